Source: an optimization exercise on an open RTL-to-GDS flow (aim: small area). Production flows keep margins and buffers that such runs may drop.
The RTL was checked by simulation tests, not by an equivalence proof against the original design.
Order is by start time. A run may have started before the one above it ended, and the first run may already hold edits.
Not every run is shown, and edits may drop behaviour that the tests do not exercise.
Power and IR drop assume default switching activity.

--- design/flow/config.mk ---
export PLATFORM = sky130hd
export DESIGN_NAME = conv_sample_mem
export DESIGN_NICKNAME = conv_sample_mem
export VERILOG_FILES = /design/flow/design.v
export SDC_FILE = /design/flow/constraint.sdc
export NUM_CORES = 4
export LEC_CHECK = 0
export CAP_MARGIN = 20
export CORE_MARGIN = 2
export CORE_UTILIZATION = 35
export PLACE_DENSITY = 0.5
export SLEW_MARGIN = 20
--- design/flow/constraint.sdc ---
create_clock -name core_clock -period 6.0 [get_ports {clk}]
set_input_delay 1.2000 -clock core_clock [delete_from_list [all_inputs] [get_ports {clk}]]
set_output_delay 1.2000 -clock core_clock [all_outputs]
set_load 0.01 [all_outputs]
--- design/flow/design.v ---
package conv_mem_pkg;
  localparam int PIXEL_W    = 4;
  localparam int IMG_COLS   = 16;
  localparam int IMG_ROWS   = 16;
  localparam int ROW_STRIDE = IMG_COLS;
  localparam int IMG_PIXELS = IMG_COLS * IMG_ROWS;
  localparam int ADDR_W     = $clog2(IMG_PIXELS);
  localparam int LAST_ADDR  = IMG_PIXELS - 1;
  localparam int WIN_ROWS   = 4;
  localparam int WIN_COLS   = 4;
  localparam int WIN_PIXELS = WIN_ROWS * WIN_COLS;
  typedef logic [PIXEL_W-1:0]          pixel_t;
  typedef logic [ADDR_W-1:0]           pix_addr_t;
  typedef logic [WIN_COLS*PIXEL_W-1:0] win_row_t;
  typedef struct packed {
    win_row_t row0;
    win_row_t row1;
    win_row_t row2;
    win_row_t row3;
  } window_t;
  typedef logic [WIN_PIXELS*ADDR_W-1:0]  win_addrs_t;
  typedef logic [WIN_PIXELS*PIXEL_W-1:0] win_pixels_t;
  localparam pix_addr_t LAST_WIN_BASE =
    pix_addr_t'(LAST_ADDR - (WIN_ROWS - 1) * ROW_STRIDE - (WIN_COLS - 1));
  typedef enum logic [1:0] {
    OP_IDLE  = 2'd0,
    OP_WRITE = 2'd1,
    OP_READ  = 2'd2
  } cmd_op_t;
  typedef struct packed {
    cmd_op_t   op;
    pix_addr_t addr;
    pixel_t    pixel;
  } mem_cmd_t;
endpackage
module conv_sample_mem (
  input  logic                    clk,
  input  logic                    rst,
  input  logic                    ena,
  input  logic                    wr,
  input  logic                    rd,
  input  conv_mem_pkg::pix_addr_t addr,
  input  conv_mem_pkg::pixel_t    pixel,
  output conv_mem_pkg::window_t   window,
  output logic                    window_valid,
  output logic                    ack
);
  logic       wr1, rd1;
  logic [7:0] addr1;
  logic [3:0] pix1;
  always_ff @(posedge clk) begin
    wr1   <= ena & wr & ~rst;
    rd1   <= ena & rd & ~wr & ~rst;
    addr1 <= addr;
    pix1  <= pixel;
  end
  logic       wr2, rd2;
  logic [7:0] addr2;
  logic [3:0] pix2;
  always_ff @(posedge clk) begin
    wr2   <= wr1;
    rd2   <= rd1 & ~rst;
    addr2 <= addr1;
    pix2  <= pix1;
  end
  logic [3:0] img [16][16];
  always_ff @(posedge clk) begin
    if (wr2) img[addr2[7:4]][addr2[3:0]] <= pix2;
  end
  logic [3:0] C, R;
  assign C = addr2[3:0];
  assign R = addr2[7:4];
  logic [3:0] colsel [16][4];
  for (genvar i = 0; i < 16; i++) begin : g_rowc
    logic [3:0] seq [19];
    logic [3:0] crs [7];
    for (genvar j = 0; j < 19; j++) begin : g_seq
      if (j < 16) assign seq[j] = img[i][j];
      else        assign seq[j] = img[(i + 1) % 16][j - 16];
    end
    for (genvar j = 0; j < 7; j++) begin : g_crs
      assign crs[j] = seq[4 * C[3:2] + j];
    end
    for (genvar c = 0; c < 4; c++) begin : g_fine
      assign colsel[i][c] = crs[C[1:0] + c];
    end
  end
  logic [63:0] win;
  for (genvar c = 0; c < 4; c++) begin : g_col
    logic [3:0] rcrs [7];
    for (genvar j = 0; j < 7; j++) begin : g_rcrs
      assign rcrs[j] = colsel[(4 * R[3:2] + j) % 16][c];
    end
    for (genvar r = 0; r < 4; r++) begin : g_row
      assign win[(15 - (4 * r + c)) * 4 +: 4] = rcrs[R[1:0] + r];
    end
  end
  assign window       = rd2 ? win : 64'd0;
  assign window_valid = rd2;
  assign ack          = rd2 & (addr2 == conv_mem_pkg::LAST_WIN_BASE);
endmodule
--- design/flow/run.sh ---
#!/bin/bash
# synth_recipe.tcl (not shown) runs the flow's synth.tcl, then flattens the netlist and writes it again
# the make line also repeats each setting of config.mk as NAME=value (left out here)
make -C /OpenROAD-flow-scripts/flow DESIGN_CONFIG=/design/flow/config.mk WORK_HOME=/design/flow/orfs CLKGATE_MAP_FILE= SYNTH_SCRIPT=/design/flow/synth_recipe.tcl finish
==> results of run 1 <==
-- power breakdown --
part	total [mW]	switching [mW]	internal, mW
clock	7.31	3.31	4.00
combinational	3.09	2.02	1.07
sequential	8.11	0.0458	8.07
-- what timing repair did --
| action | in CTS | in global routing |
|---|---|---|
| setup endpoints to repair | 63 | 53 |
| hold buffers | 0 | 0 |
| setup buffers | 28 | 15 |
| cloned | 4 | 4 |
| pin swaps | 6 | 9 |
| gates resized for setup | 79 | 71 |
-- cell usage after synthesis, drive strengths merged, types with 37 or more instances --
| master | n | area [um^2] |
|---|---|---|
| edfxtp | 1024 | 30700 |
| mux2i | 436 | 4370 |
| mux4 | 416 | 9380 |
| nor2 | 398 | 1500 |
| nand2 | 365 | 1370 |
| buf | 277 | 2180 |
| mux2 | 160 | 1810 |
| clkbuf | 158 | 608 |
| a22oi | 156 | 1170 |
| o21ai | 121 | 606 |
| o22ai | 121 | 757 |
| a21oi | 102 | 510 |
| nand3 | 88 | 440 |
| a221oi | 73 | 652 |
| o211ai | 73 | 548 |
| a211oi | 47 | 358 |
| a31oi | 37 | 231 |
-- layout make-up --
cell class              count  area [um^2]
fillers                 16600       104000
flip-flops and latches   1052        31300
multi-input cells        3131        28800
repair buffers            604         5840
clock buffers             135         2960
well taps                2340         2930
clock inverters            78          826
inverters                  18         90.1
diodes                     17         42.5
-- logic make-up (layout without fill, tap and decap cells) --
family | count (synthesis) | in the layout | share of synthesized area
compound gates | 1055 | 1055 | 0.125
buf+inv | 454 | 835 | 0.0459
simple gates | 1056 | 1056 | 0.0748
fa+ha+maj | 8 | 8 | 0.00161
other cells | 0 | 17 | 0
flops | 1052 | 1052 | 0.503
mux | 1012 | 1012 | 0.250
-- stage by stage --
stage / hold slack (ps) / std cells / cell area (um^2) / setup TNS (ps)
6_report: 325 / 7375 / 72900 / -675
5_1_grt: 336 / 7359 / 72800 / -44.4
4_1_cts: 327 / 7339 / 72300 / -10.0
3_5_place_dp: 312 / 7094 / 67700 / 0
3_3_place_gp: 311 / 7093 / 67700 / -101
2_1_floorplan: 310 / 4637 / 62300 / 0
-- cell usage in the layout, fill, tap and decap left out, types with 15 or more instances in the layout --
master | netlist | final
and2_1 | 31 | 29
buf_12 | 4 | 55
nor2_1 | 397 | 390
mux2_2 | 159 | 159
a221oi_1 | 71 | 58
a31oi_1 | 37 | 36
nor3_1 | 33 | 31
a22oi_1 | 156 | 148
a211oi_1 | 46 | 39
o2bb2ai_1 | 18 | 17
a22o_1 | 21 | 21
buf_6 | 82 | 16
a32oi_1 | 26 | 25
o2111ai_1 | 21 | 21
o211ai_1 | 73 | 73
mux4_2 | 413 | 413
diode_2 | 0 | 17
clkinv_1 | 4 | 24
and3_1 | 34 | 34
nand3_1 | 88 | 74
o221ai_1 | 26 | 24
a211o_1 | 19 | 18
buf_4 | 84 | 432
a21oi_1 | 102 | 101
o22ai_1 | 121 | 118
mux2i_1 | 435 | 421
clkbuf_16 | 0 | 118
nand2b_1 | 20 | 17
clkdlybuf4s50_1 | 0 | 77
a221o_1 | 21 | 20
o21ai_1 | 4 | 16
edfxtp_1 | 1024 | 1024
dfxtp_1 | 28 | 18
o21ai_0 | 117 | 105
nand2_1 | 364 | 362
a221oi_2 | 2 | 15
clkinv_2 | 0 | 16
clkbuf_1 | 154 | 18
-- flip-flops by register name, summed over array words and instances, names as in the netlist --
register,cells
addr1,8
addr2,8
img,1024
pix1,4
pix2,4
rd1,1
rd2,1
wr1,1
wr2,1
-- metal layers --
metal | wire length, um | track usage | part of all wire | up-vias
li1 | - | - | - | 19600
met1 | 134000 | 0.504 | 0.38 | 27000
met5 | 162 | 0 | 0.00045 | -
met3 | 44400 | 0.118 | 0.12 | 1015
met4 | 29300 | 0.251 | 0.082 | 24
met2 | 148000 | 0.548 | 0.42 | 4488
-- final timing paths --
check	start	to	slack (ps)	cells after the start
setup / recovery	addr2[0]$_DFF_P_	window[63]	-120	9
hold / removal	pix1[0]$_DFF_P_	pix2[0]$_DFF_P_	320	0
setup reg to reg	addr2[3]$_DFF_P_	img[111][2]$_DFFE_PP_	1860	9
hold reg to reg	pix1[0]$_DFF_P_	pix2[0]$_DFF_P_	320	0
==> results.toml, run 1 <==
[placed_design]
routabilityCongestion = 1.09
placement.io_buffers = 82
detailed_place_hpwl_mm = 267
pre_cts_ws_ps = 87.2

[grt]
gr-usage-all-layers = 0.385
grt-ovfl-total = 0
grt_max_degree = 157
grt_pass1_wl_mm = 465
grt_pass1_vias = 48300
grt_antenna_before_repair = 48

[hold_path]
hp-class = "flip-flop to flip-flop"

[pwr]
ir_drop_mv = 0.253
p_leak_nw = 24.3
total_power_mw = 18.5
power_density_mw_per_mm2 = 254

[sta]
relSlewSlack = 0.0911
period_minus_slack_ps = 6120
rsz0062_at_grt = "true"
worst_slack_ps = -120
clock.fmax_mhz = 163
setup_viol = 14
period_share = 1.02
drv_slew = 0
hold_viol_final = 0
clock_skew_ps = 49.6
worst_slew_pin_slew_ps = 1350

[drt]
ant_nets = 0
vias = 52200
via_per_inst = 7.08
wl_per_cell_um = 48.4
drtIter0Drc = 9912
first_pass_iters = 9
route.detailed.drc = 0
finalWirelength_mm = 357

[cells_and_area]
area_growth_pct = 17.0
final_layout_size_suffix_gt1_frac = 0.288
fin_util = 0.413
nNetsFinal = 4946

[synth]
seq_area_frac_synth = 0.503
ys_types = 98
synth_edf_count = 1024
syn_area_mm2 = 0.0623
synth_warnings = 38
synth_nets = 4662
async_reset_ff_frac = 0
syn_inst = 4637
synth_area_per_cell_um2 = 13.4
dominantRegCellSynth = "edfxtp_1"
synth_seq_cells = 1052

[run_status]
so_faults = "negative setup slack"
status = "complete, but fails checks"

[setup_path]
critPathKind = "flip-flop to output port"
critPathSlowestCell = "o311ai_0"
crit_top_cell = "buf_4"
critPathLaunchType = "flip-flop"
required_ps = 4800
crit_family = "compound AO/OA/AOI/OAI gates"
critPathBufInv = 4
path_cells = "buf_4, nand2b_1, buf_6, o22ai_1, o311ai_0, a31o_2, a221oi_2, buf_4, clkdlybuf4s50_1"
cpPeakStageDelay_ps = 1110
worstPathMaxFanout = 17
crit_arrival_ps = 4920
worstSetupEndpointType = "output port"

[floorplan]
rows = 154
start_util = 0.353
dieArea_mm2 = 0.181
die_w_um = 426
fp.coreArea_mm2 = 0.176
ios = 83
fp.dieH_um = 426

[clocking]
clock_latency_ps = 830
cts.clk_slew.worst_paths_ps = 60
cts.sinks = 1052
cts_max_level = 3
cts_buffer_depth = 3
cts_tree = "built"
cts_buffers = 114
root_buffer = "clkbuf_16"

[job]
drv_cap = 0
--- run 2: outline of the changes from run 1 ---
design/flow/design.v: 101 -> 1693 lines; modules unchanged: 0
  conv_sample_mem: edited, 66 -> 1646 lines, shown in part
  cell_oai22_4: new, 6 lines
  cell_nor2: new, 6 lines
==> module conv_sample_mem, changes in run 2, first 56 of 1659 lines <==
@@ -19,48 +19,1628 @@
     addr1 <= addr;
     pix1  <= pixel;
   end
-  logic       wr2, rd2;
+  logic       rd2;
   logic [7:0] addr2;
-  logic [3:0] pix2;
   always_ff @(posedge clk) begin
-    wr2   <= wr1;
     rd2   <= rd1 & ~rst;
     addr2 <= addr1;
-    pix2  <= pix1;
   end
-  logic [3:0] img [16][16];
-  always_ff @(posedge clk) begin
-    if (wr2) img[addr2[7:4]][addr2[3:0]] <= pix2;
+  logic [15:0] hi_n, lo_n;
+  logic [255:0] we;
+  logic [3:0] img [256];
+  for (genvar j = 0; j < 16; j++) begin : g_pre
+    assign hi_n[j] = ~(wr1 & (addr1[7:4] == 4'(j)));
+    assign lo_n[j] = ~(addr1[3:0] == 4'(j));
   end
-  logic [3:0] C, R;
-  assign C = addr2[3:0];
-  assign R = addr2[7:4];
-  logic [3:0] colsel [16][4];
-  for (genvar i = 0; i < 16; i++) begin : g_rowc
-    logic [3:0] seq [19];
-    logic [3:0] crs [7];
-    for (genvar j = 0; j < 19; j++) begin : g_seq
-      if (j < 16) assign seq[j] = img[i][j];
-      else        assign seq[j] = img[(i + 1) % 16][j - 16];
-    end
-    for (genvar j = 0; j < 7; j++) begin : g_crs
-      assign crs[j] = seq[4 * C[3:2] + j];
+  for (genvar a = 0; a < 256; a++) begin : g_word
+    cell_nor2 u_we (.a(hi_n[a / 16]), .b(lo_n[a % 16]), .y(we[a]));
+    always_ff @(posedge clk) begin
+      if (we[a]) img[a] <= pix1;
     end
-    for (genvar c = 0; c < 4; c++) begin : g_fine
-      assign colsel[i][c] = crs[C[1:0] + c];
+  end
+  logic [3:0] col, row;
+  assign col = addr2[3:0];
+  assign row = addr2[7:4];
+  logic [3:0] gq, lt, cy;
+  for (genvar k = 0; k < 4; k++) begin : g_gq
+    assign gq[k] = (col[3:2] == 2'(k));
+    assign lt[k] = (2'(k) < col[1:0]);
+    assign cy[k] = lt[k] & gq[3];
+  end
+  logic [3:0] ns1 [4];
+  for (genvar b = 0; b < 4; b++) begin : g_ns1
==> module cell_oai22_4 as of run 2 <==
module cell_oai22_4 (
  input  logic a, b, c, d,
  output logic y
);
  assign y = ~((a | b) & (c | d));
endmodule
==> module cell_nor2 as of run 2 <==
module cell_nor2 (
  input  logic a, b,
  output logic y
);
  assign y = ~(a | b);
endmodule
--- a/design/flow/config.mk
+++ b/design/flow/config.mk
@@ -7,6 +7,10 @@
 export LEC_CHECK = 0
 export CAP_MARGIN = 20
 export CORE_MARGIN = 2
-export CORE_UTILIZATION = 35
-export PLACE_DENSITY = 0.5
+export CORE_UTILIZATION = 60
+export CTS_CLUSTER_DIAMETER = 80
+export CTS_CLUSTER_SIZE = 30
+export PLACE_DENSITY = 0.7
+export SETUP_SLACK_MARGIN = 0.05
 export SLEW_MARGIN = 20
+export SYNTH_HIERARCHICAL = 1
==> results.toml, run 2 <==
[sta]
worst_slack_ps = -18.9
relSlewSlack = 0.184
hold_viol_final = 0
clock_skew_ps = 24.8
period_minus_slack_ps = 6020
rsz0062_at_grt = "true"
worst_hold_slack_ps = 420
setup_viol = 1
worst_slew_pin_slew_ps = 1220
setup-tns-final_ps = -18.9
clock.fmax_mhz = 166
period_share = 1.00
drv_slew = 0

[synth]
seq_area_frac_synth = 0.768
syn_inst = 2778
synthXorXnorAreaFrac = 0.00723
dominantRegCellSynth = "edfxtp_1"
async_reset_ff_frac = 0
yosysMostFrequentCell = "edfxtp_1"
synth_top_area_share = 0.757
synth_area_per_cell_um2 = 14.6
yosys.area_share.simple = 0.0672
synth-compound-area-share = 0.149
synth_comb_area_leader = "compound AO/OA/AOI/OAI gates"
synth_fa_ha_area_frac = 0.00339
synth_warnings = 25
synth_seq_cells = 1047
synth_area_leader_cell = "edfxtp_1"
ys_types = 36
synth_nets = 2806
synth.area.top_cells = "edfxtp_1, o22ai_1, nor2_1"
synthMuxAreaShare = 0.00102
synth_edf_count = 1024
syn_area_mm2 = 0.0406
netlist_top_cells_count = "edfxtp_1, o22ai_1, nor2_1, nand2_1, dfxtp_1"

[drt]
vias = 27600
finalWirelength_mm = 114
drtIter0Drc = 4234
route.detailed.drc = 0
first_pass_iters = 5
via_per_inst = 7.15
ant_nets = 0
wl_per_cell_um = 29.5

[floorplan]
die_w_um = 264
dieArea_mm2 = 0.0698
rows = 95
fp.coreArea_mm2 = 0.0672
ios = 83
fp.dieH_um = 264
start_util = 0.605

[cells_and_area]
area_growth_pct = 11.4
antenna_cells = 0
nNetsFinal = 2988
layout_common_cells = "edfxtp_1, o22ai_1, nor2_1"
layout_commonest_cell = "edfxtp_1"
seqCellArea_mm2 = 0.0312
largest_reg_flops = 1024
multi_input_area_mm2 = 0.00984
nFillCells = 4600
final_layout_size_suffix_gt1_frac = 0.0900

[hold_path]
hp-class = "flip-flop to flip-flop"
worstHoldStart = "addr1[4]$_DFF_P_"
hold_end = "addr2[4]$_DFF_P_"
hold_depth = 0

[job]
drv_cap = 0

[clocking]
cts_tree = "built"
cts.clk_slew.worst_paths_ps = 100
cts_buffer_depth = 3
cts_max_level = 2
postCtsHoldBufs = 0
clock_latency_ps = 630
cts_buffers = 42
cts.sinks = 1047
root_buffer = "clkbuf_16"

[setup_path]
crit_top_cell = "o22ai_1"
crit_arrival_ps = 4820
cpPeakStageDelay_ps = 570
worst-r2r-setup-slack_ps = 3250
critPathLaunchType = "flip-flop"
worstSetupEndpointType = "output port"
rr_endpoint = "img[157][3]$_DFFE_PP_"
reg2regPathDepth = 3
timing.rr.start = "addr1[0]$_DFF_P_"
critPathKind = "flip-flop to output port"
worstPathMaxFanout = 20
required_ps = 4800
critPathSlowestCell = "clkdlybuf4s50_1"
path_cells = "buf_12, inv_1, buf_4, ha_1, ha_1, xnor2_4, xnor2_4, buf_12, a22oi_2, o22ai_1, nor2_2, o22ai_1, o22ai_2, o22ai_1, o22ai_1, clkdlybuf4s50_1"

[pwr]
power_density_mw_per_mm2 = 293
p_leak_nw = 13.9
ir_drop_mv = 0.263

[grt]
grt_pass1_vias = 25900
gr-usage-all-layers = 0.321
grt_antenna_before_repair = 3
grt-ovfl-total = 0
grt_max_degree = 137
grt_pass1_wl_mm = 164

[run_status]
status = "complete, but fails checks"
so_faults = "negative setup slack"

[placed_design]
detailed_place_hpwl_mm = 73.0
routabilityCongestion = 1.04
placement.io_buffers = 82
run 2: cell families after synthesis:
group / Yosys count
flip-flops: 1047
buffers and inverters: 39
multiplexers: 4
XOR/XNOR: 25
AO/OA/AOI/OAI: 951
AND/OR/NAND/NOR: 701
adder cells (fa/ha/maj): 11
run 2: worst max-delay path by stage:
| stage | start | cells past startpoint | slack [ps] | end |
|---|---|---|---|---|
| final | addr2[4]$_DFF_P_ | 16 | -20 | window[23] |
| after global routing | addr2[5]$_DFF_P_ | 14 | -120 | window[54] |
| after CTS | addr2[5]$_DFF_P_ | 14 | 30 | window[50] |
| after detailed placement | addr2[4]$_DFF_P_ | 14 | 270 | window[53] |
| after global placement | addr2[4]$_DFF_P_ | 14 | 330 | window[37] |
| after floorplan | addr2[3]$_DFF_P_ | 13 | 80 | window[4] |
run 2: per-module statistics from Yosys (local to each module, per instance):
| module | times used | flip-flops and latches | area (um^2) | cells inside |
|---|---|---|---|---|
| conv_sample_mem | 1 | 1047 | 32900 | 1306 |
| cell_oai22_4 | 896 | 0 | 6.26 | 1 |
| cell_nor2 | 576 | 0 | 3.75 | 1 |
run 2: power breakdown:
part           internal [mW]  leakage [nW]  switching [mW]
combinational          0.511          3.92            1.17
sequential              8.02          9.39          0.0398
clock                   1.43         0.613            2.10
total                   9.97          13.9            3.31
run 2: layout make-up:
type                       instances  area share
clock buffer                      63      0.0256
clock inverter                    10     0.00290
inverter                          19     0.00158
multi-input combinational       1692       0.217
sequential                      1047       0.690
tap                              873      0.0241
timing repair buffer             158      0.0384
run 2: worst max-delay path, delay by kind of cell, from the launching register on:
| family | cells | cell delay (ps) |
|---|---|---|
| DFF | 1 | 370 |
| and+or+nand+nor | 1 | 250 |
| adders and majority gates | 2 | 510 |
| xor gates and xnor gates | 2 | 500 |
| AOI/OAI and AO/OA | 6 | 1390 |
| buffers and inverters | 5 | 1170 |
run 2: layer usage:
layer  routed length, um  vias up  GRT usage
li1                    -    11800          -
met1               43200    13800      0.445
met2               51000     1704      0.485
met3               13400      334     0.0788
met4                6250        6      0.152
met5                  45        -          0
run 2: metrics by stage:
stage	cells	setup slack (ps)	util	power, mW	area (um^2)
after CTS	3854	27.8	0.668	13.2	44900
after global placement	3781	325	0.644	9.69	43300
final	3862	-18.9	0.674	13.3	45300
after detailed placement	3781	273	0.644	9.72	43300
after floorplan	2778	83.9	-	9.10	40700
after global routing	3862	-117	0.674	13.6	45300
run 2: what timing repair did:
action / 4_1_cts / 5_1_grt
gates resized for setup: 57 / 86
pin swaps: 0 / 17
endpoints found under the setup margin: 64 / 64
setup buffers: 0 / 5
cloned: 0 / 0
==> inputs of run 3 (changes only) <==
--- a/design/flow/design.v
+++ b/design/flow/design.v
@@ -88,20 +88,20 @@
       assign ns1[b][k] = ~(lt[b] ? gq[(k + 3) % 4] : gq[k]);
     end
   end
-  logic [3:0] row1;
-  assign row1 = row + 4'd1;
-  logic [3:0] hq0 [4], hq1 [4];
+  logic [3:0] hq [4];
+  logic [3:0] ra;
   for (genvar a = 0; a < 4; a++) begin : g_hq
+    assign ra[a] = (row[1:0] == 2'(a));
     for (genvar k = 0; k < 4; k++) begin : g_k
-      assign hq0[a][k] = (2'(row[3:2]  + 2'(2'(a) < row[1:0]))  == 2'(k));
-      assign hq1[a][k] = (2'(row1[3:2] + 2'(2'(a) < row1[1:0])) == 2'(k));
+      assign hq[a][k] = (row[3:2] == 2'(k)) & ~(2'(a) < row[1:0])
+                      | (row[3:2] == 2'((k + 3) % 4)) & (2'(a) < row[1:0]);
     end
   end
   logic [3:0] ns2 [4][4];
   for (genvar b = 0; b < 4; b++) begin : g_rb
     for (genvar a = 0; a < 4; a++) begin : g_a
       for (genvar k = 0; k < 4; k++) begin : g_k
-        assign ns2[a][b][k] = ~(cy[b] ? hq1[a][k] : hq0[a][k]);
+        assign ns2[a][b][k] = ~((cy[b] & ra[a]) ? hq[a][(k + 3) % 4] : hq[a][k]);
       end
     end
   end
==> design/flow/flow/run.sh (new file) <==
#!/bin/bash
# The standard layout (standard synthesis unchanged), except that the
# port buffers are plain buf_2 cells instead of the delay buffer that
# buffer_ports picks by default. make's full output goes to flow_make.log.
set -euo pipefail
cd "$(dirname "$0")/.."
bash standard.sh "BUFFER_PORTS_ARGS=-buffer_cell sky130_fd_sc_hd__buf_2" finish > flow_make.log 2>&1
==> design/flow/standard.sh (new file) <==
#!/bin/bash
# synth_recipe.tcl (not shown) runs the flow's synth.tcl, then flattens the netlist and writes it again
# the make line also repeats each setting of config.mk as NAME=value (left out here)
make -C /OpenROAD-flow-scripts/flow DESIGN_CONFIG=/design/flow/config.mk WORK_HOME=/design/flow/orfs CLKGATE_MAP_FILE= SYNTH_SCRIPT=/design/flow/synth_recipe.tcl "${@:-finish}"
--- a/design/flow/config.mk
+++ b/design/flow/config.mk
@@ -11,6 +11,6 @@
 export CTS_CLUSTER_DIAMETER = 80
 export CTS_CLUSTER_SIZE = 30
 export PLACE_DENSITY = 0.7
-export SETUP_SLACK_MARGIN = 0.05
+export SETUP_SLACK_MARGIN = 0.2
 export SLEW_MARGIN = 20
 export SYNTH_HIERARCHICAL = 1
removed: design/flow/run.sh
==> results.toml, run 3 <==
[run_status]
status = "finished clean"

[hold_path]
hp-class = "flip-flop to flip-flop"

[setup_path]
critPathKind = "flip-flop to output port"
crit_arrival_ps = 4670
required_ps = 4800
path_cells = "buf_6, inv_2, mux2_2, buf_12, o22ai_1, nor2_1, o22ai_1, nor2_1, o22ai_1, o22ai_1, o22ai_1, o22ai_1, buf_2"
worstSetupEndpointType = "output port"
crit_family = "compound AO/OA/AOI/OAI gates"
critPathLaunchType = "flip-flop"
worst-r2r-setup-slack_ps = 3200
critPathSlowestCell = "dfxtp_4"
cpPeakStageDelay_ps = 570
crit_top_cell = "o22ai_1"
worstPathMaxFanout = 64
critPathBufInv = 4

[clocking]
clock_latency_ps = 620
postCtsHoldBufs = 0
cts_buffer_depth = 3
root_buffer = "clkbuf_16"
cts_buffers = 43
cts_max_level = 2
cts.clk_slew.worst_paths_ps = 110
cts.sinks = 1047
cts_tree = "built"

[cells_and_area]
layout_commonest_cell = "edfxtp_1"
largest_reg_flops = 1024
nNetsFinal = 2928
nFillCells = 4735
area_growth_pct = 9.24
layout_common_cells = "edfxtp_1, o22ai_1, nor2_1"
final_layout_size_suffix_gt1_frac = 0.0983
antenna_cells = 0

[placed_design]
detailed_place_hpwl_mm = 75.0
placement.io_buffers = 82
routabilityCongestion = 0.997

[drt]
via_per_inst = 7.15
ant_nets = 0
finalWirelength_mm = 115
wl_per_cell_um = 30.3
drtIter0Drc = 3941
first_pass_iters = 6
vias = 27200
route.detailed.drc = 0

[synth]
synth.area.top_cells = "edfxtp_1, o22ai_1, nor2_1"
synth_top_area_share = 0.760
synthMuxAreaShare = 0.0143
synth-compound-area-share = 0.141
synth_seq_cells = 1047
synth_area_leader_cell = "edfxtp_1"
yosys.area_share.simple = 0.0661
yosysMostFrequentCell = "edfxtp_1"
synth_nets = 2757
synthXorXnorAreaFrac = 0.00195
synth_fa_ha_area_frac = 0.00124
seq_area_frac_synth = 0.771
synth_area_per_cell_um2 = 14.8
synth_comb_area_leader = "compound AO/OA/AOI/OAI gates"
syn_inst = 2736
async_reset_ff_frac = 0
synth_edf_count = 1024
dominantRegCellSynth = "edfxtp_1"
synth_warnings = 23
syn_area_mm2 = 0.0405
netlist_top_cells_count = "edfxtp_1, o22ai_1, nor2_1, mux2i_1, nand2_1"
ys_types = 38

[sta]
rsz0062_at_grt = "true"
relSlewSlack = 0.197
clock.fmax_mhz = 170
setup_viol = 0
setup-tns-final_ps = 0
period_minus_slack_ps = 5870
drv_slew = 0
clock_skew_ps = 31.0
period_share = 0.978
worst_slew_pin_slew_ps = 1200
hold_viol_final = 0

[grt]
grt_max_degree = 195
grt-ovfl-total = 0
grt_pass1_vias = 25300
gr-usage-all-layers = 0.324
grt_antenna_before_repair = 1
grt_pass1_wl_mm = 165

[pwr]
power_density_mw_per_mm2 = 295
ir_drop_mv = 0.243
total_power_mw = 13.0
p_leak_nw = 13.7

[floorplan]
fp.dieH_um = 264
start_util = 0.605
rows = 95
die_w_um = 264
ios = 83
fp.coreArea_mm2 = 0.0669
dieArea_mm2 = 0.0695

[job]
drv_cap = 0
==> run 3: changes by cell type after synthesis, sizes merged, moves of 4 or more <==
cell,previous run,this run
o21ai,0,4
ha,11,4
a22oi,18,0
nand2,55,45
buf,15,9
nor2,606,586
a31oi,6,0
xnor2,20,6
mux2i,3,53
inv,19,23
o22a,18,0
o31a,6,0
==> run 3: timing repair <==
item / in CTS / in global routing
gates resized for setup: 20 / 47
setup endpoints to repair: 64 / 64
pin swaps: 1 / 0
gates cloned: 0 / 1
setup buffers: 3 / 0
==> run 3: worst paths after layout <==
| path | start | endpoint | cells after the start |
|---|---|---|---|
| hold / removal | addr1[7]$_DFF_P_ | addr2[7]$_DFF_P_ | 0 |
| setup reg to reg | wr1$_DFF_P_ | img[77][2]$_DFFE_PP_ | 3 |
| setup / recovery | addr2[1]$_DFF_P_ | window[14] | 13 |
| hold reg to reg | addr1[7]$_DFF_P_ | addr2[7]$_DFF_P_ | 0 |
==> run 3: Yosys stat by module (local to each module, per instance) <==
| module | cells inside | flip-flops and latches | cell area, um^2 |
|---|---|---|---|
| cell_nor2 | 1 | 0 | 3.75 |
| conv_sample_mem | 1264 | 1047 | 32700 |
| cell_oai22_4 | 1 | 0 | 6.26 |
==> run 3: stage by stage <==
step                      std cells  setup WS [ps]  instance area [um^2]  hold WS [ps]  utilization
final                          3804            130                 44200           456        0.661
after global routing           3804            122                 44200           459        0.661
after CTS                      3803            186                 44000           452        0.657
after detailed placement       3731            566                 42600           418        0.636
after global placement         3729            609                 42500           433        0.635
after floorplan                2736            279                 40500           372            -
==> run 3: logic make-up (layout without fill, tap and decap cells) <==
| kind of cell | count (synthesis) | in the layout |
|---|---|---|
| DFF | 1047 | 1047 |
| AOI/OAI and AO/OA | 906 | 906 |
| and+or+nand+nor | 675 | 676 |
| muxes | 56 | 56 |
| buffers and inverters | 39 | 233 |
| xor gates and xnor gates | 9 | 9 |
| adders and majority gates | 4 | 4 |
==> run 3: area by class of cell <==
class	count	area (um^2)	area share
clock buffer	57	1170	0.0265
clock inverter	12	141	0.00320
inverter	23	88.8	0.00201
multi-input combinational	1651	9440	0.213
sequential	1047	31200	0.707
tap	873	1090	0.0247
timing repair buffer	141	1040	0.0235
==> run 3: power breakdown <==
part	internal [mW]	total, mW	switching (mW)
logic	0.387	1.40	1.02
registers	8.02	8.07	0.0521
clock network	1.47	3.57	2.11
==> run 3: layer usage <==
| layer | up-vias | wire, um | GRT usage |
|---|---|---|---|
| met5 | - | 0 | 0 |
| met4 | 0 | 6630 | 0.169 |
| met3 | 304 | 14300 | 0.0844 |
| met2 | 1747 | 52400 | 0.497 |
| met1 | 13600 | 42000 | 0.432 |
| li1 | 11600 | - | - |
==> run 3: worst reg2reg max path, cell delays in order, from the launching register on <==
cell     delay (ps)
dfxtp_1         520
nor3b_1         470
nand2_1         810
nor2_1          640
==> inputs of run 4 (changes only) <==
--- a/design/flow/config.mk
+++ b/design/flow/config.mk
@@ -7,10 +7,10 @@
 export LEC_CHECK = 0
 export CAP_MARGIN = 20
 export CORE_MARGIN = 2
-export CORE_UTILIZATION = 60
+export CORE_UTILIZATION = 65
 export CTS_CLUSTER_DIAMETER = 80
 export CTS_CLUSTER_SIZE = 30
-export PLACE_DENSITY = 0.7
-export SETUP_SLACK_MARGIN = 0.2
+export PLACE_DENSITY = 0.8
+export SETUP_SLACK_MARGIN = 0.25
 export SLEW_MARGIN = 20
 export SYNTH_HIERARCHICAL = 1
==> results.toml, run 4 <==
[cells_and_area]
nNetsFinal = 2922
layout_commonest_cell = "edfxtp_1"
largest_reg_flops = 1024
antenna_cells = 0
nFillCells = 3799
instances_no_fill = 3766
layout_common_cells = "edfxtp_1, o22ai_1, nor2_1"
final_layout_size_suffix_gt1_frac = 0.0891
area_growth_pct = 8.51

[pwr]
ir_drop_mv = 0.320
comb_power_share = 0.105
pwr-share-seq = 0.625
switching_share = 0.242
p_leak_nw = 13.6
power_density_mw_per_mm2 = 294
p_clk_frac = 0.270
power.internal_mw = 9.79
switchingPower_mw = 3.13

[synth]
synth_edf_count = 1024
syn_area_mm2 = 0.0405
dominantRegCellSynth = "edfxtp_1"
yosysMostFrequentCell = "edfxtp_1"
ys_types = 38
syn_inst = 2736
synth_warnings = 23
synth.area.top_cells = "edfxtp_1, o22ai_1, nor2_1"
synth_seq_cells = 1047
synth_top_area_share = 0.760
synth_area_leader_cell = "edfxtp_1"
async_reset_ff_frac = 0
netlist_top_cells_count = "edfxtp_1, o22ai_1, nor2_1, mux2i_1, nand2_1"
synth_area_per_cell_um2 = 14.8
seq_area_frac_synth = 0.771
synth_nets = 2757

[floorplan]
dieArea_mm2 = 0.0643
rows = 91
die_w_um = 254
start_util = 0.657
fp.coreArea_mm2 = 0.0616
fp.dieH_um = 254
ios = 83

[sta]
hold_viol_final = 0
period_minus_slack_ps = 5850
drv_slew = 0
rsz0062_at_grt = "true"
clock.fmax_mhz = 171
setup_viol = 0
clock_skew_ps = 29.3
worst_slack_ps = 146
worst_slew_pin_slew_ps = 1220
period_share = 0.976
relSlewSlack = 0.183
setup-tns-final_ps = 0

[setup_path]
timing.rr.start = "addr1[2]$_DFF_P_"
worstPathMaxFanout = 20
worstSetupEndpoint = "window[58]"
critPathKind = "flip-flop to output port"
worst-r2r-setup-slack_ps = 3070
rr_endpoint = "img[119][2]$_DFFE_PP_"
worstSetupEndpointType = "output port"
crit_arrival_ps = 4650
required_ps = 4800
critPathLaunchType = "flip-flop"
reg2regPathDepth = 3
critPathLaunch = "addr2[4]$_DFF_P_"

[grt]
grt_antenna_before_repair = 0
grt_pass1_wl_mm = 163
grt_pass1_vias = 25600
grt_max_degree = 217
met3_usage = 0.0819
gr-usage-all-layers = 0.350
met1_usage = 0.483
top_usage_layer = "met2"
grt-ovfl-total = 0
grtUsageMet2 = 0.534

[run_status]
status = "finished clean"

[placed_design]
routabilityCongestion = 1.00
detailed_place_hpwl_mm = 70.7
dp.cells = 3692
pre_cts_ws_ps = 469
placement.io_buffers = 82

[job]
drv_cap = 0

[clocking]
cts_tree = "built"
cts.sinks = 1047
root_buffer = "clkbuf_16"
cts_buffers = 42
postCtsSetupRepairBufs = 0
clock_latency_ps = 650
cts.clk_slew.worst_paths_ps = 120
cts_max_level = 2
cts_buffer_depth = 3
postCtsHoldBufs = 0

[drt]
finalWirelength_mm = 113
route.detailed.drc = 0
via_per_inst = 7.30
ant_nets = 0
first_pass_iters = 8
drtIter0Drc = 4100
wl_per_cell_um = 30.0
vias = 27500

[hold_path]
hp-class = "flip-flop to flip-flop"
worstHoldStart = "rd1$_DFF_P_"
run 4: power groups by stage:
stage	clock (mW)	combinational [mW]	sequential [mW]
floorplan	0	0.700	8.28
global placement	0	1.23	8.24
detailed placement	0	1.26	8.24
CTS	3.49	1.27	8.07
global route	3.72	1.39	8.08
finish	3.49	1.36	8.07
run 4: metrics by stage:
stage | total power, mW | area [um^2] | hold WS [ps] | util
2_1_floorplan | 8.98 | 40500 | 372 | -
3_3_place_gp | 9.46 | 42400 | 433 | 0.689
3_5_place_dp | 9.50 | 42500 | 435 | 0.689
4_1_cts | 12.8 | 43700 | 466 | 0.710
5_1_grt | 13.2 | 43900 | 480 | 0.713
6_report | 12.9 | 43900 | 467 | 0.713
run 4: layer usage:
| metal | part of all wire | vias to the layer above |
|---|---|---|
| li1 | - | 11600 |
| met4 | 0.058 | 0 |
| met1 | 0.35 | 13500 |
| met2 | 0.45 | 2118 |
| met3 | 0.14 | 362 |
| met5 | 0 | - |
run 4: how the worst min path moves through the flow:
| stage | end | slack, ps | cells past startpoint |
|---|---|---|---|
| 2_1_floorplan | addr2[7]$_DFF_P_ | 370 | 0 |
| 3_3_place_gp | rd2$_DFF_P_ | 430 | 1 |
| 3_5_place_dp | rd2$_DFF_P_ | 430 | 1 |
| 4_1_cts | addr2[5]$_DFF_P_ | 470 | 0 |
| 5_1_grt | addr2[5]$_DFF_P_ | 480 | 0 |
| 6_report | rd2$_DFF_P_ | 470 | 1 |
run 4: critical path: stages (launching register included):
cell and delay, ps:
dfxtp_1 330, buf_4 250, inv_1 80, buf_4 220
ha_1 270, buf_4 210, mux2i_1 250, mux2i_1 450
o22ai_1 180, nor2_1 430, o22ai_1 200, o22ai_1 280
o22ai_1 150, o22ai_1 450, buf_2 230
run 4: kinds of logic after synthesis:
kind of cell,count (synthesis),synth area share
compound gates,906,0.141
xor+xnor,9,0.00195
fa+ha+maj,4,0.00124
buf+inv,39,0.00451
flops,1047,0.771
mux,56,0.0143
simple gates,675,0.0661
run 4: cell type report:
class / instances / area, um^2 / share of cell area
Sequential cell: 1047 / 31200 / 0.711
Tap cell: 837 / 1050 / 0.0239
Multi-Input combinational cell: 1651 / 9310 / 0.212
Inverter: 23 / 88.8 / 0.00202
Timing Repair Buffer: 136 / 982 / 0.0224
Clock buffer: 65 / 1170 / 0.0266
Clock inverter: 7 / 78.8 / 0.00180
run 4: per-module statistics from Yosys, one instance, submodules excluded:
module,copies in the design,cells
cell_nor2,576,1
cell_oai22_4,896,1
conv_sample_mem,1,1264
run 4: repair_timing:
item,in CTS,in global routing
gates cloned,0,1
setup endpoints to repair,64,64
resized for setup,12,34
pin swaps,0,0
endpoints found under the hold margin,0,0
==> inputs of run 5 (changes only) <==
--- a/design/flow/config.mk
+++ b/design/flow/config.mk
@@ -7,10 +7,10 @@
 export LEC_CHECK = 0
 export CAP_MARGIN = 20
 export CORE_MARGIN = 2
-export CORE_UTILIZATION = 65
+export CORE_UTILIZATION = 75
 export CTS_CLUSTER_DIAMETER = 80
 export CTS_CLUSTER_SIZE = 30
-export PLACE_DENSITY = 0.8
+export PLACE_DENSITY = 0.9
 export SETUP_SLACK_MARGIN = 0.25
 export SLEW_MARGIN = 20
 export SYNTH_HIERARCHICAL = 1
==> results.toml, run 5 <==
[run_status]
status = "finished clean"

[clocking]
clock_latency_ps = 640
cts_tree = "built"
cts.clk_slew.worst_paths_ps = 110
root_buffer = "clkbuf_16"
cts.sinks = 1047
postCtsHoldBufs = 0
cts_buffer_depth = 3
cts_max_level = 2
cts_buffers = 42

[synth]
seq_area_frac_synth = 0.771
synth_top_area_share = 0.760
syn_area_mm2 = 0.0405
synth_warnings = 23
dominantRegCellSynth = "edfxtp_1"
yosysMostFrequentCell = "edfxtp_1"
synth.area.top_cells = "edfxtp_1, o22ai_1, nor2_1"
async_reset_ff_frac = 0
ys_types = 38
synth_edf_count = 1024
netlist_top_cells_count = "edfxtp_1, o22ai_1, nor2_1, mux2i_1, nand2_1"
synth_nets = 2757
synth_seq_cells = 1047
syn_inst = 2736
synth_area_per_cell_um2 = 14.8
synth_area_leader_cell = "edfxtp_1"

[cells_and_area]
largest_reg_flops = 1024
final_layout_size_suffix_gt1_frac = 0.0962
instances_no_fill = 3638
fin_area_mm2 = 0.0439
layout_common_cells = "edfxtp_1, o22ai_1, nor2_1"
antenna_cells = 0
layout_commonest_cell = "edfxtp_1"
fin_util = 0.820
area_growth_pct = 8.56
nNetsFinal = 2929

[placed_design]
pre_cts_ws_ps = 213
routabilityCongestion = 1.02
placed_cell_area_mm2 = 0.0423
detailed_place_hpwl_mm = 73.2
placement.io_buffers = 82
dp.cells = 3556

[drt]
drtIter0Drc = 5464
vias = 28400
finalWirelength_mm = 116
via_per_inst = 7.80
wl_per_cell_um = 31.8
ant_nets = 0
route.detailed.drc = 0
first_pass_iters = 8

[setup_path]
critPathBufInv = 3
critPathSlowestCell = "and2_2"
worstSetupEndpointType = "output port"
worstPathMaxFanout = 13
crit_family = "compound AO/OA/AOI/OAI gates"
path_cells = "and2_2, inv_1, mux2i_1, inv_1, o22ai_1, nor2_1, o22ai_1, o22ai_1, o22ai_1, o22ai_1, buf_2"
cpPeakStageDelay_ps = 580
crit_top_cell = "o22ai_1"
required_ps = 4800
critPathLaunchType = "flip-flop"
crit_arrival_ps = 4640
critPathKind = "flip-flop to output port"

[sta]
worst_hold_slack_ps = 439
worst_slack_ps = 156
period_share = 0.974
relSlewSlack = 0.186
setup_viol = 0
clock_skew_ps = 29.1
drv_slew = 0
rsz0062_at_grt = "true"
hold_viol_final = 0
setup-tns-final_ps = 0
clock.fmax_mhz = 171
worst_slew_pin_slew_ps = 1220
period_minus_slack_ps = 5840

[grt]
grt_pass1_vias = 26900
grt_antenna_before_repair = 1
grt_max_degree = 109
grt_pass1_wl_mm = 167
gr-usage-all-layers = 0.411
grt-ovfl-total = 0

[floorplan]
dieArea_mm2 = 0.0558
fp.coreArea_mm2 = 0.0536
ios = 83
fp.dieH_um = 236
start_util = 0.755
rows = 85
die_w_um = 236

[pwr]
power_density_mw_per_mm2 = 298
ir_drop_mv = 0.333
p_leak_nw = 13.7
total_power_mw = 13.1

[hold_path]
hp-class = "flip-flop to flip-flop"

[job]
drv_cap = 0
## run 5: cell count changes in the layout (fill, tap and decap cells not counted), moves of 3 or more
cell / previous run / this run
buf_8: 3 / 0
o22ai_2: 16 / 19
buf_4: 36 / 45
nor2_2: 12 / 8
nand2_2: 8 / 11
nor2_1: 574 / 577
nand2_1: 35 / 31
o22ai_1: 880 / 877
## run 5: kinds of logic after synthesis
| logic type | share of synthesized area |
|---|---|
| AO/OA/AOI/OAI | 0.141 |
| XOR/XNOR | 0.00195 |
| adder cells (fa/ha/maj) | 0.00124 |
| buffers and inverters | 0.00451 |
| flip-flops | 0.771 |
| multiplexers | 0.0143 |
| AND/OR/NAND/NOR | 0.0661 |
## run 5: report_power, final
group	total, mW	internal [mW]	switching (mW)	leakage, nW
Sequential	8.07	8.02	0.0506	9.40
Clock	3.62	1.52	2.11	0.651
Combinational	1.41	0.382	1.03	3.64
## run 5: final cells by class
class | count | area (um^2)
clock buffers | 70 | 1250
clock inverters | 8 | 95.1
fillers | 2663 | 9670
inverters | 23 | 90.1
multi-input cells | 1651 | 9380
flip-flops and latches | 1047 | 31200
well taps | 696 | 871
repair buffers | 142 | 1000
repair inverters | 1 | 5.00
## run 5: modules after synthesis (local to each module, per instance)
module / cells inside / flip-flops and latches
cell_nor2: 1 / 0
conv_sample_mem: 1264 / 1047
cell_oai22_4: 1 / 0
## run 5: per-layer routing
metal  wire [um]  vias up  track usage
met1       37000    13500        0.543
met3       19100      541        0.129
li1            -    11600            -
met2       51400     2762        0.616
met4        8310        2        0.231
met5          36        -            0
## run 5: timing repair
item | CTS | global route
setup buffers | 2 | 0
endpoints found under the setup margin | 64 | 64
pin swaps | 0 | 0
gates cloned | 1 | 1
gates resized for setup | 19 | 42
## run 5: path summary, 6_finish.rpt
check	from	to	slack, ps	depth (start not counted)
setup / recovery	addr2[6]$_DFF_P_	window[34]	160	11
hold / removal	addr1[6]$_DFF_P_	addr2[6]$_DFF_P_	440	0
setup reg to reg	wr1$_DFF_P_	img[86][3]$_DFFE_PP_	3060	4
hold reg to reg	addr1[6]$_DFF_P_	addr2[6]$_DFF_P_	440	0
==> inputs of run 6 (changes only) <==
--- a/design/flow/design.v
+++ b/design/flow/design.v
@@ -67,10 +67,16 @@
     assign hi_n[j] = ~(wr1 & (addr1[7:4] == 4'(j)));
     assign lo_n[j] = ~(addr1[3:0] == 4'(j));
   end
+  logic [255:0] nwe;
   for (genvar a = 0; a < 256; a++) begin : g_word
-    cell_nor2 u_we (.a(hi_n[a / 16]), .b(lo_n[a % 16]), .y(we[a]));
+    logic [3:0] d;
+    cell_nor2  u_we  (.a(hi_n[a / 16]), .b(lo_n[a % 16]), .y(we[a]));
+    cell_nand2 u_nwe (.a(~hi_n[a / 16]), .b(~lo_n[a % 16]), .y(nwe[a]));
+    for (genvar t = 0; t < 4; t++) begin : g_bit
+      cell_a22o u_d (.a(img[a][t]), .b(nwe[a]), .c(pix1[t]), .d(we[a]), .y(d[t]));
+    end
     always_ff @(posedge clk) begin
-      if (we[a]) img[a] <= pix1;
+      img[a] <= d;
     end
   end
   logic [3:0] col, row;
@@ -1685,6 +1691,18 @@
 );
   assign y = ~((a | b) & (c | d));
 endmodule
+module cell_nand2 (
+  input  logic a, b,
+  output logic y
+);
+  assign y = ~(a & b);
+endmodule
+module cell_a22o (
+  input  logic a, b, c, d,
+  output logic y
+);
+  assign y = (a & b) | (c & d);
+endmodule
 module cell_nor2 (
   input  logic a, b,
   output logic y
--- a/design/flow/config.mk
+++ b/design/flow/config.mk
@@ -7,10 +7,10 @@
 export LEC_CHECK = 0
 export CAP_MARGIN = 20
 export CORE_MARGIN = 2
-export CORE_UTILIZATION = 75
+export CORE_UTILIZATION = 65
 export CTS_CLUSTER_DIAMETER = 80
 export CTS_CLUSTER_SIZE = 30
-export PLACE_DENSITY = 0.9
+export PLACE_DENSITY = 0.8
 export SETUP_SLACK_MARGIN = 0.25
 export SLEW_MARGIN = 20
 export SYNTH_HIERARCHICAL = 1
==> results.toml, run 6 <==
[run_status]
status = "finished clean"

[drt]
wl_per_cell_um = 28.0
route.detailed.drc = 0
ant_nets = 0
first_pass_iters = 9
finalWirelength_mm = 142
vias = 38000
drtIter0Drc = 4944
via_per_inst = 7.47

[sta]
setup_viol = 0
hold_viol_final = 0
period_minus_slack_ps = 5700
setup-tns-final_ps = 0
relSlewSlack = 0.140
clock.fmax_mhz = 175
clock_skew_ps = 25.2
worst_slack_ps = 301
rsz0062_at_grt = "false"
drv_slew = 0
period_share = 0.950
worst_slew_pin_slew_ps = 1290

[setup_path]
worstSetupEndpointType = "output port"
required_ps = 4800
path_cells = "inv_1, ha_1, buf_4, nand2b_1, nor2_1, mux2i_1, o22ai_1, nor2_1, o22ai_1, o22ai_1, o22ai_1, o22ai_1, buf_2"
crit_arrival_ps = 4500
critPathBufInv = 3
critPathLaunchType = "flip-flop"
critPathKind = "flip-flop to output port"
worstPathMaxFanout = 12
worst-r2r-setup-slack_ps = 2720
crit_family = "compound AO/OA/AOI/OAI gates"
crit_top_cell = "o22ai_1"
cpPeakStageDelay_ps = 560
critPathSlowestCell = "dfxtp_1"

[grt]
grt-ovfl-total = 0
grt_pass1_wl_mm = 212
grt_antenna_before_repair = 2
gr-usage-all-layers = 0.428
grt_max_degree = 144
grt_pass1_vias = 35000

[hold_path]
hp-class = "flip-flop to flip-flop"

[placed_design]
pre_cts_ws_ps = 877
placement.io_buffers = 82
routabilityCongestion = 1.02
detailed_place_hpwl_mm = 90.6
dp.cells = 5019

[synth]
async_reset_ff_frac = 0
ys_types = 34
synth_area_leader_cell = "dfxtp_1"
synth_warnings = 23
yosysMostFrequentCell = "dfxtp_1"
synth_edf_count = 0
dominantRegCellSynth = "dfxtp_1"
synthMuxAreaShare = 0.0113
yosys.area_share.simple = 0.0935
netlist_top_cells_count = "dfxtp_1, a22o_1, o22ai_1, nor2_1, nand2_1"
syn_area_mm2 = 0.0403
synth_fa_ha_area_frac = 0.00155
synth_seq_cells = 1047
synthXorXnorAreaFrac = 0.00196
synth_nets = 4093
synth.area.top_cells = "dfxtp_1, a22o_1, o22ai_1"
seq_area_frac_synth = 0.520
synth_area_per_cell_um2 = 9.90
synth_comb_area_leader = "compound AO/OA/AOI/OAI gates"
synth_top_area_share = 0.520
synth-compound-area-share = 0.364
syn_inst = 4071

[clocking]
cts_buffer_depth = 3
cts.sinks = 1047
cts_tree = "built"
cts_max_level = 2
cts.clk_slew.worst_paths_ps = 110
cts_buffers = 42
root_buffer = "clkbuf_16"
clock_latency_ps = 640

[floorplan]
die_w_um = 253
rows = 91
start_util = 0.655
fp.coreArea_mm2 = 0.0615
ios = 83
fp.dieH_um = 253
dieArea_mm2 = 0.0640

[cells_and_area]
layout_commonest_cell = "dfxtp_1"
area_growth_pct = 9.06
nNetsFinal = 4300
largest_reg_flops = 1024
layout_common_cells = "dfxtp_1, a22o_1, o22ai_1"
final_layout_size_suffix_gt1_frac = 0.0680
instances_no_fill = 5085

[pwr]
p_leak_nw = 16.9
power_density_mw_per_mm2 = 284
ir_drop_mv = 0.378

[job]
drv_cap = 0
==> run 6: worst paths after layout <==
kind | startpoint | to | cells after the start
worst max-delay path | addr2[5]$_DFF_P_ | window[11] | 13
worst min-delay path | addr1[7]$_DFF_P_ | addr2[7]$_DFF_P_ | 0
worst max register to register | addr1[6]$_DFF_P_ | img[30][3]$_DFF_P_ | 5
worst min register to register | addr1[7]$_DFF_P_ | addr2[7]$_DFF_P_ | 0
==> run 6: cell type report <==
type	count	area (um^2)
multi-input cells	2954	19200
clock buffers	48	1100
diodes	1	2.50
fillers	4673	17500
flip-flops and latches	1047	21000
well taps	790	988
clock inverters	12	114
inverters	52	198
repair buffers	181	1350
==> run 6: layer usage <==
layer	track usage	routed length (um)	vias to the layer above
li1	-	-	16800
met1	0.576	54800	18100
met2	0.612	58400	2622
met3	0.124	20100	500
met4	0.250	8960	2
met5	0	20	-
==> run 6: stage by stage <==
step / util / hold slack, ps / cell area (um^2) / power [mW]
2_1_floorplan: - / 350 / 40300 / 8.31
3_3_place_gp: 0.692 / 391 / 42500 / 8.93
3_5_place_dp: 0.692 / 401 / 42600 / 8.95
4_1_cts: 0.712 / 428 / 43800 / 12.4
5_1_grt: 0.715 / 443 / 43900 / 12.8
6_report: 0.715 / 422 / 43900 / 12.5
==> run 6: cells by family (layout without fill, tap and decap cells) <==
| logic type | after synthesis | after routing |
|---|---|---|
| simple gates | 959 | 959 |
| other cells | 0 | 1 |
| buf+inv | 71 | 293 |
| compound gates | 1935 | 1936 |
| fa+ha+maj | 5 | 5 |
| mux | 45 | 45 |
| xor+xnor | 9 | 9 |
| flops | 1047 | 1047 |
==> run 6: modules after synthesis, one instance, submodules excluded <==
module,cells inside,flip-flops and latches,copies in the design,cell area (um^2)
conv_sample_mem,1319,1047,1,22600
cell_nand2,1,0,256,3.75
cell_oai22_4,1,0,896,6.26
cell_a22o,1,0,1024,8.76
cell_nor2,1,0,576,3.75
==> run 6: worst reg2reg max path: cells and delay by family (launching register included) <==
| family | cells | cell delay, ps |
|---|---|---|
| buffers and inverters | 1 | 1100 |
| AO/OA/AOI/OAI | 1 | 290 |
| AND/OR/NAND/NOR | 3 | 1400 |
| flip-flops | 1 | 380 |
==> run 6: power by group <==
part | internal (mW) | switching (mW) | leakage, nW
Combinational | 0.579 | 1.18 | 7.87
Clock | 1.39 | 2.17 | 0.594
Sequential | 7.06 | 0.118 | 8.46
==> run 6: repair_timing <==
action,in CTS,in global routing
setup buffers,0,4
hold buffers,0,0
setup endpoints to repair,15,64
pin swaps,1,1
gates resized for setup,2,30
gates cloned,0,1
==> inputs of run 7 (changes only) <==
--- a/design/flow/design.v
+++ b/design/flow/design.v
@@ -67,16 +67,10 @@
     assign hi_n[j] = ~(wr1 & (addr1[7:4] == 4'(j)));
     assign lo_n[j] = ~(addr1[3:0] == 4'(j));
   end
-  logic [255:0] nwe;
   for (genvar a = 0; a < 256; a++) begin : g_word
-    logic [3:0] d;
-    cell_nor2  u_we  (.a(hi_n[a / 16]), .b(lo_n[a % 16]), .y(we[a]));
-    cell_nand2 u_nwe (.a(~hi_n[a / 16]), .b(~lo_n[a % 16]), .y(nwe[a]));
-    for (genvar t = 0; t < 4; t++) begin : g_bit
-      cell_a22o u_d (.a(img[a][t]), .b(nwe[a]), .c(pix1[t]), .d(we[a]), .y(d[t]));
-    end
+    cell_nor2 u_we (.a(hi_n[a / 16]), .b(lo_n[a % 16]), .y(we[a]));
     always_ff @(posedge clk) begin
-      img[a] <= d;
+      if (we[a]) img[a] <= pix1;
     end
   end
   logic [3:0] col, row;
@@ -1691,18 +1685,6 @@
 );
   assign y = ~((a | b) & (c | d));
 endmodule
-module cell_nand2 (
-  input  logic a, b,
-  output logic y
-);
-  assign y = ~(a & b);
-endmodule
-module cell_a22o (
-  input  logic a, b, c, d,
-  output logic y
-);
-  assign y = (a & b) | (c & d);
-endmodule
 module cell_nor2 (
   input  logic a, b,
   output logic y
==> design/flow/flow/run.sh (replaced) <==
#!/bin/bash
# The standard layout (standard synthesis unchanged), except that the
# port buffers are plain buf_2 cells instead of the delay buffer that
# buffer_ports picks by default, and that clock tree synthesis inserts no
# dummy loads (same clustering as config.mk's CTS_CLUSTER_* settings).
# make's full output goes to flow_make.log.
set -euo pipefail
cd "$(dirname "$0")/.."
bash standard.sh "BUFFER_PORTS_ARGS=-buffer_cell sky130_fd_sc_hd__buf_2" \
  "CTS_ARGS=-sink_clustering_enable -repair_clock_nets -sink_clustering_size 30 -sink_clustering_max_diameter 80 -dont_use_dummy_load" \
  finish > flow_make.log 2>&1
==> results.toml, run 7 <==
[run_status]
status = "finished clean"

[clocking]
cts_tree = "built"
cts.clk_slew.worst_paths_ps = 110
cts_buffers = 42
postCtsHoldBufs = 0
clock_latency_ps = 630
postCtsSetupRepairBufs = 0
cts_max_level = 2
root_buffer = "clkbuf_16"
cts_buffer_depth = 3
cts.sinks = 1047

[pwr]
total_power_mw = 12.7
pwr-share-seq = 0.637
comb_power_share = 0.107
switchingPower_mw = 3.02
switching_share = 0.238
p_leak_nw = 13.5
power.internal_mw = 9.66
p_clk_frac = 0.257
ir_drop_mv = 0.328
power_density_mw_per_mm2 = 290

[drt]
finalWirelength_mm = 113
ant_nets = 0
drtIter0Drc = 4018
first_pass_iters = 7
wl_per_cell_um = 30.3
via_per_inst = 7.35
vias = 27400
route.detailed.drc = 0

[sta]
relSlewSlack = 0.154
rsz0062_at_grt = "true"
period_minus_slack_ps = 5810
worst_slack_ps = 194
hold_viol_final = 0
worst_hold_slack_ps = 468
clock.fmax_mhz = 172
setup_viol = 0
period_share = 0.968
clock_skew_ps = 50.9
setup-tns-final_ps = 0
drv_slew = 0
worst_slew_pin_slew_ps = 1270

[cells_and_area]
antenna_cells = 0
nFillCells = 3831
nNetsFinal = 2921
area_growth_pct = 7.92
layout_common_cells = "edfxtp_1, o22ai_1, nor2_1"
fin_util = 0.709
final_layout_size_suffix_gt1_frac = 0.0852
largest_reg_flops = 1024
layout_commonest_cell = "edfxtp_1"

[floorplan]
dieArea_mm2 = 0.0643
fp.coreArea_mm2 = 0.0616
rows = 91
fp.dieH_um = 254
ios = 83
die_w_um = 254
start_util = 0.657

[grt]
grt_max_degree = 217
met3_usage = 0.0796
grt_pass1_vias = 25500
grt-ovfl-total = 0
grt_pass1_wl_mm = 162
met1_usage = 0.482
grt_antenna_before_repair = 0
top_usage_layer = "met2"
grtUsageMet2 = 0.536
gr-usage-all-layers = 0.349

[setup_path]
worstSetupEndpointType = "output port"
worst-r2r-setup-slack_ps = 3140
required_ps = 4800
rr_endpoint = "img[119][1]$_DFFE_PP_"
worstPathMaxFanout = 38
crit_arrival_ps = 4610
timing.rr.start = "addr1[2]$_DFF_P_"
reg2regPathDepth = 3
critPathKind = "flip-flop to output port"
critPathLaunchType = "flip-flop"

[placed_design]
detailed_place_hpwl_mm = 70.7
placement.io_buffers = 82
pre_cts_ws_ps = 469
routabilityCongestion = 1.00

[synth]
yosysMostFrequentCell = "edfxtp_1"
syn_area_mm2 = 0.0405
netlist_top_cells_count = "edfxtp_1, o22ai_1, nor2_1, mux2i_1, nand2_1"
ys_types = 38
synth_edf_count = 1024
synth_warnings = 23
async_reset_ff_frac = 0
synth_seq_cells = 1047
synth_top_area_share = 0.760
syn_inst = 2736
synth_nets = 2757
synth_area_per_cell_um2 = 14.8
synth_area_leader_cell = "edfxtp_1"
seq_area_frac_synth = 0.771
synth.area.top_cells = "edfxtp_1, o22ai_1, nor2_1"
dominantRegCellSynth = "edfxtp_1"

[hold_path]
worstHoldStart = "rd1$_DFF_P_"
hold_end = "rd2$_DFF_P_"
hold_depth = 1
hp-class = "flip-flop to flip-flop"

[job]
drv_cap = 0
==> run 7: cell count changes after synthesis, sizes merged, moves of 4 or more <==
cell	before	now
a22o	1024	0
dfxtp	1047	23
edfxtp	0	1024
nand2	302	45
inv	52	23
mux2i	42	53
a21oi	10	5
nand2b	12	7
nor2	591	586
nor3	6	1
or2	4	0
==> run 7: critical path, cell delays in order, from the launching register on <==
cell and delay, ps:
dfxtp_2 340, buf_4 350, buf_6 350, and3_4 410, nand2_2 150, mux2i_1 360, o22ai_1 180, nor2_1 430
o22ai_1 250, o22ai_1 550, o22ai_1 200, o22ai_1 210, buf_2 170
==> run 7: worst max-delay path by stage <==
stage / start / endpoint / depth (start not counted)
finish: addr2[1]$_DFF_P_ / window[28] / 12
floorplan: addr2[3]$_DFF_P_ / window[48] / 12
CTS: addr2[2]$_DFF_P_ / window[51] / 12
detailed placement: addr2[5]$_DFF_P_ / window[51] / 11
global placement: addr2[5]$_DFF_P_ / window[31] / 11
global route: addr2[1]$_DFF_P_ / window[28] / 12
==> run 7: per-module statistics from Yosys, one instance, submodules excluded <==
module | times used | cells inside
conv_sample_mem | 1 | 1264
cell_oai22_4 | 896 | 1
cell_nor2 | 576 | 1
==> run 7: area by class of cell <==
type	instances	area [um^2]	area share
Tap cell	837	1050	0.0240
Timing Repair Buffer	135	967	0.0221
Clock buffer	42	1050	0.0241
Sequential cell	1047	31200	0.715
Inverter	23	88.8	0.00203
Multi-Input combinational cell	1651	9290	0.213
==> run 7: logic make-up after synthesis <==
kind of cell | Yosys count | share of synthesized area
xor+xnor | 9 | 0.00195
mux | 56 | 0.0143
simple gates | 675 | 0.0661
fa+ha+maj | 4 | 0.00124
buf+inv | 39 | 0.00451
compound gates | 906 | 0.141
flops | 1047 | 0.771
==> run 7: stage by stage <==
| stage | cell area, um^2 | std cells |
|---|---|---|
| after floorplan | 40500 | 2736 |
| after global placement | 42400 | 3691 |
| after detailed placement | 42500 | 3692 |
| after CTS | 43500 | 3734 |
| after global routing | 43700 | 3735 |
| final | 43700 | 3735 |
==> run 7: layer usage <==
| metal | wire length, um | vias up |
|---|---|---|
| met1 | 40000 | 13500 |
| met4 | 6540 | 0 |
| met3 | 15200 | 362 |
| li1 | - | 11600 |
| met5 | 0 | - |
| met2 | 51300 | 2046 |
==> run 7: power groups by stage <==
stage | Clock, mW | Combinational [mW] | Sequential (mW)
2_1_floorplan | 0 | 0.700 | 8.28
3_3_place_gp | 0 | 1.23 | 8.24
3_5_place_dp | 0 | 1.26 | 8.24
4_1_cts | 3.25 | 1.27 | 8.07
5_1_grt | 3.47 | 1.39 | 8.08
6_report | 3.25 | 1.35 | 8.08
==> run 7: repair_timing <==
item | CTS | global route
setup endpoints to repair | 64 | 64
gates resized for setup | 11 | 31
gates cloned | 0 | 1
endpoints found under the hold margin | 0 | 0
==> inputs of run 8 (changes only) <==
--- a/design/flow/config.mk
+++ b/design/flow/config.mk
@@ -5,12 +5,12 @@
 export SDC_FILE = /design/flow/constraint.sdc
 export NUM_CORES = 4
 export LEC_CHECK = 0
-export CAP_MARGIN = 20
+export CAP_MARGIN = 5
 export CORE_MARGIN = 2
 export CORE_UTILIZATION = 65
 export CTS_CLUSTER_DIAMETER = 80
 export CTS_CLUSTER_SIZE = 30
 export PLACE_DENSITY = 0.8
 export SETUP_SLACK_MARGIN = 0.25
-export SLEW_MARGIN = 20
+export SLEW_MARGIN = 5
 export SYNTH_HIERARCHICAL = 1
==> results.toml, run 8 <==
[drt]
first_pass_iters = 6
drtIter0Drc = 3965
finalWirelength_mm = 113
via_per_inst = 7.32
ant_nets = 0
wl_per_cell_um = 30.2
route.detailed.drc = 0
vias = 27300

[synth]
syn_inst = 2736
yosysMostFrequentCell = "edfxtp_1"
netlist_top_cells_count = "edfxtp_1, o22ai_1, nor2_1, mux2i_1, nand2_1"
synth_top_area_share = 0.760
synth_edf_count = 1024
synth_area_leader_cell = "edfxtp_1"
synth_seq_cells = 1047
ys_types = 38
synth_area_per_cell_um2 = 14.8
async_reset_ff_frac = 0
seq_area_frac_synth = 0.771
synth_nets = 2757
dominantRegCellSynth = "edfxtp_1"
synth.area.top_cells = "edfxtp_1, o22ai_1, nor2_1"
synth_warnings = 23
syn_area_mm2 = 0.0405

[floorplan]
dieArea_mm2 = 0.0643
start_util = 0.657
ios = 83
die_w_um = 254
rows = 91
fp.coreArea_mm2 = 0.0616
fp.dieH_um = 254

[grt]
grt_max_degree = 217
grt_pass1_wl_mm = 163
grt_antenna_before_repair = 0
grt_pass1_vias = 25800
grt-ovfl-total = 0
gr-usage-all-layers = 0.350

[cells_and_area]
antenna_cells = 0
layout_commonest_cell = "edfxtp_1"
area_growth_pct = 8.03
layout_common_cells = "edfxtp_1, o22ai_1, nor2_1"
nNetsFinal = 2919
largest_reg_flops = 1024
seqCellArea_mm2 = 0.0312
final_layout_size_suffix_gt1_frac = 0.0874
fin_area_mm2 = 0.0437
nFillCells = 3840
multi_input_area_mm2 = 0.00935

[placed_design]
detailed_place_hpwl_mm = 70.7
placement.io_buffers = 82
placed_cell_area_mm2 = 0.0424
routabilityCongestion = 1.00

[setup_path]
crit_arrival_ps = 4630
critPathLaunch = "addr2[4]$_DFF_P_"
critPathLaunchType = "flip-flop"
worstSetupEndpointType = "output port"
critPathKind = "flip-flop to output port"
rr_endpoint = "img[28][1]$_DFFE_PP_"
worst-r2r-setup-slack_ps = 3130
required_ps = 4800
timing.rr.start = "wr1$_DFF_P_"
worstSetupEndpoint = "window[13]"
worstPathMaxFanout = 20
reg2regPathDepth = 3

[clocking]
cts.sinks = 1047
root_buffer = "clkbuf_16"
cts_max_level = 2
cts_buffers = 42
cts_buffer_depth = 3
postCtsSetupRepairBufs = 0
clock_latency_ps = 640
cts_tree = "built"
cts.clk_slew.worst_paths_ps = 110

[sta]
hold_viol_final = 0
rsz0062_at_grt = "true"
period_minus_slack_ps = 5830
setup-tns-final_ps = 0
clock.fmax_mhz = 171
period_share = 0.972
drv_slew = 0
worst_slew_pin_slew_ps = 1290
setup_viol = 0
relSlewSlack = 0.141
clock_skew_ps = 56.1

[hold_path]
hold_depth = 1
hp-class = "flip-flop to flip-flop"

[run_status]
status = "finished clean"

[pwr]
p_leak_nw = 13.5
total_power_mw = 12.7
ir_drop_mv = 0.259
power_density_mw_per_mm2 = 290

[job]
drv_cap = 0
[run 8: cell counts after synthesis]
Identical to the previous run, type by type.
[run 8: what timing repair did]
action                                  CTS  global route
endpoints found under the setup margin   64            64
hold endpoints to repair                  0             0
pin swaps                                 0             0
gates resized for setup                  13            40
hold buffers                              0             0
[run 8: Yosys stat by module (local to each module, per instance)]
module | flops+latches | cells
conv_sample_mem | 1047 | 1264
cell_oai22_4 | 0 | 1
cell_nor2 | 0 | 1
[run 8: through the flow]
step | std cells | setup slack (ps) | hold slack (ps) | util
after floorplan | 2736 | 279 | 372 | -
after global placement | 3691 | 534 | 433 | 0.689
after detailed placement | 3691 | 498 | 439 | 0.689
after CTS | 3733 | 297 | 460 | 0.707
after global routing | 3733 | 190 | 483 | 0.710
final | 3733 | 168 | 459 | 0.710
[run 8: critical path, stage by stage, from the launching register on]
cell     delay [ps]
dfxtp_1         330
buf_4           250
inv_1            80
buf_4           220
ha_1            270
buf_4           200
mux2i_1         230
mux2i_1         410
o22ai_1         170
nor2_1          460
o22ai_1         220
o22ai_1         570
o22ai_1         200
o22ai_1         200
buf_2           170
[run 8: routing by layer]
layer | wire [um] | part of all wire | global-route usage | vias to the layer above
li1 | - | - | - | 11600
met1 | 39600 | 0.35 | 0.483 | 13400
met2 | 51300 | 0.46 | 0.536 | 2063
met3 | 15400 | 0.14 | 0.0754 | 313
met4 | 6400 | 0.057 | 0.174 | 0
met5 | 0 | 0 | 0 | -
[run 8: worst min-delay path by stage]
| stage | startpoint | end |
|---|---|---|
| final | rd1$_DFF_P_ | rd2$_DFF_P_ |
| after global routing | rd1$_DFF_P_ | rd2$_DFF_P_ |
| after CTS | rd1$_DFF_P_ | rd2$_DFF_P_ |
| after detailed placement | rd1$_DFF_P_ | rd2$_DFF_P_ |
| after global placement | rd1$_DFF_P_ | rd2$_DFF_P_ |
| after floorplan | addr1[7]$_DFF_P_ | addr2[7]$_DFF_P_ |
[run 8: cells by family after synthesis]
group / share of synthesized area
and+or+nand+nor: 0.0661
buffers and inverters: 0.00451
DFF: 0.771
xor gates and xnor gates: 0.00195
adders and majority gates: 0.00124
muxes: 0.0143
AOI/OAI and AO/OA: 0.141
[run 8: cell type report]
class / instances / share of cell area
multi-input cells: 1650 / 0.214
clock buffers: 42 / 0.0240
repair buffers: 134 / 0.0219
flip-flops and latches: 1047 / 0.714
well taps: 837 / 0.0240
inverters: 23 / 0.00203
[run 8: power breakdown]
| part | internal, mW | switching [mW] | leakage (nW) |
|---|---|---|---|
| clock network | 1.26 | 1.99 | 0.518 |
| logic | 0.377 | 0.984 | 3.55 |
| registers | 8.02 | 0.0508 | 9.39 |
| total | 9.66 | 3.02 | 13.5 |
==> inputs of run 9 (changes only) <==
==> design/flow/config.mk (replaced) <==
export PLATFORM = sky130hd
export DESIGN_NAME = conv_sample_mem
export DESIGN_NICKNAME = conv_sample_mem
export VERILOG_FILES = /design/flow/design.v
export SDC_FILE = /design/flow/constraint.sdc
export NUM_CORES = 4
export LEC_CHECK = 0
export CAP_MARGIN = 20
export CORE_MARGIN = 2
export CORE_UTILIZATION = 60
export CTS_CLUSTER_DIAMETER = 80
export CTS_CLUSTER_SIZE = 30
export PLACE_DENSITY = 0.75
export SETUP_SLACK_MARGIN = 0.25
export SLEW_MARGIN = 20
export SYNTH_HIERARCHICAL = 1
==> results.toml, run 9 <==
[synth]
seq_area_frac_synth = 0.771
synth_warnings = 23
synth_nets = 2757
async_reset_ff_frac = 0
synth_top_area_share = 0.760
synth_edf_count = 1024
synth.area.top_cells = "edfxtp_1, o22ai_1, nor2_1"
netlist_top_cells_count = "edfxtp_1, o22ai_1, nor2_1, mux2i_1, nand2_1"
yosysMostFrequentCell = "edfxtp_1"
syn_area_mm2 = 0.0405
dominantRegCellSynth = "edfxtp_1"
ys_types = 38
synth_seq_cells = 1047
syn_inst = 2736
synth_area_per_cell_um2 = 14.8
synth_area_leader_cell = "edfxtp_1"

[hold_path]
hold_depth = 1
hp-class = "flip-flop to flip-flop"

[floorplan]
die_w_um = 264
fp.dieH_um = 264
ios = 83
start_util = 0.605
dieArea_mm2 = 0.0695
rows = 95
fp.coreArea_mm2 = 0.0669

[clocking]
cts_max_level = 2
cts_buffer_depth = 3
clock_latency_ps = 640
cts_buffers = 43
postCtsHoldBufs = 0
postCtsSetupRepairBufs = 0
root_buffer = "clkbuf_16"
cts_tree = "built"
cts.sinks = 1047
cts.clk_slew.worst_paths_ps = 110

[sta]
rsz0062_at_grt = "true"
worst_hold_slack_ps = 465
period_share = 0.959
period_minus_slack_ps = 5750
clock.fmax_mhz = 174
relSlewSlack = 0.210
setup_viol = 0
worst_slew_pin_slew_ps = 1180
hold_viol_final = 0
clock_skew_ps = 60.7
worst_slack_ps = 246
setup-tns-final_ps = 0
drv_slew = 0

[cells_and_area]
area_growth_pct = 8.38
nNetsFinal = 2924
layout_commonest_cell = "edfxtp_1"
antenna_cells = 0
final_layout_size_suffix_gt1_frac = 0.0896
largest_reg_flops = 1024
layout_common_cells = "edfxtp_1, o22ai_1, nor2_1"

[job]
drv_cap = 0

[setup_path]
cpPeakStageDelay_ps = 620
crit_arrival_ps = 4550
critPathLaunchType = "flip-flop"
critPathKind = "flip-flop to output port"
crit_top_cell = "o22ai_1"
worstPathMaxFanout = 11
required_ps = 4800
critPathBufInv = 2
critPathSlowestCell = "dfxtp_1"
crit_family = "compound AO/OA/AOI/OAI gates"
reg2regPathDepth = 3
cp.depth = 11
worstSetupEndpointType = "output port"
path_cells = "inv_1, ha_1, o21ai_4, mux2i_1, o22ai_1, nor2_1, o22ai_1, o22ai_1, o22ai_1, o22ai_1, buf_2"

[drt]
first_pass_iters = 8
finalWirelength_mm = 113
drtIter0Drc = 4271
via_per_inst = 7.16
wl_per_cell_um = 29.9
vias = 27000
ant_nets = 0
route.detailed.drc = 0

[placed_design]
pre_cts_ws_ps = 564
detailed_place_hpwl_mm = 71.6
placement.io_buffers = 82
routabilityCongestion = 0.998

[run_status]
status = "finished clean"

[pwr]
power_density_mw_per_mm2 = 290
p_leak_nw = 13.6
ir_drop_mv = 0.247

[grt]
grt_pass1_wl_mm = 162
grt_pass1_vias = 25300
gr-usage-all-layers = 0.317
grt_antenna_before_repair = 1
grt-ovfl-total = 0
grt_max_degree = 238
-- run 9: path summary, 6_finish.rpt --
kind	startpoint	slack [ps]	to
setup reg to reg	addr1[2]$_DFF_P_	3180	img[119][1]$_DFFE_PP_
hold / removal	rd1$_DFF_P_	470	rd2$_DFF_P_
hold reg to reg	rd1$_DFF_P_	470	rd2$_DFF_P_
setup / recovery	addr2[5]$_DFF_P_	250	window[3]
-- run 9: modules after synthesis (local to each module, per instance) --
module	times used	flops+latches	cells inside
conv_sample_mem	1	1047	1264
cell_oai22_4	896	0	1
cell_nor2	576	0	1
-- run 9: through the flow --
| step | area, um^2 | utilization | cells | total power, mW |
|---|---|---|---|---|
| after floorplan | 40500 | - | 2736 | 8.98 |
| after global placement | 42500 | 0.635 | 3728 | 9.48 |
| after detailed placement | 42500 | 0.635 | 3728 | 9.51 |
| after CTS | 43700 | 0.652 | 3772 | 12.7 |
| after global routing | 43900 | 0.655 | 3774 | 13.0 |
| final | 43900 | 0.655 | 3774 | 12.7 |
-- run 9: layout make-up --
class | count | area [um^2]
flip-flops and latches | 1047 | 31200
fillers | 4635 | 23100
multi-input cells | 1651 | 9360
well taps | 873 | 1090
clock buffers | 43 | 1080
repair buffers | 137 | 1010
inverters | 23 | 86.3
-- run 9: cells by family (layout without fill, tap and decap cells) --
logic type | after synthesis | count (layout) | synth area share
xor+xnor | 9 | 9 | 0.00195
compound gates | 906 | 907 | 0.141
fa+ha+maj | 4 | 4 | 0.00124
mux | 56 | 56 | 0.0143
buf+inv | 39 | 203 | 0.00451
flops | 1047 | 1047 | 0.771
simple gates | 675 | 675 | 0.0661
-- run 9: layer usage --
| layer | GRT usage | vias up | wire length, um |
|---|---|---|---|
| met5 | 0 | - | 0 |
| met3 | 0.0749 | 273 | 14800 |
| li1 | - | 11500 | - |
| met2 | 0.494 | 1854 | 51600 |
| met1 | 0.435 | 13400 | 40700 |
| met4 | 0.137 | 0 | 5730 |
-- run 9: repair_timing --
item                                    in CTS  in global routing
resized for setup                           14                 32
cloned                                       1                  0
endpoints found under the setup margin      64                 64
endpoints found under the hold margin        0                  0
-- run 9: where the power goes --
part | switching [mW] | total (mW) | internal [mW]
combinational | 1.00 | 1.38 | 0.380
clock | 1.99 | 3.28 | 1.29
sequential | 0.0459 | 8.07 | 8.02
==> inputs of run 10 (changes only) <==
==> design/flow/flow/run.sh (replaced) <==
#!/bin/bash
# The standard layout (standard synthesis unchanged), except that the
# port buffers are plain buf_1 cells instead of the delay buffer that
# buffer_ports picks by default, and that clock tree synthesis inserts no
# dummy loads (same clustering as config.mk's CTS_CLUSTER_* settings).
# make's full output goes to flow_make.log.
set -euo pipefail
cd "$(dirname "$0")/.."
bash standard.sh "BUFFER_PORTS_ARGS=-buffer_cell sky130_fd_sc_hd__buf_1" \
  "CTS_ARGS=-sink_clustering_enable -repair_clock_nets -sink_clustering_size 30 -sink_clustering_max_diameter 80 -dont_use_dummy_load" \
  finish > flow_make.log 2>&1
--- a/design/flow/config.mk
+++ b/design/flow/config.mk
@@ -7,10 +7,10 @@
 export LEC_CHECK = 0
 export CAP_MARGIN = 20
 export CORE_MARGIN = 2
-export CORE_UTILIZATION = 60
+export CORE_UTILIZATION = 65
 export CTS_CLUSTER_DIAMETER = 80
 export CTS_CLUSTER_SIZE = 30
-export PLACE_DENSITY = 0.75
+export PLACE_DENSITY = 0.8
 export SETUP_SLACK_MARGIN = 0.25
 export SLEW_MARGIN = 20
 export SYNTH_HIERARCHICAL = 1
==> results.toml, run 10 <==
[run_status]
status = "finished clean"

[grt]
grt_pass1_vias = 25600
grt_pass1_wl_mm = 162
grt_antenna_before_repair = 2
gr-usage-all-layers = 0.351
grt-ovfl-total = 0
grt_max_degree = 199

[sta]
setup-tns-final_ps = 0
clock.fmax_mhz = 171
period_share = 0.975
relSlewSlack = 0.199
worst_slew_pin_slew_ps = 1200
setup_viol = 0
clock_skew_ps = 55.5
hold_viol_final = 0
rsz0062_at_grt = "true"
period_minus_slack_ps = 5850
drv_slew = 0
worst_slack_ps = 153

[synth]
synth_nets = 2757
yosysMostFrequentCell = "edfxtp_1"
dominantRegCellSynth = "edfxtp_1"
synth_warnings = 23
synth_top_area_share = 0.760
synth_seq_cells = 1047
syn_inst = 2736
seq_area_frac_synth = 0.771
synth_area_per_cell_um2 = 14.8
syn_area_mm2 = 0.0405
synth_area_leader_cell = "edfxtp_1"
netlist_top_cells_count = "edfxtp_1, o22ai_1, nor2_1, mux2i_1, nand2_1"
synth_edf_count = 1024
async_reset_ff_frac = 0
synth.area.top_cells = "edfxtp_1, o22ai_1, nor2_1"
ys_types = 38

[drt]
vias = 27400
drtIter0Drc = 4122
via_per_inst = 7.32
finalWirelength_mm = 114
first_pass_iters = 9
wl_met3_mm = 15.5
top_layer = "met5"
route.detailed.drc = 0
met1_length_mm = 40.5
routed-wl-met2_mm = 52.0
wl_per_cell_um = 30.5
ant_nets = 0

[setup_path]
crit_top_cell = "o22ai_1"
crit_arrival_ps = 4650
required_ps = 4800
worstPathMaxFanout = 20
cpPeakStageDelay_ps = 570
path_cells = "buf_4, inv_1, ha_1, mux2i_1, mux2i_1, o22ai_1, nor2_1, o22ai_1, o22ai_1, o22ai_1, o22ai_1, buf_1"
critPathKind = "flip-flop to output port"
worstSetupEndpointType = "output port"
critPathSlowestCell = "o22ai_1"
reg2regPathDepth = 3
critPathLaunchType = "flip-flop"

[cells_and_area]
nFillCells = 3924
layout_common_cells = "edfxtp_1, o22ai_1, nor2_1"
area_growth_pct = 8.11
layout_commonest_cell = "edfxtp_1"
final_layout_size_suffix_gt1_frac = 0.0625
largest_reg_flops = 1024
nNetsFinal = 2934

[pwr]
p_clk_frac = 0.258
power_density_mw_per_mm2 = 291
power.internal_mw = 9.69
switchingPower_mw = 3.04
total_power_mw = 12.7
switching_share = 0.239
comb_power_share = 0.109
pwr-share-seq = 0.633
p_leak_nw = 13.2
ir_drop_mv = 0.265

[clocking]
postCtsHoldBufs = 0
root_buffer = "clkbuf_16"
cts_buffers = 43
cts_tree = "built"
cts_buffer_depth = 3
cts_max_level = 2
clock_latency_ps = 630
cts.sinks = 1047
cts.clk_slew.worst_paths_ps = 100

[floorplan]
die_w_um = 254
fp.dieH_um = 254
ios = 83
start_util = 0.657
dieArea_mm2 = 0.0643
rows = 91
fp.coreArea_mm2 = 0.0616

[job]
drv_cap = 0

[hold_path]
hp-class = "flip-flop to flip-flop"
hold_depth = 1

[placed_design]
routabilityCongestion = 1.02
detailed_place_hpwl_mm = 72.5
placement.io_buffers = 82
pre_cts_ws_ps = 700
-- run 10: timing repair --
item                                    in CTS  in global routing
setup buffers                                0                  3
endpoints found under the setup margin      51                 64
gates resized for setup                      9                 32
gates cloned                                 1                  0
pin swaps                                    1                  1
-- run 10: final cells by class --
class,instances,area [um^2],area share
inverter,23,90.1,0.00206
sequential,1047,31200,0.714
clock buffer,43,1080,0.0246
timing repair buffer,147,980,0.0224
antenna,1,2.50,0.0000572
multi-input combinational,1651,9330,0.213
tap,837,1050,0.0239
-- run 10: Yosys stat by module, one instance, submodules excluded --
module | times used | cells inside
cell_nor2 | 576 | 1
cell_oai22_4 | 896 | 1
conv_sample_mem | 1 | 1264
-- run 10: power groups by stage --
stage          clock, mW  sequential [mW]  combinational (mW)
2_1_floorplan          0             8.28               0.700
3_3_place_gp           0             8.23                1.25
3_5_place_dp           0             8.23                1.27
4_1_cts             3.31             8.07                1.28
5_1_grt             3.52             8.07                1.40
6_report            3.28             8.07                1.39
-- run 10: final timing paths --
path / startpoint / endpoint / slack (ps)
setup reg to reg: addr1[2]$_DFF_P_ / img[117][1]$_DFFE_PP_ / 3240
setup / recovery: addr2[4]$_DFF_P_ / window[60] / 150
hold reg to reg: rd1$_DFF_P_ / rd2$_DFF_P_ / 430
hold / removal: rd1$_DFF_P_ / rd2$_DFF_P_ / 430
-- run 10: cell families after synthesis --
logic type	share of synthesized area
AO/OA/AOI/OAI	0.141
AND/OR/NAND/NOR	0.0661
multiplexers	0.0143
XOR/XNOR	0.00195
adder cells (fa/ha/maj)	0.00124
buffers and inverters	0.00451
flip-flops	0.771
-- run 10: worst max-delay path, delay by kind of cell (launching register included) --
| family | cells | cell delay [ps] |
|---|---|---|
| compound gates | 5 | 1480 |
| fa+ha+maj | 1 | 550 |
| buf+inv | 3 | 490 |
| flops | 1 | 320 |
| mux | 2 | 660 |
| simple gates | 1 | 510 |
-- run 10: metrics by stage --
step,util,hold slack (ps),area (um^2),cells
after floorplan,-,372,40500,2736
after global placement,0.688,431,42400,3698
after detailed placement,0.689,446,42400,3699
after CTS,0.707,438,43500,3743
after global routing,0.710,457,43700,3748
final,0.710,431,43800,3749
-- run 10: per-layer routing --
metal	vias to the layer above	GRT usage
li1	11600	-
met1	13500	0.478
met2	2020	0.542
met3	371	0.0850
met4	6	0.166
met5	-	0
==> inputs of run 11 (changes only) <==
==> design/flow/flow/run.sh (replaced) <==
#!/bin/bash
# The standard layout (standard synthesis unchanged), except that the
# port buffers are plain buf_2 cells instead of the delay buffer that
# buffer_ports picks by default, and that clock tree synthesis uses clkbuf_8
# cells in smaller clusters (at most 18 sinks, 60 um) and inserts no dummy
# loads. make's full output goes to flow_make.log.
set -euo pipefail
cd "$(dirname "$0")/.."
bash standard.sh "BUFFER_PORTS_ARGS=-buffer_cell sky130_fd_sc_hd__buf_2" \
  "CTS_ARGS=-sink_clustering_enable -repair_clock_nets -sink_clustering_size 18 -sink_clustering_max_diameter 60 -buf_list sky130_fd_sc_hd__clkbuf_8 -dont_use_dummy_load" \
  finish > flow_make.log 2>&1
==> results.toml, run 11 <==
[synth]
synth-compound-area-share = 0.141
synth_area_leader_cell = "edfxtp_1"
synth_nets = 2757
synth_seq_cells = 1047
seq_area_frac_synth = 0.771
dominantRegCellSynth = "edfxtp_1"
synth_comb_area_leader = "compound AO/OA/AOI/OAI gates"
syn_area_mm2 = 0.0405
netlist_top_cells_count = "edfxtp_1, o22ai_1, nor2_1, mux2i_1, nand2_1"
yosys.area_share.simple = 0.0661
synth_top_area_share = 0.760
synth_fa_ha_area_frac = 0.00124
synthXorXnorAreaFrac = 0.00195
synth.area.top_cells = "edfxtp_1, o22ai_1, nor2_1"
ys_types = 38
synth_edf_count = 1024
synth_warnings = 23
syn_inst = 2736
synthMuxAreaShare = 0.0143
synth_area_per_cell_um2 = 14.8
yosysMostFrequentCell = "edfxtp_1"
async_reset_ff_frac = 0

[clocking]
cts.clk_slew.worst_paths_ps = 110
cts_max_level = 3
cts.sinks = 1047
root_buffer = "clkbuf_8"
cts_buffers = 68
postCtsHoldBufs = 0
clock_latency_ps = 700
cts_tree = "built"
cts_buffer_depth = 3

[cells_and_area]
fin_util = 0.710
layout_common_cells = "edfxtp_1, o22ai_1, nor2_1"
multi_input_area_mm2 = 0.00944
fin_area_mm2 = 0.0437
nFillCells = 3827
antenna_cells = 0
nNetsFinal = 2949
final_layout_size_suffix_gt1_frac = 0.103
largest_reg_flops = 1024
layout_commonest_cell = "edfxtp_1"
seqCellArea_mm2 = 0.0312
area_growth_pct = 8.07

[floorplan]
fp.dieH_um = 254
fp.coreArea_mm2 = 0.0616
ios = 83
start_util = 0.657
die_w_um = 254
rows = 91
dieArea_mm2 = 0.0643

[drt]
route.detailed.drc = 0
finalWirelength_mm = 114
first_pass_iters = 6
ant_nets = 0
vias = 27600
via_per_inst = 7.34
drtIter0Drc = 3992
wl_per_cell_um = 30.2

[grt]
grt-ovfl-total = 0
grt_antenna_before_repair = 1
gr-usage-all-layers = 0.350
grt_pass1_vias = 25700
grt_max_degree = 217
grt_pass1_wl_mm = 163

[sta]
rsz0062_at_grt = "true"
hold_viol_final = 0
drv_slew = 0
clock_skew_ps = 60.8
relSlewSlack = 0.164
period_minus_slack_ps = 5820
clock.fmax_mhz = 172
period_share = 0.970
worst_slack_ps = 177
setup-tns-final_ps = 0
setup_viol = 0
worst_slew_pin_slew_ps = 1250
worst_hold_slack_ps = 458

[pwr]
ir_drop_mv = 0.223
power_density_mw_per_mm2 = 286
p_leak_nw = 13.5

[job]
drv_cap = 0

[placed_design]
placement.io_buffers = 82
routabilityCongestion = 1.00
pre_cts_ws_ps = 469
placed_cell_area_mm2 = 0.0425
detailed_place_hpwl_mm = 70.7

[setup_path]
timing.rr.start = "addr1[2]$_DFF_P_"
critPathKind = "flip-flop to output port"
worst-r2r-setup-slack_ps = 3080
worstSetupEndpoint = "window[62]"
reg2regPathDepth = 3
critPathLaunch = "addr2[4]$_DFF_P_"
worstSetupEndpointType = "output port"
critPathLaunchType = "flip-flop"
worstPathMaxFanout = 20
rr_endpoint = "img[119][2]$_DFFE_PP_"
crit_arrival_ps = 4620
required_ps = 4800

[hold_path]
hp-class = "flip-flop to flip-flop"

[run_status]
status = "finished clean"
run 11: cell types whose count changed in the layout (fill, tap and decap cells not counted), moves of 7 or more:
| cell | before | now |
|---|---|---|
| buf_2 | 0 | 82 |
| nor2_2 | 10 | 17 |
| buf_1 | 82 | 0 |
| clkbuf_8 | 0 | 69 |
| buf_4 | 46 | 36 |
| o22ai_2 | 13 | 24 |
| o22ai_1 | 883 | 872 |
| mux2i_1 | 51 | 43 |
| mux2i_2 | 1 | 8 |
| nor2_1 | 576 | 569 |
| clkbuf_16 | 43 | 0 |
run 11: where the power goes:
part / leakage, nW / switching [mW] / internal [mW] / total (mW)
clock: 0.489 / 2.02 / 1.03 / 3.04
sequential: 9.40 / 0.0521 / 8.02 / 8.08
combinational: 3.58 / 0.995 / 0.382 / 1.38
total: 13.5 / 3.06 / 9.43 / 12.5
run 11: worst min-delay path by stage:
stage	start	endpoint	depth (start not counted)
final	rd1$_DFF_P_	rd2$_DFF_P_	1
after global placement	rd1$_DFF_P_	rd2$_DFF_P_	1
after global routing	addr1[5]$_DFF_P_	addr2[5]$_DFF_P_	0
after CTS	addr1[5]$_DFF_P_	addr2[5]$_DFF_P_	0
after floorplan	addr1[7]$_DFF_P_	addr2[7]$_DFF_P_	0
after detailed placement	rd1$_DFF_P_	rd2$_DFF_P_	1
run 11: timing repair:
action                                  CTS  global route
setup buffers                             0             0
resized for setup                        15            60
cloned                                    0             2
endpoints found under the setup margin   64            64
pin swaps                                 0             0
run 11: cell families (layout without fill, tap and decap cells):
| family | after synthesis | in the layout |
|---|---|---|
| adder cells (fa/ha/maj) | 4 | 4 |
| AO/OA/AOI/OAI | 906 | 906 |
| XOR/XNOR | 9 | 9 |
| buffers and inverters | 39 | 227 |
| flip-flops | 1047 | 1047 |
| multiplexers | 56 | 56 |
| AND/OR/NAND/NOR | 675 | 677 |
run 11: layout make-up:
type | count | share of cell area
multi-input combinational | 1652 | 0.216
sequential | 1047 | 0.714
tap | 837 | 0.0239
clock buffer | 68 | 0.0214
inverter | 23 | 0.00203
timing repair buffer | 136 | 0.0226
run 11: per-stage QoR:
step / cells / total power, mW
floorplan: 2736 / 8.98
global placement: 3691 / 9.46
detailed placement: 3692 / 9.50
CTS: 3760 / 12.4
global route: 3763 / 12.8
finish: 3763 / 12.5
run 11: modules after synthesis, one instance, submodules excluded:
| module | area, um^2 | flops+latches |
|---|---|---|
| cell_nor2 | 3.75 | 0 |
| cell_oai22_4 | 6.26 | 0 |
| conv_sample_mem | 32700 | 1047 |
run 11: critical path: stages (launching register included):
cell and delay, ps:
dfxtp_1 330, buf_4 250, inv_1 80, buf_4 220, ha_1 280, buf_4 200
xnor2_1 150, nand2b_1 300, o22ai_1 170, nor2_1 600, o22ai_1 220, o22ai_1 540
o22ai_1 190, o22ai_1 190, buf_2 170
run 11: routing by layer:
metal / vias to the layer above / global-route usage / wire, um
met2: 2175 / 0.533 / 51800
li1: 11600 / - / -
met5: - / 0 / 15
met3: 346 / 0.0750 / 15500
met4: 2 / 0.184 / 6470
met1: 13500 / 0.484 / 39800
==> inputs of run 12 (changes only) <==
==> design/flow/flow/run.sh (replaced) <==
#!/bin/bash
# The standard layout (standard synthesis unchanged), except that the
# port buffers are plain buf_2 cells instead of the delay buffer that
# buffer_ports picks by default, and that clock tree synthesis inserts no
# dummy loads (same clustering as config.mk's CTS_CLUSTER_* settings).
# make's full output goes to flow_make.log.
set -euo pipefail
cd "$(dirname "$0")/.."
bash standard.sh "BUFFER_PORTS_ARGS=-buffer_cell sky130_fd_sc_hd__buf_2" \
  "CTS_ARGS=-sink_clustering_enable -repair_clock_nets -sink_clustering_size 30 -sink_clustering_max_diameter 80 -dont_use_dummy_load" \
  finish > flow_make.log 2>&1
--- a/design/flow/config.mk
+++ b/design/flow/config.mk
@@ -10,6 +10,7 @@
 export CORE_UTILIZATION = 65
 export CTS_CLUSTER_DIAMETER = 80
 export CTS_CLUSTER_SIZE = 30
+export GPL_ROUTABILITY_DRIVEN = 0
 export PLACE_DENSITY = 0.8
 export SETUP_SLACK_MARGIN = 0.25
 export SLEW_MARGIN = 20
==> results.toml, run 12 <==
[synth]
syn_area_mm2 = 0.0405
synth_area_per_cell_um2 = 14.8
synth_nets = 2757
synth_edf_count = 1024
dominantRegCellSynth = "edfxtp_1"
seq_area_frac_synth = 0.771
synth_seq_cells = 1047
netlist_top_cells_count = "edfxtp_1, o22ai_1, nor2_1, mux2i_1, nand2_1"
synth_area_leader_cell = "edfxtp_1"
synth_top_area_share = 0.760
ys_types = 38
async_reset_ff_frac = 0
synth.area.top_cells = "edfxtp_1, o22ai_1, nor2_1"
syn_inst = 2736
synth_warnings = 23
yosysMostFrequentCell = "edfxtp_1"

[pwr]
power.internal_mw = 9.66
switching_share = 0.237
ir_drop_mv = 0.232
comb_power_share = 0.109
switchingPower_mw = 3.01
p_clk_frac = 0.254
pwr-share-seq = 0.637
power_density_mw_per_mm2 = 290
p_leak_nw = 13.5

[floorplan]
start_util = 0.657
fp.coreArea_mm2 = 0.0616
fp.dieH_um = 254
dieArea_mm2 = 0.0643
die_w_um = 254
ios = 83
rows = 91

[drt]
vias = 27300
route.detailed.drc = 0
ant_nets = 0
drtIter0Drc = 4274
via_per_inst = 7.31
finalWirelength_mm = 111
first_pass_iters = 12
wl_per_cell_um = 29.7

[cells_and_area]
final_layout_size_suffix_gt1_frac = 0.0894
layout_commonest_cell = "edfxtp_1"
area_growth_pct = 8.15
nFillCells = 3909
nNetsFinal = 2921
largest_reg_flops = 1024
multi_input_area_mm2 = 0.00937
layout_common_cells = "edfxtp_1, o22ai_1, nor2_1"
seqCellArea_mm2 = 0.0312

[placed_design]
placement.io_buffers = 82
detailed_place_hpwl_mm = 70.7

[clocking]
cts_max_level = 2
cts_buffers = 42
cts_buffer_depth = 3
cts.clk_slew.worst_paths_ps = 100
postCtsHoldBufs = 0
cts_tree = "built"
root_buffer = "clkbuf_16"
clock_latency_ps = 630
cts.sinks = 1047

[run_status]
status = "finished clean"

[sta]
setup_viol = 0
period_share = 0.981
clock.fmax_mhz = 170
worst_slew_pin_slew_ps = 1250
rsz0062_at_grt = "true"
period_minus_slack_ps = 5880
relSlewSlack = 0.165
setup-tns-final_ps = 0
hold_viol_final = 0
worst_hold_slack_ps = 476
drv_slew = 0
clock_skew_ps = 37.7

[setup_path]
worstSetupEndpointType = "output port"
crit_arrival_ps = 4680
critPathLaunch = "addr2[4]$_DFF_P_"
timing.rr.start = "addr1[2]$_DFF_P_"
worstPathMaxFanout = 20
critPathLaunchType = "flip-flop"
critPathKind = "flip-flop to output port"
required_ps = 4800

[grt]
grt_pass1_vias = 25500
grt_antenna_before_repair = 1
grt_pass1_wl_mm = 160
gr-usage-all-layers = 0.342
grt_max_degree = 185
grt-ovfl-total = 0

[hold_path]
worstHoldStart = "rd1$_DFF_P_"
hp-class = "flip-flop to flip-flop"

[job]
drv_cap = 0
## run 12: cell counts after synthesis
Identical to the previous run, type by type.
## run 12: layout make-up
cell class,count,share of cell area
antenna,1,0.0000572
clock buffer,42,0.0240
inverter,23,0.00209
multi-input combinational,1650,0.214
sequential,1047,0.714
tap,837,0.0239
timing repair buffer,136,0.0223
## run 12: modules after synthesis, one instance, submodules excluded
module           flip-flops and latches  cells inside  copies in the design
conv_sample_mem                    1047          1264                     1
cell_oai22_4                          0             1                   896
cell_nor2                             0             1                   576
## run 12: cells by family after synthesis
family	count (synthesis)	share of synthesized area
AO/OA/AOI/OAI	906	0.141
XOR/XNOR	9	0.00195
adder cells (fa/ha/maj)	4	0.00124
buffers and inverters	39	0.00451
flip-flops	1047	0.771
multiplexers	56	0.0143
AND/OR/NAND/NOR	675	0.0661
## run 12: power groups by stage
stage	Clock (mW)	Combinational [mW]	Sequential, mW
4_1_cts	3.24	1.26	8.07
2_1_floorplan	0	0.700	8.28
5_1_grt	3.46	1.40	8.08
3_3_place_gp	0	1.21	8.24
3_5_place_dp	0	1.25	8.24
6_report	3.22	1.38	8.07
## run 12: path summary, 6_finish.rpt
check / to / slack [ps] / depth (start not counted)
setup reg to reg: img[5][2]$_DFFE_PP_ / 3160 / 3
hold reg to reg: rd2$_DFF_P_ / 480 / 1
setup / recovery: window[13] / 120 / 13
hold / removal: rd2$_DFF_P_ / 480 / 1
## run 12: critical path: stages (launching register included)
cell     delay, ps
dfxtp_1        310
buf_4          200
inv_1           90
buf_4          270
ha_2           440
mux2i_1        290
mux2i_1        470
o22ai_1        160
nor2_1         440
o22ai_1        250
o22ai_1        590
o22ai_1        200
o22ai_1        190
buf_2          170
## run 12: repair_timing
| action | 4_1_cts | 5_1_grt |
|---|---|---|
| setup endpoints to repair | 55 | 64 |
| setup buffers | 0 | 2 |
| pin swaps | 0 | 1 |
| gates resized for setup | 14 | 46 |
## run 12: per-stage QoR
stage                     area [um^2]  power, mW  cells   util  setup slack [ps]
after floorplan                 40500       8.98   2736      -               279
after global placement          42400       9.45   3688  0.688               741
after detailed placement        42400       9.49   3690  0.689               637
after CTS                       43500       12.6   3732  0.707               276
after global routing            43800       12.9   3735  0.710               157
final                           43800       12.7   3736  0.710               115
## run 12: per-layer routing
layer / share of wire / global-route usage / up-vias
met4: 0.061 / 0.184 / 4
met1: 0.34 / 0.460 / 13200
met3: 0.15 / 0.113 / 386
li1: - / - / 11500
met2: 0.44 / 0.503 / 2169
met5: 0.00050 / 0 / -

-- re-timing with driven ports --
How much do the figures lean on ideal ports? The routed layouts below were timed once more, with nothing changed but the port constraints.
Step 1 assumes that a clkbuf_16 drives the clock port and a buf_2 every other input.
Step 2 also shifts input and output timing later by t, the mid clock arrival at the registers, as if the neighbouring blocks saw the same clock.
Three values: ideal, step 1, step 2; two values: the first two.
| run | t (ns) | slack for setup (ns) | worst setup path at the end | worst slew at a driven data input, ns |
|---|---|---|---|---|
| run 1 | 0.908 | -0.120 / -0.216 / 0.692 | register to output | 0.04 |
| run 2 | 0.691 | -0.019 / -0.086 / 0.605 | register to output | 0.04 |
| run 3 | 0.670 | 0.130 / 0.067 / 0.737 | register to output | 0.03 |
| run 4 | 0.693 | 0.146 / 0.080 / 0.773 | register to output | 0.03 |
| run 5 | 0.682 | 0.156 / 0.093 / 0.775 | register to output | 0.04 |
| run 6 | 0.701 | 0.301 / 0.232 / 0.932 | register to output | 0.03 |
| run 7 | 0.674 | 0.194 / 0.129 / 0.803 | register to output | 0.03 |
| run 8 | 0.670 | 0.168 / 0.105 / 0.776 | register to output | 0.03 |
| run 9 | 0.673 | 0.246 / 0.179 / 0.853 | register to output | 0.04 |
| run 10 | 0.667 | 0.153 / 0.088 / 0.756 | register to output | 0.03 |
| run 11 | 0.736 | 0.177 / 0.119 / 0.855 | register to output | 0.04 |
| run 12 | 0.674 | 0.115 / 0.050 / 0.724 | register to output | 0.04 |
